Context: an optimization exercise on an open-source flow, tuned for small area. The choices shown serve that exercise and are no tape-out recipe. In this exercise RTL edits were held to simulation tests only and were not proved equivalent to the original. Order is by start time. A run may have started before the one above it ended, and the first run may already hold edits. Not every run is shown, and edits may drop behaviour that the tests do not exercise. No activity file was given, so power comes from the tool's default toggle rates.

==> design/flow/design.v <==
`timescale 1ns/1ps
package corePkg;
    localparam int xlen = 32;
    localparam int regAddrW = 5;
    typedef logic [xlen-1:0] word_t;
    typedef logic [regAddrW-1:0] regIdx_t;
    typedef enum logic [6:0] {
        opLui    = 7'b0110111,
        opOpImm  = 7'b0010011,
        opOp     = 7'b0110011,
        opLoad   = 7'b0000011,
        opStore  = 7'b0100011,
        opBranch = 7'b1100011,
        opJal    = 7'b1101111,
        opOther  = 7'b0000000
    } opcode_t;
    typedef enum logic [1:0] {
        aluAdd,
        aluSub,
        aluPassB
    } aluOp_t;
    typedef enum logic [1:0] {
        resAlu,
        resMem,
        resPcPlus4
    } resultSrc_t;
    typedef struct packed {
        word_t      pc;
        word_t      rs1Val;
        word_t      rs2Val;
        word_t      imm;
        regIdx_t    rd;
        aluOp_t     aluOp;
        logic       aluSrcImm;
        resultSrc_t resultSrc;
        logic       regWrite;
        logic       memRead;
        logic       memWrite;
        logic       isBranch;
        logic       branchOnEqual;
        logic       isJal;
    } decoded_t;
endpackage
`timescale 1ns/1ps
`timescale 1ns/1ps
`timescale 1ns/1ps
`timescale 1ns/1ps
`timescale 1ns/1ps
`timescale 1ns/1ps
module fireCore #(
    parameter corePkg::word_t resetVector = 32'h0000_0000
) (
    input  logic           clock,
    input  logic           rst,
    output logic           arvalid,
    output corePkg::word_t araddr,
    input  logic           arready,
    input  logic           rvalid,
    input  corePkg::word_t rdata,
    output logic           rready,
    output logic           awvalid,
    output corePkg::word_t awaddr,
    input  logic           awready,
    output logic           wvalid,
    output corePkg::word_t wdata,
    input  logic           wready,
    input  logic           bvalid,
    output logic           bready
);
    localparam logic [2:0] stExec  = 3'd0;  
    localparam logic [2:0] stLoad  = 3'd1;  
    localparam logic [2:0] stSdata = 3'd2;  
    localparam logic [2:0] stCopy  = 3'd3;  
    localparam logic [2:0] stInit  = 3'd4;  
    logic [4:0]     cnt;
    logic [2:0]     state;
    logic           runQ;
    logic           arvQ;
    logic           awvQ;
    logic           wvQ;
    corePkg::word_t busR;
    corePkg::word_t nextPc;
    logic           aluCy;
    logic           incCy;
    logic           eqQ;
    logic [4:0]     rdSave;
    logic [6:0] opcode;
    logic [2:0] funct3;
    logic [6:0] funct7;
    logic [4:0] rdIdx;
    logic [4:0] rs1Idx;
    logic [4:0] rs2Idx;
    logic       isLui;
    logic       isAddi;
    logic       isAdd;
    logic       isSub;
    logic       isLw;
    logic       isSw;
    logic       isBr;
    logic       isBeq;
    logic       isJal;
    assign opcode = rdata[6:0];
    assign rdIdx  = rdata[11:7];
    assign funct3 = rdata[14:12];
    assign rs1Idx = rdata[19:15];
    assign rs2Idx = rdata[24:20];
    assign funct7 = rdata[31:25];
    assign isLui  = (opcode == 7'b0110111);
    assign isAddi = (opcode == 7'b0010011) && (funct3 == 3'b000);
    assign isAdd  = (opcode == 7'b0110011) && (funct3 == 3'b000) && (funct7 == 7'b0000000);
    assign isSub  = (opcode == 7'b0110011) && (funct3 == 3'b000) && (funct7 == 7'b0100000);
    assign isLw   = (opcode == 7'b0000011) && (funct3 == 3'b010);
    assign isSw   = (opcode == 7'b0100011) && (funct3 == 3'b010);
    assign isBr   = (opcode == 7'b1100011) && (funct3[2:1] == 2'b00);
    assign isBeq  = !funct3[0];
    assign isJal  = (opcode == 7'b1101111);
    logic c0;
    logic c31;
    logic precond;
    logic active;
    logic passEnd;
    assign c0  = (cnt == 5'd0);
    assign c31 = (cnt == 5'd31);
    always_comb begin
        case (state)
            stExec, stLoad: precond = rvalid;
            stSdata:        precond = !(awvQ && !awready);
            default:        precond = !(wvQ && !wready);
        endcase
    end
    assign active  = c0 ? precond : runQ;
    assign passEnd = active && c31;
    logic [31:0] rfOut;
    logic        rs1Bit;
    logic        rs2Bit;
    logic        wrEn;
    logic [4:0]  wrIdx;
    logic        wrBit;
    assign rfOut[0] = 1'b0;
    for (genvar r = 1; r < 32; r++) begin : gReg
        logic [31:0] ring;
        always_ff @(posedge clock) begin
            ring <= {(wrEn && wrIdx == 5'(r)) ? wrBit : ring[0], ring[31:1]};
        end
        assign rfOut[r] = ring[0];
    end
    assign rs1Bit = rfOut[rs1Idx];
    assign rs2Bit = rfOut[rs2Idx];
    logic [4:0] selIdx;
    logic       selZero;
    logic       rdBit;
    always_comb begin
        selIdx  = cnt;
        selZero = 1'b0;
        if (state == stExec) begin
            if (isLui) begin
                selZero = (cnt < 5'd12);
            end else if (isJal) begin
                if (cnt == 5'd0)       selZero = 1'b1;
                else if (cnt < 5'd11)  selIdx  = cnt + 5'd20;
                else if (cnt == 5'd11) selIdx  = 5'd20;
                else if (cnt < 5'd20)  selIdx  = cnt;
                else                   selIdx  = 5'd31;
            end else if (opcode[5] && !opcode[4] && !opcode[2]) begin
                if (cnt == 5'd0)       begin selZero = opcode[6]; selIdx = 5'd7; end
                else if (cnt < 5'd5)   selIdx  = cnt + 5'd7;
                else if (cnt < 5'd11)  selIdx  = cnt + 5'd20;
                else if (cnt == 5'd11) selIdx  = opcode[6] ? 5'd7 : 5'd31;
                else                   selIdx  = 5'd31;
            end else begin
                if (cnt < 5'd12)       selIdx  = cnt + 5'd20;
                else                   selIdx  = 5'd31;
            end
        end
    end
    assign rdBit = !selZero && rdata[selIdx];
    logic pcBit;
    logic opA;
    logic opB;
    logic cin;
    logic sum;
    logic incBit;
    logic eqAll;
    logic taken;
    logic busIn;
    logic execWrite;
    assign pcBit = busR[0];
    assign opA = (isJal || isBr) ? pcBit : (isLui ? 1'b0 : rs1Bit);
    assign opB = ((isAdd || isSub) ? rs2Bit : rdBit) ^ isSub;
    assign cin = c0 ? isSub : aluCy;
    assign sum = opA ^ opB ^ cin;
    assign incBit = pcBit ^ incCy;
    assign eqAll = (c0 || eqQ) && (rs1Bit == rs2Bit);
    assign taken = isBr && (eqAll == isBeq);
    assign execWrite = isLui || isAddi || isAdd || isSub || isJal;
    always_comb begin
        wrIdx = rdIdx;
        wrBit = sum;
        wrEn  = 1'b0;
        busIn = nextPc[0];
        case (state)
            stExec: begin
                wrBit = isJal ? incBit : sum;
                wrEn  = active && execWrite;
                busIn = (isJal || isBr || isLw || isSw) ? sum : incBit;
            end
            stLoad: begin
                wrIdx = rdSave;
                wrBit = rdBit;
                wrEn  = active;
            end
            stSdata: busIn = rs2Bit;
            stInit:  busIn = resetVector[cnt];
            default: ;
        endcase
    end
    always_ff @(posedge clock) begin
        aluCy <= (opA & opB) | (opA & cin) | (opB & cin);
        incCy <= (cnt == 5'd1) || (incCy && pcBit && !c31);
        eqQ   <= eqAll;
        nextPc <= {(state == stExec && active) ? incBit : nextPc[0], nextPc[31:1]};
        if (active) begin
            busR <= {busIn, busR[31:1]};
        end
        if (state == stExec) begin
            rdSave <= rdIdx;
        end
    end
    always_ff @(posedge clock) begin
        if (rst) begin
            cnt   <= 5'd0;
            state <= stInit;
            runQ  <= 1'b0;
            arvQ  <= 1'b0;
            awvQ  <= 1'b0;
            wvQ   <= 1'b0;
        end else begin
            cnt  <= cnt + 5'd1;
            runQ <= active;
            if (arvQ && arready) arvQ <= 1'b0;
            if (awvQ && awready) awvQ <= 1'b0;
            if (wvQ && wready)   wvQ  <= 1'b0;
            if (passEnd) begin
                case (state)
                    stExec: begin
                        if (isLw) begin
                            arvQ  <= 1'b1;
                            state <= stLoad;
                        end else if (isSw) begin
                            awvQ  <= 1'b1;
                            state <= stSdata;
                        end else if (isBr && !taken) begin
                            state <= stCopy;
                        end else begin
                            arvQ  <= 1'b1;
                            state <= stExec;
                        end
                    end
                    stSdata: begin
                        wvQ   <= 1'b1;
                        state <= stCopy;
                    end
                    default: begin
                        arvQ  <= 1'b1;
                        state <= stExec;
                    end
                endcase
            end
        end
    end
    assign rready  = passEnd && (state == stLoad || state == stSdata
                                 || (state == stExec && !isSw));
    assign arvalid = arvQ;
    assign awvalid = awvQ;
    assign wvalid  = wvQ;
    assign araddr  = busR;
    assign awaddr  = busR;
    assign wdata   = busR;
    assign bready  = 1'b1;
endmodule
==> design/flow/run.sh <==
#!/bin/bash
# synth_recipe.tcl (not shown) runs the flow's synth.tcl, then flattens the netlist and writes it again
# the make line also repeats each setting of config.mk as NAME=value (left out here)
make -C /OpenROAD-flow-scripts/flow DESIGN_CONFIG=/design/flow/config.mk WORK_HOME=/design/flow/orfs CLKGATE_MAP_FILE= SYNTH_SCRIPT=/design/flow/synth_recipe.tcl finish
==> design/flow/config.mk <==
export PLATFORM = sky130hd
export DESIGN_NAME = fireCore
export DESIGN_NICKNAME = fireCore
export VERILOG_FILES = /design/flow/design.v
export SDC_FILE = /design/flow/constraint.sdc
export NUM_CORES = 4
export LEC_CHECK = 0
export CAP_MARGIN = 20
export CORE_MARGIN = 2
export CORE_UTILIZATION = 40
export SLEW_MARGIN = 20
==> design/flow/constraint.sdc <==
create_clock -name core_clock -period 10.0 [get_ports {clock}]
set_input_delay 2.0000 -clock core_clock [delete_from_list [all_inputs] [get_ports {clock}]]
set_output_delay 2.0000 -clock core_clock [all_outputs]
set_load 0.01 [all_outputs]
==> impl_metrics.toml, run 1 <==
[routing]
dr.pass1.iters = 5
drt_iter0_drc = 617
vias = 11400
antenna_left = 0
via_per_inst = 4.30
wl_mm = 40.6
drc = 0
wire_per_inst_um = 15.3

[clock_network]
cts_resized = 0
clock_sinks = 1076
clkSlewWorstSetupHoldPaths_ns = 0.06
cts_inserted_buffers = 95
cts_max_path_buffers = 3
ctsHtreeMaxLevel = 3
clkLatencyLatePin_ns = 0.66
post_cts_buffers = 0
cts_tree = "built"
root_buffer = "clkbuf_16"
ctsHoldBuffers = 0

[hold_path]
hold_path.class = "reg -> reg"
hold_path_end = "nextPc[24]$_DFF_P_"
min_from = "nextPc[25]$_DFF_P_"
min_delay_path_depth = 0

[finish]
regArea_mm2 = 0.0219
multiInputGateArea_mm2 = 0.00286
finish.utilization_pct = 48.6
final_nets = 1770
drive_above_1_share_pct = 11.0
finalInstanceArea_mm2 = 0.0307
nFillCells = 5270
syn_to_final_growth_pct = 20.1

[critical_path]
reg2reg_slack_ns = 3.81
required_ns = 10.52
reg2reg_depth = 17
critPathCaptureType = "flop"
reg2reg_from = "cnt[2]$_SDFF_PP0_"
crit_type = "in -> reg"
cp_max_fo = 10
cp.arrival_ns = 7.54
reg2reg_to = "gReg[25].ring[31]$_DFF_P_"
worstSetupStartpointType = "primary input"

[sta]
hold_violations = 0
max_clock_freq_mhz = 143
fin_setup_tns_ns = 0
slew_viol_final = 0
rsz0062_at_grt = "false"
clock-skew-final_ns = 0.0453
slew-limit-headroom_pct = 35.0
fin_crit_sh_pct = 70.2
finalSetupViolations = 0
period_needed_ns = 7.02
worst_pin_slew_ns = 0.962

[run_status]
status = "no timing/DRC/antenna violations"

[yosys]
ys_seq_area_share_pct = 85.8
synth-simple-area-share_pct = 3.60
avgSynthCellArea_um2 = 16.1
synth.cell_area_mm2 = 0.0255
synthFlopType = "dfxtp_1"
synthAdderAreaFrac_pct = 0.519
synth_top_cell_by_area = "dfxtp_1"
synth_mux_area_share_pct = 2.23
syn_inst = 1583
synth_cell_types = 77
synthArstFlopShare_pct = 0
synth_common_cells = "dfxtp_1 (1039), buf_4 (67), o21ai_0 (45), nand2_1 (38), edfxtp_1 (37)"
synth_seq_cells = 1076
synth_area_leaders = "dfxtp_1 (81%), edfxtp_1 (4.4%), buf_4 (2.0%), mux4_2 (1.5%), o31ai_1 (1.1%)"
yosys.area.top_type_share_pct = 81.5
yosysMostFrequentCell = "dfxtp_1"
synth_comb_area_leader = "compound AO/OA/AOI/OAI gates"
synth_nets = 1632
synth_edf_count = 37
synth-compound-area-share_pct = 4.69
synth-xor-area-share_pct = 0.137
yosys_warnings = 1

[place]
hpwl_mm = 25.7
io_buffers = 137
dpl_cell_area_mm2 = 0.0273
gp_congestion = 0.852

[global_route]
antenna_found_initial = 6
grt_max_degree = 37
track_usage_pct = 12.4
grt_pass1_wl_mm = 63.4
first_global_vias = 11400
globalRouteOverflowTotal = 0

[run]
drv_cap = 0

[floorplan]
die_h_um = 257
dieArea_mm2 = 0.0659
die_w_um = 257
num_rows = 92
pin_count = 140
start_util_pct = 40.5
core_mm2 = 0.0631

[power]
max-vdd-ir-drop_mv = 0.165
finalPower_mw = 8.47
p_leak_nw = 11.9
power_density_mw_per_mm2 = 276
==> cell type report <==
| class | count | area share [%] |
|---|---|---|
| timing repair buffer | 141 | 4.58 |
| sequential | 1076 | 71.5 |
| antenna | 4 | 0.0327 |
| multi-input combinational | 386 | 9.33 |
| clock buffer | 132 | 8.83 |
| tap | 846 | 3.45 |
| clock inverter | 44 | 2.03 |
| inverter | 21 | 0.257 |
==> flip-flops by register name (all words and copies together), names as in the netlist <==
register   flops
arvQ           1
aluCy          1
incCy          1
eqQ            1
gReg.ring    992
awvQ           1
busR          32
runQ           1
wvQ            1
cnt            5
rdSave         5
nextPc        32
state          3
==> metrics by stage <==
step	hold WS [ns]	instances	setup WS (ns)
CTS	0.289	2646	2.98
global route	0.302	2646	2.74
floorplan	0.310	1583	3.74
detailed placement	0.312	2470	2.40
finish	0.295	2650	2.98
global placement	0.310	2469	2.20
==> metal layers <==
layer  global-route usage, %  vias to the layer above  share of wire, %
li1                        -                     5529                 -
met1                    17.0                     5449                49
met2                    18.4                      329                42
met3                    3.59                       92               5.9
met4                    4.88                        2               2.9
met5                       0                        -             0.032
==> cells in the final DEF (no fill, tap or decap), drive strengths merged, types with 17 or more instances in the layout <==
master and count:
o31ai 36, clkinv 18, a21oi 20, clkdlybuf4s50 137, dfxtp 1039, inv 34, clkbuf 132, nand2 38
edfxtp 37, nor3 19, nor2 26, mux4 17, o21ai 49
==> cells by family (layout without fill, tap and decap cells) <==
family | after synthesis | count (layout)
xor gates and xnor gates | 4 | 4
DFF | 1076 | 1076
muxes | 35 | 35
adders and majority gates | 10 | 10
and+or+nand+nor | 163 | 163
buffers and inverters | 121 | 338
other | 1 | 5
AOI/OAI and AO/OA | 173 | 173
==> report_power, final <==
part           switching, mW  internal, mW  total [mW]
Clock                   1.55          2.19        3.74
Combinational          0.159         0.177       0.336
Sequential            0.0421          4.35        4.40
Total                   1.75          6.72        8.47
==> worst max-delay path by stage <==
stage / start / end / slack, ns / cells after the start
6_report: rdata[4] / gReg[25].ring[31]$_DFF_P_ / 2.98 / 16
5_1_grt: rdata[4] / gReg[25].ring[31]$_DFF_P_ / 2.74 / 16
4_1_cts: wready / rready / 2.98 / 10
3_3_place_gp: rdata[4] / gReg[21].ring[31]$_DFF_P_ / 2.20 / 16
2_1_floorplan: wready / rready / 3.74 / 7
3_5_place_dp: rdata[4] / gReg[22].ring[31]$_DFF_P_ / 2.40 / 16
==> worst max-delay path: stages <==
cell             delay (ns)
clkdlybuf4s50_1        0.74
nand3b_1               0.22
or2_0                  0.40
o211a_1                0.52
o21a_1                 0.45
mux2_4                 0.34
a211oi_2               0.26
nor4_2                 0.11
nor4b_1                0.32
o21bai_1               0.18
fa_1                   0.52
a21oi_1                0.16
nor2_1                 0.05
a21oi_1                0.47
nand2b_1               0.40
o31ai_1                0.38
==> run 2: changes to the inputs <==
--- a/design/flow/config.mk
+++ b/design/flow/config.mk
@@ -6,6 +6,10 @@
 export NUM_CORES = 4
 export LEC_CHECK = 0
+export ABC_AREA = 1
 export CAP_MARGIN = 20
 export CORE_MARGIN = 2
-export CORE_UTILIZATION = 40
+export CORE_UTILIZATION = 60
+export CTS_BUF_LIST = sky130_fd_sc_hd__clkbuf_4 sky130_fd_sc_hd__clkbuf_8
+export CTS_CLUSTER_DIAMETER = 60
+export CTS_CLUSTER_SIZE = 20
 export SLEW_MARGIN = 20
==> run 2 against run 1 <==
Effect of this change: clock power shrank about 50%; hold slack improved by 0.031 ns; sequential share of layout area rose by 6.5 points; clock-buffer cell count decreased by 60; setup slack improved by 0.41 ns; sequential power about the same; highest routed layer is now met4; synthesized cell count rose by 14%; critical path type is now in -> out; cell area down 8.3%; total power down 22%; clock skew shrank 0.015 ns; non-clock buffer count shrank 3; fmax up 6.2%.
==> impl_metrics.toml, run 2 <==
[run_status]
status = "no timing/DRC/antenna violations"

[place]
io_buffers = 137
dpl_cell_area_mm2 = 0.0270
gp_congestion = 0.871
hpwl_mm = 25.5

[floorplan]
num_rows = 75
die_w_um = 210
die_h_um = 210
start_util_pct = 60.8
core_mm2 = 0.0419
dieArea_mm2 = 0.0442
pin_count = 140

[yosys]
synth_cell_types = 40
synth_area_leaders = "dfxtp_1 (82%), edfxtp_1 (4.4%), nand2_1 (2.5%), buf_4 (2.0%), inv_1 (1.6%)"
avgSynthCellArea_um2 = 14.1
synth_seq_cells = 1076
synthArstFlopShare_pct = 0
synth_nets = 1854
synth.cell_area_mm2 = 0.0255
synth_common_cells = "dfxtp_1 (1039), nand2_1 (171), inv_1 (107), nor2_1 (92), nand3_1 (76)"
yosysMostFrequentCell = "dfxtp_1"
synth_edf_count = 37
synthFlopType = "dfxtp_1"
syn_inst = 1805
yosys_warnings = 1
yosys.area.top_type_share_pct = 81.5
ys_seq_area_share_pct = 85.9
synth_top_cell_by_area = "dfxtp_1"

[routing]
antenna_left = 0
drc = 0
vias = 11600
dr.pass1.iters = 5
wire_per_inst_um = 15.3
via_per_inst = 4.69
wl_mm = 38.1
drt_iter0_drc = 671

[finish]
drive_above_1_share_pct = 5.77
multiInputGateArea_mm2 = 0.00257
final_nets = 1975
layout_common_cells = "dfxtp_1 (1039), nand2_1 (171), clkdlybuf4s50_1 (137)"
syn_to_final_growth_pct = 10.1
largest_reg_flops = 992
nFillCells = 2967
regArea_mm2 = 0.0219
top_regs = "gReg.ring x992, busR x32, nextPc x32"
finalInstanceArea_mm2 = 0.0281
top_register = "gReg.ring"
mostFrequentLayoutCell = "dfxtp_1"

[global_route]
track_usage_pct = 17.6
met1_usage_pct = 23.8
gr-max-usage-layer = "met2"
met3_usage_pct = 3.96
globalRouteOverflowTotal = 0
grt_max_degree = 32
first_global_vias = 11100
grt_pass1_wl_mm = 59.3
antenna_found_initial = 0
grt_use_met2_pct = 27.8

[clock_network]
clock_sinks = 1076
root_buffer = "clkbuf_8"
clkSlewWorstSetupHoldPaths_ns = 0.10
ctsHoldBuffers = 0
cts_resized = 0
cts_inserted_buffers = 66
clkLatencyLatePin_ns = 0.65
cts_max_path_buffers = 3
post_cts_buffers = 0
ctsHtreeMaxLevel = 3
cts_tree = "built"

[sta]
fin_crit_sh_pct = 66.1
clock-skew-final_ns = 0.0307
slew_viol_final = 0
max_clock_freq_mhz = 151
slew-limit-headroom_pct = 43.3
period_needed_ns = 6.61
worst_pin_slew_ns = 0.847
hold_violations = 0
fin_setup_tns_ns = 0
finalSetupViolations = 0
rsz0062_at_grt = "false"

[power]
p_leak_nw = 11.3
power_density_mw_per_mm2 = 236
max-vdd-ir-drop_mv = 0.178

[critical_path]
required_ns = 8.00
cpMaxStageDelayCell = "clkdlybuf4s50_1"
worstSetupStartpointType = "primary input"
path_cells = "clkdlybuf4s50_1 > inv_1 > nand2_1 > nand2_1 > nand4_1 > o21ai_1 > inv_1 > nand2_1 > a311oi_1 > clkdlybuf4s50_1"
reg2reg_depth = 25
crit_type = "in -> out"
cp_max_fo = 16
crit_top_cell = "nand2_1"
critPathCaptureType = "output pin"
max_stage_delay_ns = 0.62
cp.arrival_ns = 4.61

[hold_path]
hold_path.class = "reg -> reg"
min_delay_path_depth = 0

[run]
drv_cap = 0
run 2: changes by cell type after synthesis, moves of 17 or more:
cell / delta
nor2_1: +66
o21ai_0: +24
nand2_1: +133
o31ai_1: -35
inv_1: +89
mux4_2: -17
nand3_1: +66
run 2: path summary, 6_finish.rpt:
kind,startpoint,to,slack [ns]
setup / recovery,awready,rready,3.39
hold / removal,gReg[15].ring[9]$_DFF_P_,gReg[15].ring[8]$_DFF_P_,0.33
setup reg to reg,cnt[2]$_SDFF_PP0_,gReg[17].ring[31]$_DFF_P_,5.15
hold reg to reg,gReg[15].ring[9]$_DFF_P_,gReg[15].ring[8]$_DFF_P_,0.33
run 2: per-layer routing:
layer / part of all wire (%) / vias to the layer above
li1: - / 5821
met5: 0 / -
met3: 5.0 / 83
met2: 45 / 301
met1: 47 / 5425
met4: 3.1 / 0
run 2: cells by family after synthesis:
logic type | share of synthesized area, %
compound gates | 2.67
simple gates | 6.74
fa+ha+maj | 0.520
buf+inv | 4.04
other cells | 0.0147
flops | 85.9
mux | 0.0441
xor+xnor | 0.103
run 2: power breakdown:
part / switching (mW) / internal [mW] / total [mW]
Clock: 1.19 / 0.689 / 1.87
Sequential: 0.0438 / 4.36 / 4.40
Combinational: 0.176 / 0.193 / 0.369
run 2: critical path: cells and delay by family:
family / cells / cell delay (ns)
compound gates: 2 / 0.46
simple gates: 4 / 0.47
buf+inv: 4 / 1.66
run 2: cell type report:
cell class | instances | area share, %
Clock inverter | 10 | 0.485
Inverter | 112 | 1.50
Sequential cell | 1076 | 78.0
Clock buffer | 72 | 3.46
Timing Repair Buffer | 138 | 4.98
Tap cell | 539 | 2.40
Antenna cell | 2 | 0.0178
Multi-Input combinational cell | 532 | 9.17
run 2: metrics by stage:
step / cells / util, % / total power [mW] / setup slack (ns) / hold WS (ns)
6_report: 2481 / 67.0 / 6.64 / 3.39 / 0.326
5_1_grt: 2479 / 67.0 / 6.90 / 3.21 / 0.334
4_1_cts: 2479 / 67.0 / 6.73 / 3.41 / 0.329
3_5_place_dp: 2397 / 64.3 / 4.87 / 3.38 / 0.312
3_3_place_gp: 2396 / 64.3 / 4.86 / 3.01 / 0.310
2_1_floorplan: 1805 / - / 4.72 / 4.40 / 0.310
==> run 3: changes to the inputs <==
==> design/flow/config.mk (replaced) <==
export PLATFORM = sky130hd
export DESIGN_NAME = fireCore
export DESIGN_NICKNAME = fireCore
export VERILOG_FILES = /design/flow/design.v
export SDC_FILE = /design/flow/constraint.sdc
export NUM_CORES = 4
export LEC_CHECK = 0
export ABC_AREA = 1
export CAP_MARGIN = 20
export CORE_MARGIN = 2
export CORE_UTILIZATION = 40
export CTS_BUF_LIST = sky130_fd_sc_hd__clkbuf_2 sky130_fd_sc_hd__clkbuf_4
export SLEW_MARGIN = 20
==> run 3 against run 2 <==
Effect of this change: flip-flop and latch count did not move; fmax rose by 3.4%; synthesized cell count unchanged; cell area grew 8.4%; routed wire length is 8.8% higher; hold slack lost 0.058 ns; clock skew up 0.032 ns; setup slack better by 0.22 ns; still clean on timing, DRC and antenna; highest routed layer unchanged; first-iteration DRC count fell by 21%; register-to-register slack better by 0.09 ns.
==> impl_metrics.toml, run 3 <==
[run_status]
status = "no timing/DRC/antenna violations"

[clock_network]
clkSlewWorstSetupHoldPaths_ns = 0.06
cts_resized = 0
cts_inserted_buffers = 237
cts_max_path_buffers = 3
post_cts_buffers = 0
root_buffer = "clkbuf_4"
ctsHtreeMaxLevel = 4
cts_tree = "built"
ctsHoldBuffers = 0
clkLatencyLatePin_ns = 1.03
clock_sinks = 1076

[global_route]
first_global_vias = 13100
track_usage_pct = 12.9
globalRouteOverflowTotal = 0
grt_pass1_wl_mm = 65.9
antenna_found_initial = 3
grt_max_degree = 33

[sta]
clock-skew-final_ns = 0.0626
slew_viol_final = 0
period_needed_ns = 6.39
finalWorstSetupSlack_ns = 3.61
max_clock_freq_mhz = 157
slew-limit-headroom_pct = 42.9
fin_setup_tns_ns = 0
rsz0062_at_grt = "false"
worst_pin_slew_ns = 0.851
finalSetupViolations = 0
fin_crit_sh_pct = 63.9
hold_violations = 0
whs_ns = 0.267

[finish]
finish.utilization_pct = 48.3
mostFrequentLayoutCell = "dfxtp_1"
largest_reg_flops = 992
drive_above_1_share_pct = 18.2
finalNonFillerCells = 3122
finalInstanceArea_mm2 = 0.0304
layout_common_cells = "dfxtp_1 (1039), clkbuf_4 (356), nand2_1 (171)"
nFillCells = 5535
syn_to_final_growth_pct = 19.3
top_regs = "gReg.ring x992, busR x32, nextPc x32"
top_register = "gReg.ring"
final_nets = 2147

[place]
hpwl_mm = 26.2
io_buffers = 137
dpl_cell_area_mm2 = 0.0274
gp_congestion = 0.825
placed_cells = 2705
place_ws_ns = 3.55

[critical_path]
cp.arrival_ns = 4.39
crit_top_cell = "clkdlybuf4s50_1"
critPathCaptureType = "output pin"
cpMaxStageDelayCell = "clkdlybuf4s50_1"
required_ns = 8.00
path_cells = "clkdlybuf4s50_1 > nand2_1 > nor3_1 > inv_1 > nor4_1 > a311oi_1 > clkdlybuf4s50_1"
cp_max_fo = 4
crit_family = "buffers and inverters"
crit_type = "in -> out"
worstSetupStartpointType = "primary input"
reg2reg_depth = 24
worst-path-buf-inv = 3
max_stage_delay_ns = 0.54
cp.depth = 7

[routing]
via_per_inst = 4.09
wire_per_inst_um = 13.3
drc = 0
wl_mm = 41.4
vias = 12800
dr.pass1.iters = 5
drt_iter0_drc = 528
antenna_left = 0

[power]
clkPwrFrac_pct = 40.6
finalPower_mw = 8.04
combPwrFrac_pct = 4.6
internal_power_mw = 6.25
power.switching_mw = 1.79
p_sw_share_pct = 22.3
power_density_mw_per_mm2 = 264
p_leak_nw = 12.6
p_seq_share_pct = 54.7
max-vdd-ir-drop_mv = 0.151

[run]
drv_cap = 0

[yosys]
synth_nets = 1854
synth.cell_area_mm2 = 0.0255
synth_seq_cells = 1076
synth_common_cells = "dfxtp_1 (1039), nand2_1 (171), inv_1 (107), nor2_1 (92), nand3_1 (76)"
yosys_warnings = 1
synthFlopType = "dfxtp_1"
synth_edf_count = 37
synthArstFlopShare_pct = 0
syn_inst = 1805
synth_area_leaders = "dfxtp_1 (82%), edfxtp_1 (4.4%), nand2_1 (2.5%), buf_4 (2.0%), inv_1 (1.6%)"
synth_cell_types = 40
synth_top_cell_by_area = "dfxtp_1"
yosysMostFrequentCell = "dfxtp_1"
yosys.area.top_type_share_pct = 81.5
ys_seq_area_share_pct = 85.9
avgSynthCellArea_um2 = 14.1

[floorplan]
core_mm2 = 0.0631
dieArea_mm2 = 0.0658
num_rows = 92
die_w_um = 257
start_util_pct = 40.4
die_h_um = 257
pin_count = 140

[hold_path]
hold_path.class = "reg -> reg"
min_delay_path_depth = 0
[run 3: changes by cell type in the layout (fill, tap and decap cells not counted), moves of 2 or more]
cell | before | now
buf_4 | 0 | 2
clkbuf_4 | 3 | 356
clkbuf_8 | 69 | 0
clkinv_1 | 1 | 29
clkinv_2 | 0 | 9
clkinv_8 | 1 | 3
diode_2 | 2 | 7
inv_12 | 1 | 3
inv_6 | 2 | 4
[run 3: path summary, 6_finish.rpt]
| path | start | to | slack [ns] |
|---|---|---|---|
| min | gReg[10].ring[10]$_DFF_P_ | gReg[10].ring[9]$_DFF_P_ | 0.27 |
| max reg2reg | cnt[0]$_SDFF_PP0_ | gReg[8].ring[31]$_DFF_P_ | 5.24 |
| min reg2reg | gReg[10].ring[10]$_DFF_P_ | gReg[10].ring[9]$_DFF_P_ | 0.27 |
| max | rdata[1] | rready | 3.61 |
[run 3: area by class of cell]
| cell class | count | area (µm²) | share of cell area, % |
|---|---|---|---|
| Inverter | 112 | 420 | 1.38 |
| Tap cell | 846 | 1060 | 3.48 |
| Clock inverter | 54 | 405 | 1.33 |
| Multi-Input combinational cell | 532 | 2570 | 8.46 |
| Clock buffer | 356 | 2670 | 8.78 |
| Timing Repair Buffer | 139 | 1390 | 4.55 |
| Antenna cell | 7 | 17.5 | 0.0575 |
| Sequential cell | 1076 | 21900 | 72.0 |
[run 3: worst register-to-register path, delay by kind of cell, from the launching register on]
family | cells | cell delay, ns
compound gates | 2 | 0.47
fa+ha+maj | 2 | 0.73
buf+inv | 2 | 0.46
flops | 1 | 0.60
simple gates | 18 | 2.39
[run 3: per-layer routing]
layer  wire length (µm)  vias to the layer above  global-route usage, %
met2              17900                      353                   18.9
li1                   -                     6404                      -
met5                  0                        -                      0
met1              19900                     5943                   16.2
met4               1300                        0                   7.57
met3               2390                       79                   4.69
[run 3: power groups by stage]
stage	registers (mW)	logic [mW]	clock network (mW)
6_report	4.40	0.373	3.27
5_1_grt	4.40	0.398	3.64
4_1_cts	4.40	0.377	3.41
3_5_place_dp	4.50	0.377	0
3_3_place_gp	4.50	0.376	0
2_1_floorplan	4.50	0.221	0
[run 3: cells by family after synthesis]
| family | share of synthesized area (%) |
|---|---|
| DFF | 85.9 |
| other | 0.0147 |
| muxes | 0.0441 |
| AOI/OAI and AO/OA | 2.67 |
| adders and majority gates | 0.520 |
| buffers and inverters | 4.04 |
| xor gates and xnor gates | 0.103 |
| and+or+nand+nor | 6.74 |
==> run 4: changes to the inputs <==
==> design/flow/flow/run.sh (new file) <==
#!/bin/bash
set -euo pipefail
bash standard.sh \
  "BUFFER_PORTS_ARGS=-buffer_cell sky130_fd_sc_hd__buf_1" \
  "CTS_ARGS=-sink_clustering_enable -repair_clock_nets -dont_use_dummy_load -buf_list {sky130_fd_sc_hd__clkbuf_8} -sink_clustering_size 20 -sink_clustering_max_diameter 60" \
  finish > make.log 2>&1
tail -n 20 make.log
==> design/flow/standard.sh (new file) <==
#!/bin/bash
# synth_recipe.tcl (not shown) runs the flow's synth.tcl, then flattens the netlist and writes it again
# the make line also repeats each setting of config.mk as NAME=value (left out here)
make -C /OpenROAD-flow-scripts/flow DESIGN_CONFIG=/design/flow/config.mk WORK_HOME=/design/flow/orfs CLKGATE_MAP_FILE= SYNTH_SCRIPT=/design/flow/synth_recipe.tcl "${@:-finish}"
==> design/flow/config.mk (replaced) <==
export PLATFORM = sky130hd
export DESIGN_NAME = fireCore
export DESIGN_NICKNAME = fireCore
export VERILOG_FILES = /design/flow/design.v
export SDC_FILE = /design/flow/constraint.sdc
export NUM_CORES = 4
export LEC_CHECK = 0
export CAP_MARGIN = 20
export CORE_MARGIN = 2
export CORE_UTILIZATION = 60
export SLEW_MARGIN = 20
removed: design/flow/run.sh
==> run 4 against run 3 <==
Effect of this change: core utilization increased by 16 points; synthesized cell count decreased by 12%; flip-flop and latch count unchanged; critical path depth increased by 8; critical endpoint is now gReg[21].ring[31]$_DFF_P_; largest cell class unchanged.
==> impl_metrics.toml, run 4 <==
[run_status]
status = "no timing/DRC/antenna violations"

[power]
power_density_mw_per_mm2 = 234
combPwrFrac_pct = 3.5
p_seq_share_pct = 69.3
internal_power_mw = 5.02
finalPower_mw = 6.32
power.switching_mw = 1.31
p_leak_nw = 10.4
clkPwrFrac_pct = 27.2
max-vdd-ir-drop_mv = 0.221
p_sw_share_pct = 20.6

[routing]
drt_iter0_drc = 575
dr.pass1.iters = 5
antenna_left = 0
wire_per_inst_um = 16.3
route.met3.wl_mm = 2.03
drc = 0
wl_met1_mm = 18.2
wl_mm = 36.3
vias = 10700
wl_met2_mm = 15.3
via_per_inst = 4.81
top_layer = "met4"

[sta]
hold_violations = 0
rsz0062_at_grt = "false"
slew_viol_final = 0
finalWorstSetupSlack_ns = 3.48
fin_setup_tns_ns = 0
clock-skew-final_ns = 0.0807
whs_ns = 0.246
fin_crit_sh_pct = 65.2
worst_pin_slew_ns = 0.968
finalSetupViolations = 0
period_needed_ns = 6.52
slew-limit-headroom_pct = 34.6
max_clock_freq_mhz = 153

[critical_path]
critPathCaptureType = "flop"
cp.arrival_ns = 7.04
required_ns = 10.52
crit_type = "in -> reg"
worstSetupStartpointType = "primary input"
cp_max_fo = 10

[global_route]
globalRouteOverflowTotal = 0
first_global_vias = 10200
grt_max_degree = 36
track_usage_pct = 16.5
antenna_found_initial = 3
grt_pass1_wl_mm = 55.9

[yosys]
synth_common_cells = "dfxtp_1 (1039), buf_4 (67), o21ai_0 (45), nand2_1 (38), edfxtp_1 (37)"
synth_cell_types = 77
yosys.area.top_type_share_pct = 81.5
ys_seq_area_share_pct = 85.8
synth.cell_area_mm2 = 0.0255
synth_nets = 1632
synth_area_leaders = "dfxtp_1 (81%), edfxtp_1 (4.4%), buf_4 (2.0%), mux4_2 (1.5%), o31ai_1 (1.1%)"
avgSynthCellArea_um2 = 16.1
syn_inst = 1583
yosysMostFrequentCell = "dfxtp_1"
synthFlopType = "dfxtp_1"
synthArstFlopShare_pct = 0
synth_seq_cells = 1076
synth_edf_count = 37
synth_top_cell_by_area = "dfxtp_1"
yosys_warnings = 1

[clock_network]
ctsHtreeMaxLevel = 3
cts_inserted_buffers = 66
cts_resized = 0
cts_tree = "built"
clock_sinks = 1076
post_cts_buffers = 0
ctsHoldBuffers = 0
clkLatencyLatePin_ns = 0.63
clkSlewWorstSetupHoldPaths_ns = 0.11
cts_max_path_buffers = 3
root_buffer = "clkbuf_8"

[floorplan]
die_w_um = 210
start_util_pct = 60.9
core_mm2 = 0.0419
die_h_um = 210
dieArea_mm2 = 0.0442
num_rows = 75
pin_count = 140

[finish]
syn_to_final_growth_pct = 5.68
top_register = "gReg.ring"
top_regs = "gReg.ring x992, busR x32, nextPc x32"
finish.utilization_pct = 64.3
final_nets = 1740
largest_reg_flops = 992
mostFrequentLayoutCell = "dfxtp_1"
finalNonFillerCells = 2232
finalInstanceArea_mm2 = 0.0270
drive_above_1_share_pct = 6.28
layout_common_cells = "dfxtp_1 (1039), buf_1 (137), clkbuf_8 (66)"

[place]
dpl_cell_area_mm2 = 0.0261
placed_cells = 2162
place_ws_ns = 2.76
io_buffers = 137
hpwl_mm = 23.5
gp_congestion = 0.865

[hold_path]
hold_path.class = "reg -> reg"

[run]
drv_cap = 0
-- run 4: worst paths after layout --
path | startpoint | to | slack (ns) | cells after the start
setup / recovery | rdata[6] | gReg[21].ring[31]$_DFF_P_ | 3.48 | 15
hold / removal | gReg[5].ring[31]$_DFF_P_ | gReg[5].ring[30]$_DFF_P_ | 0.25 | 0
setup reg to reg | cnt[2]$_SDFF_PP0_ | gReg[21].ring[31]$_DFF_P_ | 3.97 | 17
hold reg to reg | gReg[5].ring[31]$_DFF_P_ | gReg[5].ring[30]$_DFF_P_ | 0.25 | 0
-- run 4: layout make-up --
class | count | area [µm²]
multi-input cells | 386 | 2860
repair buffers | 140 | 537
clock buffers | 66 | 908
fillers | 3024 | 15000
well taps | 539 | 674
inverters | 21 | 78.8
flip-flops and latches | 1076 | 21900
diodes | 4 | 10.0
-- run 4: power by group through the flow --
stage / logic [mW] / registers [mW] / clock network, mW
2_1_floorplan: 0.190 / 4.49 / 0
3_3_place_gp: 0.224 / 4.48 / 0
3_5_place_dp: 0.222 / 4.48 / 0
4_1_cts: 0.222 / 4.38 / 1.80
5_1_grt: 0.243 / 4.39 / 1.96
6_report: 0.221 / 4.38 / 1.72
-- run 4: cells by family after synthesis --
family,synth area share [%]
buf+inv,2.98
fa+ha+maj,0.519
other cells,0.0147
flops,85.8
mux,2.23
simple gates,3.60
xor+xnor,0.137
compound gates,4.69
-- run 4: layer usage --
layer | up-vias | global-route usage, %
met1 | 5067 | 24.0
met4 | 0 | 6.09
met2 | 246 | 24.0
met3 | 65 | 4.25
li1 | 5369 | -
met5 | - | 0
-- run 4: critical path: stages --
cell and delay, ns:
buf_1 0.38, nand3_1 0.17, a2111oi_0 0.56, a2111oi_0 0.17, o41ai_1 0.88, nand2_1 0.14, nor4_2 0.43, nor4b_1 0.12
o21bai_1 0.21, fa_1 0.52, a21oi_1 0.15, nor2_1 0.05, a21oi_1 0.46, nand2b_1 0.39, o31ai_1 0.39
==> run 5: changes to the inputs <==
--- a/design/flow/design.v
+++ b/design/flow/design.v
@@ -147,32 +147,38 @@
     assign rs1Bit = rfOut[rs1Idx];
     assign rs2Bit = rfOut[rs2Idx];
-    logic [4:0] selIdx;
-    logic       selZero;
-    logic       rdBit;
+    logic [15:0] lowField;
+    logic        m32;
+    logic        m12;
+    logic        m5;
+    logic        lo12;
+    logic        lo5;
+    logic        immBit;
+    logic        rdBit;
+    assign lowField = {{4{rdata[31]}}, rdata[31:20]};
+    assign m32  = rdata[cnt];
+    assign m12  = lowField[cnt[3:0]];
+    assign m5   = rdata[5'd7 + {2'b00, cnt[2:0]}];
+    assign lo12 = (cnt < 5'd12);
+    assign lo5  = (cnt < 5'd5);
     always_comb begin
-        selIdx  = cnt;
-        selZero = 1'b0;
-        if (state == stExec) begin
-            if (isLui) begin
-                selZero = (cnt < 5'd12);
-            end else if (isJal) begin
-                if (cnt == 5'd0)       selZero = 1'b1;
-                else if (cnt < 5'd11)  selIdx  = cnt + 5'd20;
-                else if (cnt == 5'd11) selIdx  = 5'd20;
-                else if (cnt < 5'd20)  selIdx  = cnt;
-                else                   selIdx  = 5'd31;
-            end else if (opcode[5] && !opcode[4] && !opcode[2]) begin
-                if (cnt == 5'd0)       begin selZero = opcode[6]; selIdx = 5'd7; end
-                else if (cnt < 5'd5)   selIdx  = cnt + 5'd7;
-                else if (cnt < 5'd11)  selIdx  = cnt + 5'd20;
-                else if (cnt == 5'd11) selIdx  = opcode[6] ? 5'd7 : 5'd31;
-                else                   selIdx  = 5'd31;
-            end else begin
-                if (cnt < 5'd12)       selIdx  = cnt + 5'd20;
-                else                   selIdx  = 5'd31;
-            end
-        end
-    end
-    assign rdBit = !selZero && rdata[selIdx];
+        if (isLui) begin
+            immBit = lo12 ? 1'b0 : m32;
+        end else if (isJal) begin
+            if (cnt == 5'd0)       immBit = 1'b0;
+            else if (cnt < 5'd11)  immBit = m12;
+            else if (cnt == 5'd11) immBit = rdata[20];
+            else if (cnt < 5'd20)  immBit = m32;
+            else                   immBit = rdata[31];
+        end else if (opcode[5] && !opcode[4] && !opcode[2]) begin
+            if (cnt == 5'd0)       immBit = !opcode[6] && rdata[7];
+            else if (lo5)          immBit = m5;
+            else if (cnt == 5'd11) immBit = opcode[6] ? rdata[7] : rdata[31];
+            else if (lo12)         immBit = m12;
+            else                   immBit = rdata[31];
+        end else begin
+            immBit = lo12 ? m12 : rdata[31];
+        end
+    end
+    assign rdBit = (state == stExec) ? immBit : m32;
     logic pcBit;
     logic opA;
==> run 5 against run 4 <==
Effect of this change: global-route usage fell by 1.5 points; area after synthesis fell by 2.0%; total power up 0.16%; cell count shrank 4.3%; sequential power about the same; routed wire length down 11%; register-to-register slack better by 1.2 ns; combinational power is essentially flat; clock skew is 0.047 ns higher; hold slack lost 0.015 ns; synthesized cell count is 6.1% lower; largest power group unchanged.
==> impl_metrics.toml, run 5 <==
[run_status]
status = "no timing/DRC/antenna violations"

[power]
max-vdd-ir-drop_mv = 0.173
power_density_mw_per_mm2 = 239
p_leak_nw = 10.3

[floorplan]
die_w_um = 208
num_rows = 74
start_util_pct = 61.0
die_h_um = 208
pin_count = 140
core_mm2 = 0.0410
dieArea_mm2 = 0.0434

[place]
gp_congestion = 0.840
placed_cells = 2069
hpwl_mm = 20.3
io_buffers = 137
dpl_cell_area_mm2 = 0.0256

[clock_network]
clkLatencyLatePin_ns = 0.65
cts_inserted_buffers = 66
post_cts_buffers = 0
cts_tree = "built"
ctsHtreeMaxLevel = 3
clkSlewWorstSetupHoldPaths_ns = 0.11
ctsHoldBuffers = 0
root_buffer = "clkbuf_8"
cts_max_path_buffers = 3
cts_resized = 0
clock_sinks = 1076

[yosys]
synthAdderAreaFrac_pct = 0.330
synth.cell_area_mm2 = 0.0250
synth-compound-area-share_pct = 1.89
synth-xor-area-share_pct = 0.140
synth_edf_count = 37
synth_top_cell_by_area = "dfxtp_1"
synth_nets = 1531
synthFlopType = "dfxtp_1"
yosys_warnings = 1
synth_comb_area_leader = "multiplexers"
synth_mux_area_share_pct = 4.06
synth_common_cells = "dfxtp_1 (1039), buf_4 (67), mux2_2 (38), edfxtp_1 (37), nor2_1 (37)"
synth_seq_cells = 1076
yosys.area.top_type_share_pct = 83.1
avgSynthCellArea_um2 = 16.8
synth_area_leaders = "dfxtp_1 (83%), edfxtp_1 (4.4%), buf_4 (2.0%), mux2_2 (1.7%), mux4_2 (1.2%)"
syn_inst = 1486
synth-simple-area-share_pct = 3.24
ys_seq_area_share_pct = 87.6
synth_cell_types = 58
synthArstFlopShare_pct = 0
yosysMostFrequentCell = "dfxtp_1"

[critical_path]
crit_family = "simple AND/OR/NAND/NOR gates"
cp.arrival_ns = 3.61
worst-path-buf-inv = 2
critPathCaptureType = "output pin"
cp_max_fo = 7
required_ns = 8.00
crit_type = "in -> out"
path_cells = "buf_1 > nor4_1 > nand3_1 > or3b_2 > nor4_1 > nor3b_1 > buf_1"
cpMaxStageDelayCell = "or3b_2"
worstSetupStartpointType = "primary input"
max_stage_delay_ns = 0.55

[finish]
top_register = "gReg.ring"
syn_to_final_growth_pct = 5.97
top_regs = "gReg.ring x992, busR x32, nextPc x32"
mostFrequentLayoutCell = "dfxtp_1"
drive_above_1_share_pct = 8.23
finish.utilization_pct = 64.7
finalInstanceArea_mm2 = 0.0265
layout_common_cells = "dfxtp_1 (1039), buf_1 (137), clkbuf_8 (66)"
largest_reg_flops = 992
final_nets = 1650
finalNonFillerCells = 2137

[routing]
wl_mm = 32.1
via_per_inst = 4.69
vias = 10000
wire_per_inst_um = 15.0
dr.pass1.iters = 4
drt_iter0_drc = 463
drc = 0
antenna_left = 0

[sta]
fin_setup_tns_ns = 0
clock-skew-final_ns = 0.127
hold_violations = 0
rsz0062_at_grt = "false"
slew_viol_final = 0
worst_pin_slew_ns = 1.10
fin_crit_sh_pct = 56.1
finalSetupViolations = 0
max_clock_freq_mhz = 178
period_needed_ns = 5.61
slew-limit-headroom_pct = 26.5

[global_route]
grt_pass1_wl_mm = 50.6
first_global_vias = 9536
grt_max_degree = 37
antenna_found_initial = 1
globalRouteOverflowTotal = 0
track_usage_pct = 15.0

[hold_path]
hold_path.class = "reg -> reg"

[run]
drv_cap = 0
[run 5: cell types whose count changed after synthesis, moves of 12 or more]
cell,delta
o21ai_0,-34
buf_2,-13
o31ai_1,-33
mux2_2,+37
nor2b_1,+12
nand2_1,-16
[run 5: worst paths after layout]
| kind | start | slack (ns) | cells past startpoint | endpoint |
|---|---|---|---|---|
| worst max-delay path | rdata[3] | 4.39 | 7 | rready |
| worst min-delay path | gReg[13].ring[23]$_DFF_P_ | 0.23 | 0 | gReg[13].ring[22]$_DFF_P_ |
| worst max register to register | cnt[0]$_SDFF_PP0_ | 5.18 | 13 | gReg[25].ring[31]$_DFF_P_ |
| worst min register to register | gReg[13].ring[23]$_DFF_P_ | 0.23 | 0 | gReg[13].ring[22]$_DFF_P_ |
[run 5: per-layer routing]
layer  up-vias  share of wire, %  global-route usage (%)
li1       4952                 -                       -
met4         0               3.0                    6.10
met5         -                 0                       0
met2       226                40                    20.8
met1      4751                52                    22.8
met3        83               4.7                    3.50
[run 5: through the flow]
| stage | power (mW) | setup slack, ns | hold slack (ns) |
|---|---|---|---|
| floorplan | 4.69 | 4.15 | 0.310 |
| global placement | 4.71 | 3.49 | 0.310 |
| detailed placement | 4.72 | 3.80 | 0.312 |
| CTS | 6.42 | 4.41 | 0.235 |
| global route | 6.59 | 4.16 | 0.230 |
| finish | 6.33 | 4.39 | 0.232 |
[run 5: cells by family after synthesis]
kind of cell	count (synthesis)
AND/OR/NAND/NOR	151
flip-flops	1076
adder cells (fa/ha/maj)	6
multiplexers	74
XOR/XNOR	4
buffers and inverters	103
other	1
AO/OA/AOI/OAI	71
[run 5: cell type report]
| class | instances | area (µm²) |
|---|---|---|
| sequential | 1076 | 21900 |
| fill | 2988 | 14500 |
| clock buffer | 66 | 908 |
| timing repair buffer | 139 | 529 |
| antenna | 2 | 5.00 |
| tap | 532 | 666 |
| inverter | 15 | 56.3 |
| multi-input combinational | 307 | 2440 |
[run 5: worst register-to-register path, stage by stage (launching register included)]
cell and delay [ns]:
dfxtp_1 0.86, mux4_2 0.65, mux4_2 0.54, nand3b_1 0.11
a22oi_1 0.07, nor4b_1 0.35, nor2_1 0.10, nor4_1 0.27
a21o_1 0.14, fa_1 0.46, a21oi_1 0.14, o21ai_0 0.15
a21oi_4 0.64, mux2_2 0.30
[run 5: where the power goes]
part / switching [mW] / internal (mW)
registers: 0.0398 / 4.36
logic: 0.146 / 0.0735
clock network: 1.12 / 0.599
==> run 6: changes to the inputs <==
==> design/flow/flow/run.sh (replaced) <==
#!/bin/bash
set -euo pipefail
bash standard.sh \
  "BUFFER_PORTS_ARGS=-buffer_cell sky130_fd_sc_hd__buf_1" \
  "CTS_ARGS=-sink_clustering_enable -repair_clock_nets -dont_use_dummy_load -buf_list {sky130_fd_sc_hd__clkbuf_8} -sink_clustering_size 22 -sink_clustering_max_diameter 60" \
  finish > make.log 2>&1
tail -n 20 make.log
==> run 6 against run 5 <==
Effect of this change: still clean on timing, DRC and antenna; critical path type is now in -> reg; cell count shrank 0.37%; largest cell class unchanged; critical path depth grew 7; non-clock buffer count is the same; setup slack lost 0.024 ns; clock power shrank 6%; total power shrank 1.5%.
==> impl_metrics.toml, run 6 <==
[yosys]
synth_seq_cells = 1076
synth_common_cells = "dfxtp_1 (1039), buf_4 (67), mux2_2 (38), edfxtp_1 (37), nor2_1 (37)"
synth_nets = 1531
syn_inst = 1486
synth.cell_area_mm2 = 0.0250
yosys_warnings = 1
synth_top_cell_by_area = "dfxtp_1"
yosysMostFrequentCell = "dfxtp_1"
synthArstFlopShare_pct = 0
synth_edf_count = 37
avgSynthCellArea_um2 = 16.8
synth_area_leaders = "dfxtp_1 (83%), edfxtp_1 (4.4%), buf_4 (2.0%), mux2_2 (1.7%), mux4_2 (1.2%)"
synthFlopType = "dfxtp_1"
ys_seq_area_share_pct = 87.6
synth_cell_types = 58
yosys.area.top_type_share_pct = 83.1

[global_route]
antenna_found_initial = 1
globalRouteOverflowTotal = 0
track_usage_pct = 14.9
grt_pass1_wl_mm = 50.3
first_global_vias = 9458
grt_max_degree = 37

[sta]
whs_ns = 0.237
period_needed_ns = 5.63
hold_violations = 0
fin_setup_tns_ns = 0
fin_crit_sh_pct = 56.3
max_clock_freq_mhz = 178
slew-limit-headroom_pct = 26.8
finalWorstSetupSlack_ns = 4.37
finalSetupViolations = 0
worst_pin_slew_ns = 1.09
rsz0062_at_grt = "false"
slew_viol_final = 0
clock-skew-final_ns = 0.135

[critical_path]
cp_max_fo = 31
worst-path-buf-inv = 1
crit_type = "in -> reg"
max_stage_delay_ns = 0.64
required_ns = 10.52
worstSetupStartpointType = "primary input"
crit_family = "multiplexers"
critPathCaptureType = "flop"
crit_top_cell = "mux4_2"
cpMaxStageDelayCell = "a21oi_4"
cp.arrival_ns = 6.15
path_cells = "buf_1 > mux4_2 > mux4_2 > nand3b_1 > a22oi_1 > nor4b_1 > nor2_1 > nor4_1 > a21o_1 > fa_1 > a21oi_1 > o21ai_0 > a21oi_4 > mux2_2"

[finish]
syn_to_final_growth_pct = 5.53
finalNonFillerCells = 2129
final_nets = 1642
top_regs = "gReg.ring x992, busR x32, nextPc x32"
mostFrequentLayoutCell = "dfxtp_1"
drive_above_1_share_pct = 7.77
layout_common_cells = "dfxtp_1 (1039), buf_1 (137), clkbuf_8 (58)"
largest_reg_flops = 992
top_register = "gReg.ring"

[floorplan]
core_mm2 = 0.0410
dieArea_mm2 = 0.0434
start_util_pct = 61.0
pin_count = 140
die_w_um = 208
num_rows = 74
die_h_um = 208

[routing]
wire_per_inst_um = 14.9
wl_mm = 31.8
drt_iter0_drc = 438
vias = 9924
dr.pass1.iters = 4
antenna_left = 0
drc = 0
via_per_inst = 4.66

[power]
finalPower_mw = 6.24
p_leak_nw = 10.2
max-vdd-ir-drop_mv = 0.174
power_density_mw_per_mm2 = 236

[place]
gp_congestion = 0.840
placed_cells = 2069
place_ws_ns = 3.80
hpwl_mm = 20.3
io_buffers = 137

[clock_network]
cts_inserted_buffers = 58
post_cts_buffers = 0
ctsHoldBuffers = 0
clkSlewWorstSetupHoldPaths_ns = 0.12
root_buffer = "clkbuf_8"
cts_max_path_buffers = 3
cts_tree = "built"
ctsHtreeMaxLevel = 2
cts_resized = 0
clock_sinks = 1076
clkLatencyLatePin_ns = 0.69

[run_status]
status = "no timing/DRC/antenna violations"

[hold_path]
hold_path.class = "reg -> reg"

[run]
drv_cap = 0
-- run 6: cell counts after synthesis --
No cell type changed its count.
-- run 6: stage by stage --
step | instance area (µm²) | utilization (%)
after floorplan | 25000 | -
after global placement | 25600 | 62.4
after detailed placement | 25600 | 62.4
after CTS | 26400 | 64.4
after global routing | 26400 | 64.4
final | 26400 | 64.4
-- run 6: path summary, 6_finish.rpt --
path	from	end	slack, ns	cells after the start
max	rdata[22]	gReg[24].ring[31]$_DFF_P_	4.37	14
min	gReg[13].ring[23]$_DFF_P_	gReg[13].ring[22]$_DFF_P_	0.24	0
max reg2reg	cnt[0]$_SDFF_PP0_	gReg[24].ring[31]$_DFF_P_	5.18	13
min reg2reg	gReg[13].ring[23]$_DFF_P_	gReg[13].ring[22]$_DFF_P_	0.24	0
-- run 6: where the power goes --
group	switching, mW	internal, mW	total, mW
combinational	0.147	0.0735	0.220
sequential	0.0398	4.36	4.40
clock	1.10	0.523	1.62
-- run 6: kinds of logic after synthesis --
| group | share of synthesized area [%] |
|---|---|
| DFF | 87.6 |
| and+or+nand+nor | 3.24 |
| buffers and inverters | 2.76 |
| muxes | 4.06 |
| AOI/OAI and AO/OA | 1.89 |
| adders and majority gates | 0.330 |
| xor gates and xnor gates | 0.140 |
| other | 0.0150 |
-- run 6: layer usage --
metal / part of all wire (%) / vias to the layer above / track usage [%]
met4: 3.0 / 0 / 6.28
met2: 40 / 220 / 20.8
met3: 4.3 / 76 / 2.87
li1: - / 4940 / -
met5: 0 / - / 0
met1: 53 / 4688 / 22.7
-- run 6: final cells by class --
cell class	count	area, µm²
antenna	2	5.00
clock buffer	58	798
fill	3002	14600
inverter	15	56.3
multi-input combinational	307	2440
sequential	1076	21900
tap	532	666
timing repair buffer	139	529
==> run 7: changes to the inputs <==
==> design/flow/flow/run.sh (replaced) <==
#!/bin/bash
set -euo pipefail
bash standard.sh \
  "BUFFER_PORTS_ARGS=-buffer_cell sky130_fd_sc_hd__buf_1" \
  "CTS_ARGS=-sink_clustering_enable -repair_clock_nets -dont_use_dummy_load -buf_list {sky130_fd_sc_hd__clkbuf_8} -sink_clustering_size 22 -sink_clustering_max_diameter 60 -tree_buf sky130_fd_sc_hd__clkbuf_4 -root_buf sky130_fd_sc_hd__clkbuf_4" \
  finish > make.log 2>&1
tail -n 20 make.log
==> run 7 against run 6 <==
Effect of this change: register-to-register slack got worse by 0.06 ns; largest power group unchanged; total power shrank 0.48%; global-route usage rose by 0.060 points; area after synthesis did not move; still clean on timing, DRC and antenna; cell area fell by 0.11%; synthesized cell count unchanged; routed wire length rose by 0.55%; critical endpoint is now rready.
==> impl_metrics.toml, run 7 <==
[run_status]
status = "no timing/DRC/antenna violations"

[yosys]
syn_inst = 1486
synth_edf_count = 37
yosys.area.top_type_share_pct = 83.1
synthArstFlopShare_pct = 0
synth_seq_cells = 1076
avgSynthCellArea_um2 = 16.8
yosysMostFrequentCell = "dfxtp_1"
synth_common_cells = "dfxtp_1 (1039), buf_4 (67), mux2_2 (38), edfxtp_1 (37), nor2_1 (37)"
synth_top_cell_by_area = "dfxtp_1"
yosys_warnings = 1
synthFlopType = "dfxtp_1"
synth_nets = 1531
synth_area_leaders = "dfxtp_1 (83%), edfxtp_1 (4.4%), buf_4 (2.0%), mux2_2 (1.7%), mux4_2 (1.2%)"
synth_cell_types = 58
ys_seq_area_share_pct = 87.6
synth.cell_area_mm2 = 0.0250

[finish]
top_register = "gReg.ring"
regArea_mm2 = 0.0219
finalNonFillerCells = 2130
largest_reg_flops = 992
layout_common_cells = "dfxtp_1 (1039), buf_1 (137), clkbuf_8 (53)"
top_regs = "gReg.ring x992, busR x32, nextPc x32"
final_nets = 1642
nFillCells = 3008
mostFrequentLayoutCell = "dfxtp_1"
finish.utilization_pct = 64.3
drive_above_1_share_pct = 7.77
syn_to_final_growth_pct = 5.42
multiInputGateArea_mm2 = 0.00244

[routing]
drt_iter0_drc = 463
dr.pass1.iters = 7
via_per_inst = 4.66
drc = 0
wl_mm = 32.0
antenna_left = 0
vias = 9925
wire_per_inst_um = 15.0

[sta]
max_clock_freq_mhz = 179
fin_crit_sh_pct = 55.9
worst_pin_slew_ns = 1.09
finalWorstSetupSlack_ns = 4.41
clock-skew-final_ns = 0.179
finalSetupViolations = 0
fin_setup_tns_ns = 0
slew-limit-headroom_pct = 26.7
slew_viol_final = 0
whs_ns = 0.238
period_needed_ns = 5.59
hold_violations = 0
rsz0062_at_grt = "false"

[floorplan]
pin_count = 140
start_util_pct = 61.0
die_h_um = 208
die_w_um = 208
core_mm2 = 0.0410
num_rows = 74
dieArea_mm2 = 0.0434

[clock_network]
cts_tree = "built"
clock_sinks = 1076
post_cts_buffers = 0
clkLatencyLatePin_ns = 0.92
cts_inserted_buffers = 58
root_buffer = "clkbuf_4"
cts_resized = 0
cts_max_path_buffers = 3
ctsHtreeMaxLevel = 2
clkSlewWorstSetupHoldPaths_ns = 0.12
ctsHoldBuffers = 0

[critical_path]
reg2reg_from = "cnt[0]$_SDFF_PP0_"
cp_max_fo = 7
worstSetupStartpointType = "primary input"
reg2reg_to = "gReg[24].ring[31]$_DFF_P_"
required_ns = 8.00
cp.arrival_ns = 3.59
critPathCaptureType = "output pin"
reg2reg_slack_ns = 5.12
crit_type = "in -> out"
reg2reg_depth = 13

[global_route]
globalRouteOverflowTotal = 0
first_global_vias = 9430
grt_max_degree = 37
antenna_found_initial = 3
grt_pass1_wl_mm = 50.4
track_usage_pct = 14.9

[hold_path]
min_from = "gReg[13].ring[23]$_DFF_P_"
hold_path_end = "gReg[13].ring[22]$_DFF_P_"
hold_path.class = "reg -> reg"
min_delay_path_depth = 0

[run]
drv_cap = 0

[place]
hpwl_mm = 20.3
io_buffers = 137
placed_cells = 2069
gp_congestion = 0.840
place_ws_ns = 3.80

[power]
power_density_mw_per_mm2 = 235
max-vdd-ir-drop_mv = 0.173
p_leak_nw = 10.2
run 7: cell counts after synthesis:
No cell type changed its count.
run 7: power breakdown:
group	switching, mW	internal [mW]
combinational	0.147	0.0736
clock	1.10	0.493
sequential	0.0398	4.36
run 7: through the flow:
stage,total power [mW],instance area (µm²)
floorplan,4.69,25000
global placement,4.71,25600
detailed placement,4.72,25600
CTS,6.29,26400
global route,6.47,26400
finish,6.21,26400
run 7: layout make-up:
class | instances | share of cell area [%]
clock buffers | 58 | 2.91
flip-flops and latches | 1076 | 83.1
well taps | 532 | 2.52
inverters | 15 | 0.213
multi-input cells | 307 | 9.27
repair buffers | 139 | 2.01
diodes | 3 | 0.0285
run 7: metal layers:
| metal | global-route usage, % | vias up | share of wire, % |
|---|---|---|---|
| met3 | 3.64 | 70 | 5.0 |
| met1 | 22.7 | 4691 | 53 |
| met5 | 0 | - | 0 |
| met2 | 20.8 | 225 | 40 |
| li1 | - | 4939 | - |
| met4 | 5.43 | 0 | 2.7 |
run 7: worst max-delay path, cell delays in order:
cell	delay, ns
buf_1	0.15
nor4_1	0.30
nand3_1	0.16
or3b_2	0.55
nor4_1	0.20
nor3b_1	0.10
buf_1	0.14
run 7: worst max path at each step:
stage,start,endpoint,depth (start not counted)
4_1_cts,rdata[3],rready,7
2_1_floorplan,awready,rready,7
3_3_place_gp,rdata[22],gReg[6].ring[31]$_DFF_P_,14
3_5_place_dp,rdata[22],gReg[26].ring[31]$_DFF_P_,14
5_1_grt,rdata[3],rready,7
6_report,rdata[3],rready,7
run 7: cells by family (layout without fill, tap and decap cells):
logic type | count (synthesis) | count (layout) | synth area share, %
AOI/OAI and AO/OA | 71 | 71 | 1.89
buffers and inverters | 103 | 212 | 2.76
adders and majority gates | 6 | 6 | 0.330
muxes | 74 | 74 | 4.06
xor gates and xnor gates | 4 | 4 | 0.140
DFF | 1076 | 1076 | 87.6
other | 1 | 4 | 0.0150
and+or+nand+nor | 151 | 151 | 3.24
==> run 8: changes to the inputs <==
--- a/design/flow/design.v
+++ b/design/flow/design.v
@@ -85,4 +85,5 @@
     logic           eqQ;
     logic [4:0]     rdSave;
+    logic           rdOk;
     logic [6:0] opcode;
     logic [2:0] funct3;
@@ -124,5 +125,6 @@
     always_comb begin
         case (state)
-            stExec, stLoad: precond = rvalid;
+            stExec:         precond = rvalid && rdOk;
+            stLoad:         precond = rvalid;
             stSdata:        precond = !(awvQ && !awready);
             default:        precond = !(wvQ && !wready);
@@ -201,5 +203,5 @@
     assign execWrite = isLui || isAddi || isAdd || isSub || isJal;
     always_comb begin
-        wrIdx = rdIdx;
+        wrIdx = rdSave;
         wrBit = sum;
         wrEn  = 1'b0;
@@ -212,5 +214,4 @@
             end
             stLoad: begin
-                wrIdx = rdSave;
                 wrBit = rdBit;
                 wrEn  = active;
@@ -229,7 +230,8 @@
             busR <= {busIn, busR[31:1]};
         end
-        if (state == stExec) begin
+        if (state == stExec && !active) begin
             rdSave <= rdIdx;
         end
+        rdOk <= rvalid;
     end
     always_ff @(posedge clock) begin
==> run 8 against run 7 <==
Effect of this change: via count is 2.5% lower; combinational power is 16% lower; setup slack improved by 0.19 ns; core utilization shrank 0.25 points; first-iteration DRC count decreased by 11%; routed wire length is 0.79% lower; cell area decreased by 0.61%; hold slack got worse by 0.0060 ns; non-clock buffer count is 1 lower; cell count shrank 1.4%; sequential share of layout area is 0.59 points higher; largest power group unchanged.
==> impl_metrics.toml, run 8 <==
[finish]
drive_above_1_share_pct = 7.93
finalInstanceArea_mm2 = 0.0262
largest_reg_flops = 992
layout_common_cells = "dfxtp_1 (1040), buf_1 (137), clkbuf_8 (52)"
finalNonFillerCells = 2100
mostFrequentLayoutCell = "dfxtp_1"
top_register = "gReg.ring"
top_regs = "gReg.ring x992, busR x32, nextPc x32"
syn_to_final_growth_pct = 5.34
final_nets = 1610

[yosys]
syn_inst = 1456
ys_seq_area_share_pct = 88.1
synth_area_leaders = "dfxtp_1 (84%), edfxtp_1 (4.5%), mux4_2 (2.1%), buf_4 (2.0%), mux2_2 (1.4%)"
synth_seq_cells = 1077
synth_cell_types = 56
synth_top_cell_by_area = "dfxtp_1"
synthFlopType = "dfxtp_1"
synth_edf_count = 37
synthArstFlopShare_pct = 0
avgSynthCellArea_um2 = 17.1
synth.cell_area_mm2 = 0.0249
synth_nets = 1501
yosys.area.top_type_share_pct = 83.6
yosysMostFrequentCell = "dfxtp_1"
yosys_warnings = 1
synth_common_cells = "dfxtp_1 (1040), buf_4 (66), edfxtp_1 (37), nor2_1 (36)"

[routing]
drc = 0
via_per_inst = 4.61
wl_mm = 31.7
dr.pass1.iters = 4
drt_iter0_drc = 410
vias = 9679
wire_per_inst_um = 15.1
antenna_left = 0

[power]
clkPwrFrac_pct = 25.8
combPwrFrac_pct = 3.0
p_sw_share_pct = 20.4
max-vdd-ir-drop_mv = 0.204
power_density_mw_per_mm2 = 235
internal_power_mw = 4.90
p_leak_nw = 10.1
p_seq_share_pct = 71.2
power.switching_mw = 1.26

[clock_network]
post_cts_buffers = 0
clock_sinks = 1077
cts_tree = "built"
clkSlewWorstSetupHoldPaths_ns = 0.11
ctsHtreeMaxLevel = 2
root_buffer = "clkbuf_4"
cts_max_path_buffers = 3
ctsHoldBuffers = 0
cts_inserted_buffers = 57
cts_resized = 0
clkLatencyLatePin_ns = 0.91

[critical_path]
critPathCaptureType = "flop"
max_stage_delay_ns = 0.65
reg2reg_from = "cnt[0]$_SDFF_PP0_"
reg2reg_depth = 14
cp.arrival_ns = 6.08
reg2reg_slack_ns = 5.42
crit_type = "in -> reg"
path_cells = "buf_1 > mux4_2 > mux2i_1 > nor3b_1 > nor4_2 > xor2_1 > nand2_1 > o21ai_0 > fa_1 > nor2_1 > a31oi_1 > o22ai_1 > a31o_2 > mux2_2"
reg2reg_to = "gReg[22].ring[31]$_DFF_P_"
cpMaxStageDelayCell = "buf_1"
cp_max_fo = 31
worstSetupStartpointType = "primary input"
required_ns = 10.68

[sta]
worst_pin_slew_ns = 0.891
slew-limit-headroom_pct = 40.6
whs_ns = 0.232
fin_crit_sh_pct = 54.0
max_clock_freq_mhz = 185
fin_setup_tns_ns = 0
period_needed_ns = 5.40
finalSetupViolations = 0
hold_violations = 0
clock-skew-final_ns = 0.161
slew_viol_final = 0
rsz0062_at_grt = "false"

[hold_path]
hold_path.class = "reg -> reg"
hold_path_end = "gReg[17].ring[8]$_DFF_P_"
min_delay_path_depth = 0
min_from = "gReg[17].ring[9]$_DFF_P_"

[place]
io_buffers = 137
placed_cells = 2038
gp_congestion = 0.800
dpl_cell_area_mm2 = 0.0255
hpwl_mm = 20.1

[run_status]
status = "no timing/DRC/antenna violations"

[floorplan]
pin_count = 140
num_rows = 74
die_h_um = 208
dieArea_mm2 = 0.0431
core_mm2 = 0.0409
die_w_um = 208
start_util_pct = 60.8

[global_route]
track_usage_pct = 14.8
grt_pass1_wl_mm = 49.9
antenna_found_initial = 6
grt_max_degree = 38
first_global_vias = 9267
globalRouteOverflowTotal = 0

[run]
drv_cap = 0
## run 8: metrics by stage
stage	worst slack [ns]	total power, mW	util [%]
2_1_floorplan	3.29	4.66	-
3_3_place_gp	3.79	4.67	62.2
3_5_place_dp	3.76	4.67	62.2
4_1_cts	4.65	6.24	64.0
5_1_grt	4.33	6.41	64.1
6_report	4.60	6.16	64.1
## run 8: logic make-up (layout without fill, tap and decap cells)
group	Yosys count	after routing	share of synthesized area (%)
DFF	1077	1077	88.1
and+or+nand+nor	143	143	3.00
buffers and inverters	99	206	2.70
muxes	71	71	4.23
AOI/OAI and AO/OA	56	56	1.50
adders and majority gates	6	6	0.332
xor gates and xnor gates	3	3	0.106
other	1	6	0.0151
## run 8: critical path: cells and delay by family
family,cells,cell delay (ns)
simple gates,4,0.78
buf+inv,1,0.65
xor+xnor,1,0.13
fa+ha+maj,1,0.59
mux,3,1.14
compound gates,4,0.78
## run 8: worst max path at each step
stage	start	endpoint	depth (start not counted)
floorplan	awready	rready	6
global placement	rdata[21]	gReg[30].ring[31]$_DFF_P_	14
detailed placement	rdata[21]	gReg[30].ring[31]$_DFF_P_	14
CTS	rdata[21]	gReg[27].ring[31]$_DFF_P_	14
global route	rdata[21]	gReg[15].ring[31]$_DFF_P_	14
finish	rdata[21]	gReg[22].ring[31]$_DFF_P_	14
## run 8: power by group through the flow
stage | Combinational [mW] | Sequential, mW | Clock, mW
5_1_grt | 0.200 | 4.40 | 1.81
4_1_cts | 0.186 | 4.39 | 1.66
3_3_place_gp | 0.186 | 4.49 | 0
2_1_floorplan | 0.168 | 4.49 | 0
3_5_place_dp | 0.186 | 4.49 | 0
6_report | 0.185 | 4.39 | 1.59
## run 8: final cells by class
class,count,area (µm²)
antenna,5,12.5
tap,532,666
timing repair buffer,138,522
fill,2943,14700
multi-input combinational,280,2290
inverter,11,41.3
clock buffer,57,753
sequential,1077,21900
## run 8: per-layer routing
metal  up-vias  wire length (µm)  track usage [%]
li1       4819                 -                -
met1      4569             16000             21.7
met2       221             12900             21.5
met3        68              1930             4.13
met4         2               825             4.94
met5         -                13                0
==> run 9: changes to the inputs <==
==> design/flow/flow/run.sh (replaced) <==
#!/bin/bash
set -euo pipefail
export AREA_ABC_SCRIPT="$PWD/flow/area.abc"
bash standard.sh \
  "SYNTH_SCRIPT=$PWD/flow/area_synth.tcl" \
  "BUFFER_PORTS_ARGS=-buffer_cell sky130_fd_sc_hd__buf_1" \
  "CTS_ARGS=-sink_clustering_enable -repair_clock_nets -dont_use_dummy_load -buf_list {sky130_fd_sc_hd__clkbuf_8} -sink_clustering_size 22 -sink_clustering_max_diameter 60 -tree_buf sky130_fd_sc_hd__clkbuf_4 -root_buf sky130_fd_sc_hd__clkbuf_4" \
  finish > make.log 2>&1
tail -n 20 make.log
==> design/flow/flow/area.abc (new file) <==
strash
dc2
dch -f
amap
topo
==> design/flow/flow/area_synth.tcl (new file) <==
proc synth {args} { yosys synth -nofsm -noshare {*}$args }
proc abc {args} {
  set i [lsearch -exact $args -script]
  if { $i >= 0 && [string match *abc_speed.script [lindex $args [expr {$i + 1}]]] } {
    lset args [expr {$i + 1}] $::env(AREA_ABC_SCRIPT)
  }
  yosys abc {*}$args
}
source $::env(SCRIPTS_DIR)/synth.tcl
# left out here: clear keep_hierarchy, flatten, clean up, hide names made inside functions, write 1_2_yosys.v
==> run 9 against run 8 <==
Effect of this change: cell count rose by 4.9%; fmax fell by 7.9%; cell area fell by 0.79%; sequential power barely moved; clock-buffer cell count did not move; still clean on timing, DRC and antenna; critical endpoint is now gReg[28].ring[31]$_DFF_P_; synthesized cell count rose by 5.2%; core utilization rose by 0.076 points; combinational power rose by 23%; flip-flop and latch count did not move; highest routed layer unchanged.
==> impl_metrics.toml, run 9 <==
[yosys]
synthAdderAreaFrac_pct = 0.337
syn_inst = 1532
synth_mux_area_share_pct = 0
synth_area_leaders = "dfxtp_1 (85%), edfxtp_1 (4.5%), buf_4 (2.0%), nor2_1 (1.6%), o221ai_1 (1.1%)"
synth-compound-area-share_pct = 3.97
synth_edf_count = 37
yosysMostFrequentCell = "dfxtp_1"
synth_nets = 1577
synth-simple-area-share_pct = 3.49
synth-xor-area-share_pct = 0
avgSynthCellArea_um2 = 16.0
synthFlopType = "dfxtp_1"
synth.cell_area_mm2 = 0.0245
synth_common_cells = "dfxtp_1 (1040), nor2_1 (107), buf_4 (66), clkinv_1 (51), a21oi_1 (43)"
synth_seq_cells = 1077
yosys.area.top_type_share_pct = 84.9
ys_seq_area_share_pct = 89.4
yosys_warnings = 1
synth_cell_types = 40
synth_comb_area_leader = "compound AO/OA/AOI/OAI gates"
synth_top_cell_by_area = "dfxtp_1"
synthArstFlopShare_pct = 0

[clock_network]
cts_tree = "built"
cts_max_path_buffers = 3
cts_resized = 0
clkSlewWorstSetupHoldPaths_ns = 0.12
post_cts_buffers = 0
root_buffer = "clkbuf_4"
clkLatencyLatePin_ns = 0.91
clock_sinks = 1077
ctsHoldBuffers = 0
cts_inserted_buffers = 57
ctsHtreeMaxLevel = 2

[finish]
final_nets = 1711
syn_to_final_growth_pct = 6.03
top_register = "gReg.ring"
drive_above_1_share_pct = 3.67
finish.utilization_pct = 64.1
multiInputGateArea_mm2 = 0.00192
top_regs = "gReg.ring x992, busR x32, nextPc x32"
largest_reg_flops = 992
regArea_mm2 = 0.0219
finalInstanceArea_mm2 = 0.0260
mostFrequentLayoutCell = "dfxtp_1"
nFillCells = 2972
layout_common_cells = "dfxtp_1 (1040), buf_1 (137), nor2_1 (107)"

[global_route]
track_usage_pct = 16.0
grt_max_degree = 34
globalRouteOverflowTotal = 0
first_global_vias = 9584
grt_pass1_wl_mm = 51.2
antenna_found_initial = 4

[floorplan]
die_h_um = 206
start_util_pct = 60.5
num_rows = 74
die_w_um = 206
core_mm2 = 0.0406
pin_count = 140
dieArea_mm2 = 0.0425

[place]
io_buffers = 137
gp_congestion = 0.853
hpwl_mm = 22.2
dpl_cell_area_mm2 = 0.0252

[critical_path]
crit_type = "in -> reg"
required_ns = 10.67
worstSetupStartpointType = "primary input"
critPathCaptureType = "flop"
cp.arrival_ns = 6.53
reg2reg_slack_ns = 5.07
cp_max_fo = 31

[sta]
period_needed_ns = 5.86
hold_violations = 0
clock-skew-final_ns = 0.182
rsz0062_at_grt = "false"
max_clock_freq_mhz = 171
slew_viol_final = 0
fin_crit_sh_pct = 58.6
worst_pin_slew_ns = 0.812
slew-limit-headroom_pct = 45.8
finalSetupViolations = 0
fin_setup_tns_ns = 0

[power]
p_leak_nw = 9.90
power_density_mw_per_mm2 = 239
max-vdd-ir-drop_mv = 0.174

[routing]
drt_iter0_drc = 511
via_per_inst = 4.74
wire_per_inst_um = 15.3
drc = 0
wl_mm = 33.8
vias = 10400
dr.pass1.iters = 4
antenna_left = 0

[hold_path]
hold_path.class = "reg -> reg"

[run]
drv_cap = 0

[run_status]
status = "no timing/DRC/antenna violations"
[run 9: cell types whose count changed after synthesis, moves of 8 or more]
cell	change
nand2_1	-16
mux4_2	-23
mux2i_1	-16
nand2b_1	-10
mux2_2	-31
o22ai_1	+8
clkbuf_1	-9
clkinv_1	+51
o221ai_1	+31
nor2_1	+71
inv_1	-11
a21oi_1	+25
[run 9: layer usage]
layer / wire length (µm) / GRT usage (%)
met1: 16400 / 22.3
met4: 1380 / 7.02
met5: 13 / 0
met3: 1890 / 3.96
met2: 14100 / 23.8
[run 9: kinds of logic (layout without fill, tap and decap cells)]
group	after synthesis	after routing
simple gates	191	191
flops	1077	1077
compound gates	140	140
other cells	1	7
buf+inv	117	249
fa+ha+maj	6	6
[run 9: final cells by class]
type / count / share of cell area (%)
antenna: 6 / 0.0577
clock buffer: 57 / 2.90
inverter: 51 / 0.736
multi-input combinational: 338 / 7.36
sequential: 1077 / 84.3
tap: 532 / 2.56
timing repair buffer: 141 / 2.08
[run 9: final timing paths]
check | from | endpoint | cells past startpoint
worst min register to register | gReg[6].ring[6]$_DFF_P_ | gReg[6].ring[5]$_DFF_P_ | 0
worst max-delay path | rdata[22] | gReg[28].ring[31]$_DFF_P_ | 19
worst max register to register | cnt[1]$_SDFF_PP0_ | gReg[28].ring[31]$_DFF_P_ | 18
worst min-delay path | gReg[6].ring[6]$_DFF_P_ | gReg[6].ring[5]$_DFF_P_ | 0
[run 9: worst max-delay path, stage by stage]
cell,delay [ns]
buf_1,0.50
clkinv_1,0.58
nor2_1,0.22
o32ai_1,0.13
nor3_1,0.17
nor4_1,0.08
o21ai_0,0.23
o221ai_1,0.16
o221ai_1,0.09
o2111a_1,0.21
a31oi_1,0.04
or3_1,0.37
a21oi_1,0.14
a311oi_1,0.07
fa_1,0.56
o22ai_1,0.10
a222oi_1,0.34
buf_4,0.37
a21oi_1,0.12
[run 9: metrics by stage]
stage | setup WS [ns] | std cells | hold WS [ns] | total power, mW
detailed placement | 3.30 | 2138 | 0.312 | 4.73
CTS | 4.07 | 2195 | 0.219 | 6.30
global placement | 3.36 | 2138 | 0.310 | 4.73
finish | 4.14 | 2202 | 0.225 | 6.21
floorplan | 3.25 | 1532 | 0.310 | 4.69
global route | 3.76 | 2200 | 0.214 | 6.47
[run 9: power by group]
part           switching, mW  internal [mW]  total, mW
logic                  0.158         0.0695      0.227
clock network           1.10          0.485       1.59
registers             0.0387           4.36       4.40
total                   1.30           4.92       6.21
==> run 10: changes to the inputs <==
--- a/design/flow/design.v
+++ b/design/flow/design.v
@@ -76,7 +76,8 @@
     logic [2:0]     state;
     logic           runQ;
-    logic           arvQ;
-    logic           awvQ;
-    logic           wvQ;
+    logic           reqQ;
+    logic           arReq;
+    logic           awReq;
+    logic           wReq;
     corePkg::word_t busR;
     corePkg::word_t nextPc;
@@ -127,6 +128,6 @@
             stExec:         precond = rvalid && rdOk;
             stLoad:         precond = rvalid;
-            stSdata:        precond = !(awvQ && !awready);
-            default:        precond = !(wvQ && !wready);
+            stSdata:        precond = !(reqQ && !awready);
+            default:        precond = !(reqQ && !wready);
         endcase
     end
@@ -240,35 +241,33 @@
             state <= stInit;
             runQ  <= 1'b0;
-            arvQ  <= 1'b0;
-            awvQ  <= 1'b0;
-            wvQ   <= 1'b0;
+            reqQ  <= 1'b0;
         end else begin
             cnt  <= cnt + 5'd1;
             runQ <= active;
-            if (arvQ && arready) arvQ <= 1'b0;
-            if (awvQ && awready) awvQ <= 1'b0;
-            if (wvQ && wready)   wvQ  <= 1'b0;
+            if ((arReq && arready) || (awReq && awready) || (wReq && wready)) begin
+                reqQ <= 1'b0;
+            end
             if (passEnd) begin
                 case (state)
                     stExec: begin
                         if (isLw) begin
-                            arvQ  <= 1'b1;
+                            reqQ  <= 1'b1;
                             state <= stLoad;
                         end else if (isSw) begin
-                            awvQ  <= 1'b1;
+                            reqQ  <= 1'b1;
                             state <= stSdata;
                         end else if (isBr && !taken) begin
                             state <= stCopy;
                         end else begin
-                            arvQ  <= 1'b1;
+                            reqQ  <= 1'b1;
                             state <= stExec;
                         end
                     end
                     stSdata: begin
-                        wvQ   <= 1'b1;
+                        reqQ  <= 1'b1;
                         state <= stCopy;
                     end
                     default: begin
-                        arvQ  <= 1'b1;
+                        reqQ  <= 1'b1;
                         state <= stExec;
                     end
@@ -279,7 +278,10 @@
     assign rready  = passEnd && (state == stLoad || state == stSdata
                                  || (state == stExec && !isSw));
-    assign arvalid = arvQ;
-    assign awvalid = awvQ;
-    assign wvalid  = wvQ;
+    assign arReq   = reqQ && (state == stExec || state == stLoad);
+    assign awReq   = reqQ && (state == stSdata);
+    assign wReq    = reqQ && (state == stCopy);
+    assign arvalid = arReq;
+    assign awvalid = awReq;
+    assign wvalid  = wReq;
     assign araddr  = busR;
     assign awaddr  = busR;
==> run 10 against run 9 <==
Effect of this change: still clean; non-clock buffer count fell by 2; via count fell by 1.2%; area after synthesis fell by 0.16%; critical path depth fell by 10; largest cell class unchanged.
==> impl_metrics.toml, run 10 <==
[run_status]
status = "no timing/DRC/antenna violations"

[finish]
nFillCells = 2925
final_nets = 1708
drive_above_1_share_pct = 3.49
top_register = "gReg.ring"
top_regs = "gReg.ring x992, busR x32, nextPc x32"
layout_common_cells = "dfxtp_1 (1038), buf_1 (137), nor2_1 (112)"
mostFrequentLayoutCell = "dfxtp_1"
syn_to_final_growth_pct = 5.94
largest_reg_flops = 992
finalInstanceArea_mm2 = 0.0259

[yosys]
synth_common_cells = "dfxtp_1 (1038), nor2_1 (112), buf_4 (66), clkinv_1 (48), edfxtp_1 (37)"
synth_cell_types = 44
ys_seq_area_share_pct = 89.4
synth_top_cell_by_area = "dfxtp_1"
synth_seq_cells = 1075
synth.cell_area_mm2 = 0.0245
synth_nets = 1577
yosys.area.top_type_share_pct = 84.8
avgSynthCellArea_um2 = 16.0
synthArstFlopShare_pct = 0
syn_inst = 1532
synth_edf_count = 37
synthFlopType = "dfxtp_1"
yosysMostFrequentCell = "dfxtp_1"
yosys_warnings = 1
synth_area_leaders = "dfxtp_1 (85%), edfxtp_1 (4.5%), buf_4 (2.0%), nor2_1 (1.7%), o221ai_1 (1.1%)"

[floorplan]
num_rows = 74
pin_count = 140
core_mm2 = 0.0406
die_w_um = 206
dieArea_mm2 = 0.0425
die_h_um = 206
start_util_pct = 60.4

[sta]
finalSetupViolations = 0
worst_pin_slew_ns = 0.859
rsz0062_at_grt = "false"
finalWorstSetupSlack_ns = 3.76
period_needed_ns = 6.24
max_clock_freq_mhz = 160
fin_crit_sh_pct = 62.4
slew_viol_final = 0
fin_setup_tns_ns = 0
hold_violations = 0
slew-limit-headroom_pct = 42.0
clock-skew-final_ns = 0.163

[routing]
dr.pass1.iters = 8
drt_iter0_drc = 526
via_per_inst = 4.69
wire_per_inst_um = 15.3
drc = 0
wl_mm = 33.6
vias = 10300
antenna_left = 0

[clock_network]
clkSlewWorstSetupHoldPaths_ns = 0.11
ctsHtreeMaxLevel = 2
root_buffer = "clkbuf_4"
ctsHoldBuffers = 0
post_cts_buffers = 0
cts_resized = 0
cts_tree = "built"
clock_sinks = 1075
clkLatencyLatePin_ns = 0.90
cts_inserted_buffers = 56
cts_max_path_buffers = 3

[global_route]
antenna_found_initial = 1
grt_pass1_wl_mm = 51.0
globalRouteOverflowTotal = 0
track_usage_pct = 15.9
first_global_vias = 9453
grt_max_degree = 35

[hold_path]
hold_path_end = "gReg[17].ring[0]$_DFF_P_"
min_delay_path_depth = 0
hold_path.class = "reg -> reg"
min_from = "gReg[17].ring[1]$_DFF_P_"

[critical_path]
reg2reg_depth = 18
reg2reg_from = "cnt[0]$_SDFF_PP0_"
worstSetupStartpointType = "flop"
crit_type = "reg -> out"
required_ns = 8.00
reg2reg_to = "gReg[18].ring[31]$_DFF_P_"
cpMaxStageDelayCell = "dfxtp_1"
cp_max_fo = 20
cp.arrival_ns = 4.24
max_stage_delay_ns = 0.80
path_cells = "clkinv_1 > ha_1 > and3_1 > o21ai_0 > o21ai_0 > nor2_1 > clkinv_1 > a211oi_1 > buf_1"
reg2reg_slack_ns = 4.63
critPathCaptureType = "output pin"

[place]
place_ws_ns = 3.26
hpwl_mm = 22.1
io_buffers = 137
dpl_cell_area_mm2 = 0.0252
gp_congestion = 0.818

[power]
p_leak_nw = 9.88
finalPower_mw = 6.19
max-vdd-ir-drop_mv = 0.178
power_density_mw_per_mm2 = 238

[run]
drv_cap = 0
-- run 10: where the power goes --
| group | switching (mW) | internal, mW |
|---|---|---|
| Clock | 1.10 | 0.476 |
| Sequential | 0.0397 | 4.35 |
| Combinational | 0.155 | 0.0685 |
-- run 10: worst max path at each step --
| stage | startpoint | endpoint | slack, ns | cells past startpoint |
|---|---|---|---|---|
| after global placement | rdata[22] | gReg[1].ring[31]$_DFF_P_ | 3.33 | 19 |
| final | cnt[0]$_SDFF_PP0_ | rready | 3.76 | 9 |
| after floorplan | rdata[22] | gReg[1].ring[31]$_DFF_P_ | 3.18 | 17 |
| after detailed placement | rdata[22] | gReg[18].ring[31]$_DFF_P_ | 3.26 | 19 |
| after global routing | cnt[0]$_SDFF_PP0_ | rready | 3.31 | 9 |
| after CTS | cnt[0]$_SDFF_PP0_ | rready | 3.65 | 9 |
-- run 10: metal layers --
| metal | up-vias | share of wire (%) | track usage, % |
|---|---|---|---|
| li1 | 5178 | - | - |
| met1 | 4793 | 50 | 23.0 |
| met2 | 276 | 42 | 23.6 |
| met3 | 66 | 5.2 | 3.19 |
| met4 | 0 | 3.0 | 6.28 |
| met5 | - | 0 | 0 |
-- run 10: through the flow --
stage	cells	util, %	hold WS [ns]
CTS	2193	63.9	0.206
detailed placement	2137	62.1	0.312
global route	2195	64.0	0.217
finish	2199	64.0	0.221
floorplan	1532	-	0.310
global placement	2137	62.1	0.310
-- run 10: layout make-up --
| class | instances | area, µm² | share of cell area (%) |
|---|---|---|---|
| Inverter | 48 | 180 | 0.694 |
| Timing Repair Buffer | 139 | 529 | 2.04 |
| Clock buffer | 56 | 739 | 2.85 |
| Sequential cell | 1075 | 21900 | 84.4 |
| Tap cell | 532 | 666 | 2.57 |
| Multi-Input combinational cell | 343 | 1930 | 7.43 |
| Antenna cell | 6 | 15.0 | 0.0579 |
-- run 10: worst max-delay path, delay by kind of cell, from the launching register on --
family	cells	cell delay [ns]
and+or+nand+nor	2	0.59
buffers and inverters	3	1.06
DFF	1	0.80
AOI/OAI and AO/OA	3	0.60
adders and majority gates	1	0.43
-- run 10: cells by family after synthesis --
family / after synthesis / share of synthesized area, %
buffers and inverters: 114 / 2.76
AO/OA/AOI/OAI: 135 / 3.85
flip-flops: 1075 / 89.4
AND/OR/NAND/NOR: 201 / 3.67
other: 1 / 0.0153
adder cells (fa/ha/maj): 6 / 0.337

-- port drivers added, routing unchanged --
The results above use ideal ports. As a check the final layouts listed here were re-extracted and re-timed, cells and wires unchanged.
Step 1 assumes that a clkbuf_16 drives the clock port and a buf_2 every other input.
Step 2, shift: input delay + t, output delay - t, t = (earliest + latest rising clock arrival at the registers) / 2. This alone moves slack from input paths to output paths.
Slacks: ideal / step 1 / step 2; pairs: ideal / step 1.
run | shift t [ns] | setup WS [ns] | latest minus earliest clock arrival (ns) | worst register clock-pin slew, ns
run 1 | 0.688 | 2.983 / 2.944 / 2.307 | 0.046 / 0.045 | 0.07 / 0.07
run 2 | 0.689 | 3.395 / 3.365 / 3.365 | 0.031 / 0.031 | 0.11 / 0.11
run 3 | 1.045 | 3.612 / 3.564 / 3.443 | 0.076 / 0.076 | 0.07 / 0.07
run 4 | 0.644 | 3.479 / 3.496 / 2.852 | 0.084 / 0.084 | 0.11 / 0.11
run 5 | 0.640 | 4.395 / 4.366 / 3.772 | 0.131 / 0.131 | 0.11 / 0.11
run 6 | 0.668 | 4.371 / 4.362 / 3.708 | 0.135 / 0.135 | 0.12 / 0.12
run 7 | 0.881 | 4.410 / 4.379 / 3.663 | 0.179 / 0.179 | 0.12 / 0.12
run 8 | 0.887 | 4.602 / 4.595 / 3.708 | 0.170 / 0.170 | 0.12 / 0.12
run 9 | 0.872 | 4.140 / 4.098 / 3.226 | 0.182 / 0.182 | 0.12 / 0.12
run 10 | 0.865 | 3.757 / 3.712 / 3.079 | 0.164 / 0.164 | 0.12 / 0.12
After both steps every run listed still meets setup and hold. For run 9, which loses most, drivers alone change the setup slack by -0.042 ns; drivers and shift together by -0.914 ns.
